Context: an optimization exercise on an open-source flow, tuned for small area and a short achievable clock period. The choices shown serve that exercise and are no tape-out recipe.
Where RTL was checked, it was by simulation tests only, not by an equivalence proof against the original.
Order is by start time. A run may have started before the one above it ended, and the first run may already hold edits.
Not every run is shown, and edits may drop behaviour that the tests do not exercise.
Function not checked in run 2: the RTL went through the layout flow alone.

==> design/flow/design.v <==
module gpac_dac_tx_core #(
  parameter int unsigned ABUSWIDTH = 16,
  parameter logic [1:0]  DAC_ID    = 2'd0
) (
  input  logic                 BUS_CLK,
  input  logic                 BUS_RST_N,
  input  logic [ABUSWIDTH-1:0] BUS_ADD,
  input  logic [7:0]           BUS_DATA_IN,
  output logic [7:0]           BUS_DATA_OUT,
  input  logic                 BUS_WR,
  input  logic                 BUS_RD,
  input  logic                 DAC_TRIGGER,
  output logic [13:0]          DAC_DATA,
  output logic                 DAC_STB,
  output logic                 DAC_SYNC,
  output logic                 BUSY
);
  localparam logic [5:0]           VERSION   = 6'd1;
  localparam logic [ABUSWIDTH-1:0] REG_COUNT = ABUSWIDTH'(12);
  localparam logic [3:0] A_ID      = 4'd0;
  localparam logic [3:0] A_CMD     = 4'd1;
  localparam logic [3:0] A_CONF    = 4'd2;
  localparam logic [3:0] A_LEN     = 4'd3;
  localparam logic [3:0] A_REPEAT  = 4'd4;
  localparam logic [3:0] A_DIV     = 4'd5;
  localparam logic [3:0] A_IDLE_LO = 4'd6;
  localparam logic [3:0] A_IDLE_HI = 4'd7;
  localparam logic [3:0] A_PTR     = 4'd8;
  localparam logic [3:0] A_STAGE   = 4'd9;
  localparam logic [3:0] A_COMMIT  = 4'd10;
  localparam logic [3:0] A_LOOPS   = 4'd11;
  typedef enum logic [1:0] {S_IDLE, S_ARMED, S_PLAY} state_e;
  logic [1:0] rst_sync;
  logic       rst_n;
  always_ff @(posedge BUS_CLK or negedge BUS_RST_N) begin
    if (!BUS_RST_N) rst_sync <= '0;
    else            rst_sync <= {rst_sync[0], 1'b1};
  end
  assign rst_n = rst_sync[1];
  logic [3:0] reg_sel;
  logic       reg_hit, wr_hit, soft_rst, start_wr, commit;
  assign reg_sel  = BUS_ADD[3:0];
  assign reg_hit  = (BUS_ADD < REG_COUNT);
  assign wr_hit   = BUS_WR && reg_hit;
  assign soft_rst = wr_hit && (reg_sel == A_ID);
  assign start_wr = wr_hit && (reg_sel == A_CMD);
  assign commit   = wr_hit && (reg_sel == A_COMMIT);
  logic [1:0]  conf_q;
  logic [7:0]  len_q, rpt_q, div_q, ptr_q, staging_q;
  logic [13:0] idle_q;
  always_ff @(posedge BUS_CLK or negedge rst_n) begin
    if (!rst_n) begin
      conf_q    <= '0;
      len_q     <= '0;
      rpt_q     <= '0;
      div_q     <= '0;
      idle_q    <= '0;
      ptr_q     <= '0;
      staging_q <= '0;
    end else if (soft_rst) begin
      conf_q    <= '0;
      len_q     <= '0;
      rpt_q     <= '0;
      div_q     <= '0;
      idle_q    <= '0;
      ptr_q     <= '0;
      staging_q <= '0;
    end else if (wr_hit) begin
      case (reg_sel)
        A_CONF:    conf_q         <= BUS_DATA_IN[1:0];
        A_LEN:     len_q          <= BUS_DATA_IN;
        A_REPEAT:  rpt_q          <= BUS_DATA_IN;
        A_DIV:     div_q          <= BUS_DATA_IN;
        A_IDLE_LO: idle_q[7:0]    <= BUS_DATA_IN;
        A_IDLE_HI: idle_q[13:8]   <= BUS_DATA_IN[5:0];
        A_PTR:     ptr_q          <= BUS_DATA_IN;
        A_STAGE:   staging_q      <= BUS_DATA_IN;
        A_COMMIT:  ptr_q          <= ptr_q + 8'd1;
        default: ;
      endcase
    end
  end
  state_e      state_q, state_d;
  logic [7:0]  idx_q, idx_d, tick_q, tick_d, loop_q, loop_d, len_m1;
  logic        done_q, done_d, start_q, trig_q, trig_prev, end_q;
  logic        sample_tick, end_tick;
  logic [13:0] mem_q;
  assign len_m1 = len_q - 8'd1;
  always_comb begin
    state_d     = state_q;
    idx_d       = idx_q;
    tick_d      = tick_q;
    loop_d      = loop_q;
    done_d      = done_q;
    sample_tick = 1'b0;
    end_tick    = 1'b0;
    if (soft_rst) begin
      state_d = S_IDLE;
      idx_d   = '0;
      tick_d  = '0;
      loop_d  = '0;
      done_d  = 1'b0;
    end else begin
      case (state_q)
        S_IDLE: begin
          if (start_q) begin
            state_d = conf_q[0] ? S_ARMED : S_PLAY;
            idx_d   = '0;
            tick_d  = '0;
            loop_d  = '0;
            done_d  = 1'b0;
          end
        end
        S_ARMED: begin
          if (trig_q && !trig_prev) state_d = S_PLAY;
        end
        S_PLAY: begin
          tick_d = (tick_q == div_q) ? 8'd0 : tick_q + 8'd1;
          if (tick_q == 8'd0) begin
            if ((rpt_q != 8'd0) && (loop_q == rpt_q)) begin
              end_tick = 1'b1;
              done_d   = 1'b1;
              state_d  = S_IDLE;
              idx_d    = '0;
              tick_d   = '0;
            end else begin
              sample_tick = 1'b1;
              if (idx_q == len_m1) begin
                idx_d = '0;
                if (loop_q != 8'hFF) loop_d = loop_q + 8'd1;
              end else begin
                idx_d = idx_q + 8'd1;
              end
            end
          end
        end
        default: state_d = S_IDLE;
      endcase
    end
  end
  logic [13:0] mem [256];
  always_ff @(posedge BUS_CLK) begin
    if (commit) mem[ptr_q] <= {BUS_DATA_IN[5:0], staging_q};
    mem_q <= mem[idx_d];
  end
  logic [7:0] rd_data;
  always_comb begin
    rd_data = '0;
    if (reg_hit) begin
      case (reg_sel)
        A_ID:      rd_data = {DAC_ID, VERSION};
        A_CMD:     rd_data = {6'b0, BUSY, done_q};
        A_CONF:    rd_data = {6'b0, conf_q};
        A_LEN:     rd_data = len_q;
        A_REPEAT:  rd_data = rpt_q;
        A_DIV:     rd_data = div_q;
        A_IDLE_LO: rd_data = idle_q[7:0];
        A_IDLE_HI: rd_data = {2'b0, idle_q[13:8]};
        A_PTR:     rd_data = ptr_q;
        A_STAGE:   rd_data = staging_q;
        A_COMMIT:  rd_data = ptr_q;
        A_LOOPS:   rd_data = loop_q;
        default:   rd_data = '0;
      endcase
    end
  end
  always_ff @(posedge BUS_CLK or negedge rst_n) begin
    if (!rst_n) begin
      state_q      <= S_IDLE;
      idx_q        <= '0;
      tick_q       <= '0;
      loop_q       <= '0;
      done_q       <= 1'b0;
      start_q      <= 1'b0;
      trig_q       <= 1'b0;
      trig_prev    <= 1'b0;
      end_q        <= 1'b0;
      DAC_DATA     <= '0;
      DAC_STB      <= 1'b0;
      DAC_SYNC     <= 1'b0;
      BUS_DATA_OUT <= '0;
    end else begin
      state_q   <= state_d;
      idx_q     <= idx_d;
      tick_q    <= tick_d;
      loop_q    <= loop_d;
      done_q    <= done_d;
      start_q   <= start_wr;
      trig_q    <= DAC_TRIGGER;
      trig_prev <= trig_q;
      end_q     <= end_tick;
      DAC_STB   <= sample_tick || end_tick;
      DAC_SYNC  <= sample_tick && (idx_q == 8'd0);
      if (soft_rst)                     DAC_DATA <= '0;
      else if (sample_tick)             DAC_DATA <= mem_q;
      else if (end_tick && !conf_q[1])  DAC_DATA <= idle_q;
      if (BUS_RD) BUS_DATA_OUT <= rd_data;
    end
  end
  assign BUSY = (state_q != S_IDLE) || end_q;
endmodule
==> design/flow/run.sh <==
#!/bin/bash
# synth_recipe.tcl (not shown) runs the flow's synth.tcl, then flattens the netlist and writes it again
# the make line also repeats each setting of config.mk as NAME=value (left out here)
make -C /OpenROAD-flow-scripts/flow DESIGN_CONFIG=/design/flow/config.mk WORK_HOME=/design/flow/orfs CLKGATE_MAP_FILE= SYNTH_SCRIPT=/design/flow/synth_recipe.tcl finish
==> design/flow/config.mk <==
export PLATFORM = sky130hd
export DESIGN_NAME = gpac_dac_tx_core
export DESIGN_NICKNAME = gpac_dac_tx_core
export VERILOG_FILES = /design/flow/design.v
export SDC_FILE = /design/flow/constraint.sdc
export NUM_CORES = 4
export LEC_CHECK = 0
export CAP_MARGIN = 20
export CORE_MARGIN = 2
export CORE_UTILIZATION = 45
export SLEW_MARGIN = 20
==> design/flow/constraint.sdc <==
create_clock -name core_clock -period 6.5 [get_ports {BUS_CLK}]
set_input_delay 1.3000 -clock core_clock [delete_from_list [all_inputs] [get_ports {BUS_CLK}]]
set_output_delay 1.3000 -clock core_clock [all_outputs]
set_load 0.01 [all_outputs]
==> impl_metrics.xml, run 1 <==
<?xml version="1.0" encoding="UTF-8"?>
<metrics>
  <group name="sta">
    <metric name="worst_slew_margin_rel" unit="%">18.6</metric>
    <metric name="fmaxAchievable" unit="MHz">159</metric>
    <metric name="timing.final.crit_share" unit="%">97.0</metric>
    <metric name="hold-worst-slack" unit="ns">0.348</metric>
    <metric name="final_critical_path_setup_slack" unit="ns">0.193</metric>
    <metric name="skew" unit="ns">0.0537</metric>
    <metric name="rsz0062_at_grt" unit="">false</metric>
    <metric name="timing_hold_violations_final" unit="">0</metric>
    <metric name="finalWorstPathRequiredPeriod" unit="ns">6.31</metric>
    <metric name="setup_viol" unit="">0</metric>
    <metric name="slew_violations" unit="">0</metric>
    <metric name="worst-slew-pin-transition" unit="ns">1.21</metric>
  </group>
  <group name="layout">
    <metric name="finish.instance_area" unit="um2">170000</metric>
    <metric name="syn2layout_area_growth" unit="%">15.3</metric>
    <metric name="nNetsFinal" unit="">11700</metric>
    <metric name="drive_gt1_share" unit="%">12.0</metric>
  </group>
  <group name="drt">
    <metric name="detail_route.wirelength.met1" unit="mm">185</metric>
    <metric name="route.vias.total" unit="">99000</metric>
    <metric name="remaining_drc_errors" unit="">0</metric>
    <metric name="sum_of_met3_wire_segment_lengths_after_detailed_routing" unit="mm">52.0</metric>
    <metric name="route.detailed.vias_per_inst" unit="">6.05</metric>
    <metric name="firstDrtPassIters" unit="">6</metric>
    <metric name="wire_per_inst" unit="um">29.4</metric>
    <metric name="met2_wirelength_from_detailed_routing" unit="mm">218</metric>
    <metric name="totalWireLength" unit="mm">480</metric>
    <metric name="final_antenna_net_count" unit="">0</metric>
    <metric name="first_iter_violations" unit="">14300</metric>
    <metric name="highest_routed_layer" unit="">met5</metric>
  </group>
  <group name="logic_synthesis">
    <metric name="synth_edf_count" unit="">3584</metric>
    <metric name="synth.distinct_cells" unit="">89</metric>
    <metric name="synth_area_leader_cell" unit="">sky130_fd_sc_hd__edfxtp_1</metric>
    <metric name="syn-instance-count" unit="">11100</metric>
    <metric name="ys_dominant_reg_cell" unit="">sky130_fd_sc_hd__edfxtp_1</metric>
    <metric name="synth.ff_latch_count" unit="">3711</metric>
    <metric name="synth_area_per_cell" unit="um2">13.3</metric>
    <metric name="synth.yosys.seq_area_share" unit="%">75.2</metric>
    <metric name="synth.top_cell.area_share" unit="%">73.0</metric>
    <metric name="synthesis.area" unit="um2">147000</metric>
    <metric name="synth_warnings" unit="">1</metric>
    <metric name="post_synth_arst_share" unit="%">3.05</metric>
    <metric name="leading_cell_types_by_total_area_after_synthesis" unit="">sky130_fd_sc_hd__edfxtp_1 73%, sky130_fd_sc_hd__nand2_1 8.1%, sky130_fd_sc_hd__nand3_1 3.7%, sky130_fd_sc_hd__dfrtp_1 1.9%, sky130_fd_sc_hd__mux2i_1 1.7%</metric>
  </group>
  <group name="global_routing">
    <metric name="groute.usage.overall" unit="%">28.3</metric>
    <metric name="initial_antenna_violation_count" unit="">21</metric>
    <metric name="wire_length_of_the_first_global_routing_pass" unit="mm">681</metric>
    <metric name="vias_in_the_first_global_route" unit="">92900</metric>
    <metric name="grt_start_max_net_pins" unit="">160</metric>
    <metric name="globalRoute.totalOverflow" unit="">0</metric>
  </group>
  <group name="placement">
    <metric name="dpl-instance-area" unit="um2">158000</metric>
    <metric name="pre_cts_slack" unit="ns">-0.626</metric>
    <metric name="port_buffers" unit="">53</metric>
    <metric name="place.gp.congestion" unit="">0.921</metric>
    <metric name="detailed_place_hpwl" unit="mm">299</metric>
  </group>
  <group name="clock_tree">
    <metric name="tritoncts" unit="">done</metric>
    <metric name="holdBufCountCts" unit="">0</metric>
    <metric name="h_tree_depth_reported_by_cts" unit="">5</metric>
    <metric name="skew_pair_late_insertion_delay" unit="ns">0.91</metric>
    <metric name="cts_buffer_depth" unit="">4</metric>
    <metric name="clock_sink_count" unit="">3711</metric>
    <metric name="cts-buffers-inserted" unit="">377</metric>
    <metric name="cts.reportedPaths.clkPinSlew" unit="ns">0.06</metric>
    <metric name="ctsRootBufferMaster" unit="">sky130_fd_sc_hd__clkbuf_16</metric>
  </group>
  <group name="worst_setup_path">
    <metric name="worst-path-max-fanout" unit="">20</metric>
    <metric name="critPathArrivalTime" unit="ns">7.12</metric>
    <metric name="worst-endpoint-required" unit="ns">7.31</metric>
    <metric name="setup.worst_path.end_class" unit="">flop</metric>
    <metric name="timing.critical_path.cells" unit="">nor4_1 &gt; and3_1 &gt; and2_0 &gt; a31oi_4 &gt; inv_2 &gt; buf_4 &gt; buf_4 &gt; nor2_1 &gt; o21ai_0 &gt; a21oi_1 &gt; a221o_1 &gt; nor4_1 &gt; o21ai_1 &gt; buf_4 &gt; a2111oi_2</metric>
    <metric name="crit_type" unit="">reg2reg</metric>
    <metric name="timing.critical_path.from_type" unit="">flop</metric>
    <metric name="critical_path.max_stage_delay" unit="ns">1.03</metric>
    <metric name="timing.critical_path.slowest_stage_cell" unit="">sky130_fd_sc_hd__nor4_1</metric>
    <metric name="critical_path.n_buffers_inverters" unit="">4</metric>
    <metric name="worst_path_most_repeated_cell" unit="">sky130_fd_sc_hd__buf_4</metric>
    <metric name="critical_path.top_delay_family" unit="">simple AND/OR/NAND/NOR gates</metric>
  </group>
  <group name="die">
    <metric name="floorplan.die.height" unit="um">576</metric>
    <metric name="die_area" unit="um2">332000</metric>
    <metric name="initial_utilization" unit="%">45.1</metric>
    <metric name="rows" unit="">210</metric>
    <metric name="floorplan.core_area" unit="um2">327000</metric>
    <metric name="io-pin-count" unit="">54</metric>
    <metric name="horizontal_extent_of_the_die" unit="um">576</metric>
  </group>
  <group name="job">
    <metric name="maximum_capacitance_violations" unit="">0</metric>
  </group>
  <group name="hold_path">
    <metric name="worst_min_path_class" unit="">reg2reg</metric>
  </group>
  <group name="outcome">
    <metric name="status" unit="">no timing/DRC/antenna violations</metric>
  </group>
</metrics>
-- area by class of cell --
| class | instances | area (um2) |
|---|---|---|
| clock buffers | 483 | 10100 |
| diodes | 16 | 40.0 |
| fillers | 27200 | 157000 |
| multi-input cells | 6673 | 33500 |
| inverters | 31 | 150 |
| flip-flops and latches | 3711 | 111000 |
| clock inverters | 199 | 1890 |
| repair buffers | 886 | 7990 |
| well taps | 4346 | 5440 |
-- per-stage QoR --
step                      std cells  TNS [ns]  utilization, %
after detailed placement      15600     -1.58            48.3
final                         16300         0            52.0
after floorplan               11100         0               -
after global placement        15600     -2.04            48.3
after global routing          16300         0            52.0
after CTS                     16300         0            52.0
-- what timing repair did --
action | 4_1_cts | 5_1_grt
setup buffers | 0 | 5
endpoints found under the setup margin | 0 | 2
resized for setup | 0 | 1
-- sequential cells by signal, indices dropped and copies added, names as in the netlist, 14 cells and up --
register	cells
DAC_DATA	14
idle_q	14
mem	3584
mem_q	14
-- final timing paths --
path | start | endpoint | slack, ns | cells past startpoint
hold reg to reg | rst_sync[0] | rst_sync[1] | 0.35 | 0
min in group asynchronous | rst_sync[1] | loop_q[2] | 0.44 | 0
setup / recovery | tick_q[4] | mem_q[10] | 0.19 | 15
max in group asynchronous | rst_sync[1] | staging_q[5] | 4.78 | 1
hold / removal | rst_sync[0] | rst_sync[1] | 0.35 | 0
setup reg to reg | tick_q[4] | mem_q[10] | 0.19 | 15
-- cell usage after synthesis, types with 39 or more instances --
cell / instances
sky130_fd_sc_hd__o21ai_0: 158
sky130_fd_sc_hd__nor3_1: 39
sky130_fd_sc_hd__buf_1: 53
sky130_fd_sc_hd__nand4_1: 140
sky130_fd_sc_hd__edfxtp_1: 3584
sky130_fd_sc_hd__a22oi_1: 71
sky130_fd_sc_hd__a31oi_1: 256
sky130_fd_sc_hd__mux2i_1: 248
sky130_fd_sc_hd__o22ai_1: 75
sky130_fd_sc_hd__nor2_1: 358
sky130_fd_sc_hd__nand3_1: 1102
sky130_fd_sc_hd__dfrtp_1: 113
sky130_fd_sc_hd__buf_2: 391
sky130_fd_sc_hd__a311oi_1: 61
sky130_fd_sc_hd__nor4_1: 51
sky130_fd_sc_hd__a21oi_1: 281
sky130_fd_sc_hd__and3_1: 206
sky130_fd_sc_hd__nand2_1: 3183
sky130_fd_sc_hd__clkbuf_1: 190
sky130_fd_sc_hd__a32oi_1: 84
sky130_fd_sc_hd__buf_4: 48
-- layout by cell type, fill, tap and decap left out, types with 47 or more instances in the layout --
cell,netlist,layout
sky130_fd_sc_hd__o21ai_0,158,158
sky130_fd_sc_hd__a31oi_1,256,255
sky130_fd_sc_hd__nand4_1,140,140
sky130_fd_sc_hd__clkinv_1,1,81
sky130_fd_sc_hd__nand2_1,3183,3180
sky130_fd_sc_hd__clkbuf_1,190,94
sky130_fd_sc_hd__o22ai_1,75,75
sky130_fd_sc_hd__a22oi_1,71,71
sky130_fd_sc_hd__clkbuf_16,0,386
sky130_fd_sc_hd__edfxtp_1,3584,3584
sky130_fd_sc_hd__nand3_1,1102,1096
sky130_fd_sc_hd__clkdlybuf4s50_1,0,47
sky130_fd_sc_hd__a32oi_1,84,84
sky130_fd_sc_hd__mux2i_1,248,248
sky130_fd_sc_hd__buf_12,0,94
sky130_fd_sc_hd__dfrtp_1,113,104
sky130_fd_sc_hd__a21oi_1,281,280
sky130_fd_sc_hd__buf_4,48,739
sky130_fd_sc_hd__and3_1,206,206
sky130_fd_sc_hd__nor2_1,358,349
sky130_fd_sc_hd__clkinv_2,0,56
sky130_fd_sc_hd__a311oi_1,61,61
-- cell families after synthesis --
family | share of synthesized area [%]
buffers and inverters | 2.31
other | 0.00255
AOI/OAI and AO/OA | 5.49
adders and majority gates | 0.0849
muxes | 1.80
and+or+nand+nor | 15.0
xor gates and xnor gates | 0.202
DFF | 75.2
-- per-layer routing --
metal / global-route usage, % / vias to the layer above
li1: - / 42300
met1: 38.9 / 49800
met2: 43.8 / 5887
met3: 5.41 / 1038
met4: 13.0 / 10
met5: 0 / -
Power of run 1 is not shown: the default activity estimate is doubtful for this run.
==> run 2: changes to the inputs <==
--- a/design/flow/design.v
+++ b/design/flow/design.v
@@ -141,6 +141,12 @@
   logic [13:0] mem [256];
+  logic        pend_v;
+  logic [7:0]  pend_a;
+  logic [13:0] pend_d;
   always_ff @(posedge BUS_CLK) begin
-    if (commit) mem[ptr_q] <= {BUS_DATA_IN[5:0], staging_q};
-    mem_q <= mem[idx_d];
-  end
+    pend_v <= commit;
+    pend_a <= ptr_q;
+    pend_d <= {BUS_DATA_IN[5:0], staging_q};
+    if (pend_v) mem[pend_a] <= pend_d;
+  end
+  assign mem_q = mem[idx_q];
   logic [7:0] rd_data;
==> run 2 against run 1 <==
Against the previous run: still clean; final area is 2.8% lower; wire length fell by 12%; register-to-register slack better by 1.4 ns; clock skew grew 0.019 ns; highest routed layer unchanged.
==> impl_metrics.xml, run 2 <==
<?xml version="1.0" encoding="UTF-8"?>
<metrics>
  <group name="outcome">
    <metric name="status" unit="">no timing/DRC/antenna violations</metric>
  </group>
  <group name="logic_synthesis">
    <metric name="synth.top_cell.area_share" unit="%">74.1</metric>
    <metric name="synth.ff_latch_count" unit="">3720</metric>
    <metric name="synth_warnings" unit="">1</metric>
    <metric name="commonest_cells_post_synth" unit="">3584 x sky130_fd_sc_hd__edfxtp_1, 806 x sky130_fd_sc_hd__mux4_2, 362 x sky130_fd_sc_hd__mux2i_1</metric>
    <metric name="post_synth_arst_share" unit="%">3.04</metric>
    <metric name="yosys.cell_count.top_type" unit="">sky130_fd_sc_hd__edfxtp_1</metric>
    <metric name="synthesis.area" unit="um2">145000</metric>
    <metric name="leading_cell_types_by_total_area_after_synthesis" unit="">sky130_fd_sc_hd__edfxtp_1 74%, sky130_fd_sc_hd__mux4_2 12%, sky130_fd_sc_hd__mux2i_1 2.5%, sky130_fd_sc_hd__dfrtp_1 1.9%, sky130_fd_sc_hd__nor2_1 0.93%</metric>
    <metric name="synth.yosys.seq_area_share" unit="%">76.3</metric>
    <metric name="syn-instance-count" unit="">7064</metric>
    <metric name="synth_area_per_cell" unit="um2">20.6</metric>
    <metric name="synth_area_leader_cell" unit="">sky130_fd_sc_hd__edfxtp_1</metric>
    <metric name="ys_dominant_reg_cell" unit="">sky130_fd_sc_hd__edfxtp_1</metric>
    <metric name="synth_edf_count" unit="">3584</metric>
    <metric name="synth.distinct_cells" unit="">83</metric>
  </group>
  <group name="sta">
    <metric name="setup_viol" unit="">0</metric>
    <metric name="finalWorstPathRequiredPeriod" unit="ns">4.89</metric>
    <metric name="skew" unit="ns">0.0727</metric>
    <metric name="worst_slew_margin_rel" unit="%">9.97</metric>
    <metric name="timing_hold_violations_final" unit="">0</metric>
    <metric name="fmaxAchievable" unit="MHz">204</metric>
    <metric name="final_critical_path_setup_slack" unit="ns">1.61</metric>
    <metric name="rsz0062_at_grt" unit="">false</metric>
    <metric name="timing.final.crit_share" unit="%">75.2</metric>
    <metric name="hold-worst-slack" unit="ns">0.354</metric>
    <metric name="setup_total_negative_slack" unit="ns">0</metric>
    <metric name="slew_violations" unit="">0</metric>
    <metric name="worst-slew-pin-transition" unit="ns">1.35</metric>
  </group>
  <group name="worst_setup_path">
    <metric name="timing.critical_path.cells" unit="">buf_4 &gt; nor2b_4 &gt; buf_4 &gt; a221oi_2 &gt; o21ai_1 &gt; a311oi_1 &gt; nand2_1 &gt; o31ai_1 &gt; o21ai_1 &gt; o21ai_1</metric>
    <metric name="critical_path.max_stage_delay" unit="ns">0.93</metric>
    <metric name="timing.critical_path.slowest_stage_cell" unit="">sky130_fd_sc_hd__dfrtp_4</metric>
    <metric name="critPathArrivalTime" unit="ns">5.77</metric>
    <metric name="crit_type" unit="">reg2reg</metric>
    <metric name="setup.worst_path.end_class" unit="">flop</metric>
    <metric name="worst-path-max-fanout" unit="">37</metric>
    <metric name="r2r_cells" unit="">10</metric>
    <metric name="worst-endpoint-required" unit="ns">7.38</metric>
    <metric name="timing.critical_path.from_type" unit="">flop</metric>
    <metric name="worst_path_most_repeated_cell" unit="">sky130_fd_sc_hd__o21ai_1</metric>
  </group>
  <group name="drt">
    <metric name="remaining_drc_errors" unit="">0</metric>
    <metric name="wire_per_inst" unit="um">34.7</metric>
    <metric name="route.vias.total" unit="">76100</metric>
    <metric name="final_antenna_net_count" unit="">0</metric>
    <metric name="first_iter_violations" unit="">11000</metric>
    <metric name="firstDrtPassIters" unit="">8</metric>
    <metric name="totalWireLength" unit="mm">422</metric>
    <metric name="route.detailed.vias_per_inst" unit="">6.25</metric>
  </group>
  <group name="global_routing">
    <metric name="wire_length_of_the_first_global_routing_pass" unit="mm">590</metric>
    <metric name="groute.usage.overall" unit="%">25.7</metric>
    <metric name="initial_antenna_violation_count" unit="">23</metric>
    <metric name="grt_start_max_net_pins" unit="">202</metric>
    <metric name="vias_in_the_first_global_route" unit="">74700</metric>
    <metric name="globalRoute.totalOverflow" unit="">0</metric>
  </group>
  <group name="clock_tree">
    <metric name="skew_pair_late_insertion_delay" unit="ns">0.96</metric>
    <metric name="clock_sink_count" unit="">3720</metric>
    <metric name="holdBufCountCts" unit="">0</metric>
    <metric name="ctsRootBufferMaster" unit="">sky130_fd_sc_hd__clkbuf_16</metric>
    <metric name="cts.repair.resized" unit="">0</metric>
    <metric name="tritoncts" unit="">done</metric>
    <metric name="h_tree_depth_reported_by_cts" unit="">5</metric>
    <metric name="cts-buffers-inserted" unit="">382</metric>
    <metric name="cts.reportedPaths.clkPinSlew" unit="ns">0.06</metric>
    <metric name="cts_buffer_depth" unit="">4</metric>
    <metric name="number_of_setup_buffers_added_after_cts" unit="">0</metric>
  </group>
  <group name="hold_path">
    <metric name="worst_min_path_class" unit="">reg2reg</metric>
    <metric name="hold_path_depth" unit="">0</metric>
  </group>
  <group name="layout">
    <metric name="drive_gt1_share" unit="%">24.4</metric>
    <metric name="syn2layout_area_growth" unit="%">13.6</metric>
    <metric name="layout.cells.most_common" unit="">sky130_fd_sc_hd__edfxtp_1</metric>
    <metric name="max_ffs_per_register" unit="">3584</metric>
    <metric name="final_cell_mix" unit="">3584 x sky130_fd_sc_hd__edfxtp_1, 806 x sky130_fd_sc_hd__mux4_2, 400 x sky130_fd_sc_hd__buf_4</metric>
    <metric name="layout.core_utilization" unit="%">51.4</metric>
    <metric name="largest_register" unit="">mem</metric>
    <metric name="nNetsFinal" unit="">7570</metric>
  </group>
  <group name="die">
    <metric name="initial_utilization" unit="%">45.3</metric>
    <metric name="io-pin-count" unit="">54</metric>
    <metric name="rows" unit="">208</metric>
    <metric name="floorplan.core_area" unit="um2">321000</metric>
    <metric name="die_area" unit="um2">328000</metric>
    <metric name="floorplan.die.height" unit="um">572</metric>
    <metric name="horizontal_extent_of_the_die" unit="um">572</metric>
  </group>
  <group name="placement">
    <metric name="detailed_place_hpwl" unit="mm">255</metric>
    <metric name="place.gp.congestion" unit="">0.944</metric>
    <metric name="pre_cts_slack" unit="ns">1.52</metric>
    <metric name="port_buffers" unit="">53</metric>
  </group>
  <group name="job">
    <metric name="maximum_capacitance_violations" unit="">0</metric>
  </group>
</metrics>
[run 2: cell type report]
class                           count  area, um2
Sequential cell                  3720     111000
Tap cell                         4305       5390
Fill cell                       25200     156000
Timing Repair Buffer              495       4400
Clock buffer                      472      10000
Clock inverter                    228       2380
Antenna cell                       13       32.5
Multi-Input combinational cell   2900      31800
Inverter                           35        141
[run 2: critical path: cells and delay by family (launching register included)]
family	cells	cell delay, ns
simple gates	2	0.37
compound gates	6	2.46
flops	1	0.93
buf+inv	2	0.94
[run 2: worst paths after layout]
kind,to,startpoint,slack (ns)
max,DAC_DATA[1],idx_q[1],1.61
min,rst_sync[1],rst_sync[0],0.35
max reg2reg,DAC_DATA[1],idx_q[1],1.61
min reg2reg,rst_sync[1],rst_sync[0],0.35
max in group asynchronous,idx_q[1],rst_sync[1],4.68
min in group asynchronous,BUS_DATA_OUT[6],rst_sync[1],0.37
[run 2: kinds of logic (layout without fill, tap and decap cells)]
group | after synthesis | after routing | share of synthesized area (%)
xor gates and xnor gates | 26 | 26 | 0.157
and+or+nand+nor | 968 | 968 | 2.94
other | 1 | 14 | 0.00258
DFF | 3720 | 3720 | 76.3
buffers and inverters | 444 | 1230 | 1.98
adders and majority gates | 7 | 7 | 0.0603
muxes | 1193 | 1193 | 15.2
AOI/OAI and AO/OA | 705 | 705 | 3.37
[run 2: per-stage QoR]
step	instances	instance area, um2
after floorplan	7064	145000
after global placement	11400	152000
after detailed placement	11400	153000
after CTS	12100	165000
after global routing	12200	165000
final	12200	165000
[run 2: routing by layer]
layer  GRT usage, %  up-vias  part of all wire, %
li1               -    30300                    -
met1           35.9    40700                   39
met2           39.1     4175                   46
met3           5.92      824                   10
met4           10.5       16                  4.6
met5              0        -                0.025
Power of run 2 is not shown: the default activity estimate is doubtful for this run.
==> run 3: changes to the inputs <==
--- a/design/flow/design.v
+++ b/design/flow/design.v
@@ -84,3 +84,3 @@
   logic [7:0]  idx_q, idx_d, tick_q, tick_d, loop_q, loop_d, len_m1;
-  logic        done_q, done_d, start_q, trig_q, trig_prev, end_q;
+  logic        done_q, done_d, start_q, trig_q, trig_prev, end_q, busy_q;
   logic        sample_tick, end_tick;
@@ -140,4 +140,3 @@
   end
-  logic [13:0] mem [256];
-  logic        pend_v;
+  logic        pend_v, pend_vn;
   logic [7:0]  pend_a;
@@ -145,8 +144,25 @@
   always_ff @(posedge BUS_CLK) begin
-    pend_v <= commit;
-    pend_a <= ptr_q;
-    pend_d <= {BUS_DATA_IN[5:0], staging_q};
-    if (pend_v) mem[pend_a] <= pend_d;
-  end
-  assign mem_q = mem[idx_q];
+    pend_v  <= commit;
+    pend_vn <= !commit;
+    pend_a  <= ptr_q;
+    pend_d  <= {BUS_DATA_IN[5:0], staging_q};
+  end
+  logic [13:0] mem [256];
+  for (genvar i = 0; i < 256; i++) begin : g_word
+    logic hit, we, hold;
+    assign hit  = (pend_a == 8'(i));
+    assign we   = pend_v && hit;
+    assign hold = pend_vn || !hit;
+    always_ff @(posedge BUS_CLK) begin
+      mem[i] <= ({14{we}} & pend_d) | ({14{hold}} & mem[i]);
+    end
+  end
+  logic [255:0] wsel;
+  always_ff @(posedge BUS_CLK) begin
+    wsel <= 256'd1 << idx_d;
+  end
+  always_comb begin
+    mem_q = '0;
+    for (int i = 0; i < 256; i++) mem_q = mem_q | ({14{wsel[i]}} & mem[i]);
+  end
   logic [7:0] rd_data;
@@ -183,2 +199,3 @@
       end_q        <= 1'b0;
+      busy_q       <= 1'b0;
       DAC_DATA     <= '0;
@@ -197,2 +214,3 @@
       end_q     <= end_tick;
+      busy_q    <= (state_d != S_IDLE) || end_tick;
       DAC_STB   <= sample_tick || end_tick;
@@ -205,3 +223,3 @@
   end
-  assign BUSY = (state_q != S_IDLE) || end_q;
+  assign BUSY = busy_q;
 endmodule
--- a/design/flow/config.mk
+++ b/design/flow/config.mk
@@ -9,3 +9,6 @@
 export CORE_MARGIN = 2
-export CORE_UTILIZATION = 45
+export CORE_UTILIZATION = 55
+export CTS_CLUSTER_DIAMETER = 100
+export CTS_CLUSTER_SIZE = 30
+export SETUP_SLACK_MARGIN = 3.6
 export SLEW_MARGIN = 20
==> run 3 against run 2 <==
Against the previous run: the run now fails in global routing (5_1_grt); synthesized area fell by 2.6%; synthesized cell count rose by 76%.
==> impl_metrics.xml, run 3 <==
<?xml version="1.0" encoding="UTF-8"?>
<metrics>
  <group name="clock_tree">
    <metric name="holdBufCountCts" unit="">0</metric>
    <metric name="cts-buffers-inserted" unit="">154</metric>
    <metric name="ctsRootBufferMaster" unit="">sky130_fd_sc_hd__clkbuf_16</metric>
    <metric name="cts_buffer_depth" unit="">3</metric>
    <metric name="clock_sink_count" unit="">3977</metric>
    <metric name="h_tree_depth_reported_by_cts" unit="">4</metric>
  </group>
  <group name="logic_synthesis">
    <metric name="leading_cell_types_by_total_area_after_synthesis" unit="">sky130_fd_sc_hd__dfxtp_1 55%, sky130_fd_sc_hd__a22o_1 26%, sky130_fd_sc_hd__a221oi_1 4.1%, sky130_fd_sc_hd__clkbuf_1 3.3%, sky130_fd_sc_hd__a22oi_1 2.5%</metric>
    <metric name="synth.yosys.seq_area_share" unit="%">56.6</metric>
    <metric name="synth.distinct_cells" unit="">73</metric>
    <metric name="synth_warnings" unit="">2</metric>
    <metric name="post_synth_arst_share" unit="%">2.84</metric>
    <metric name="synthesis.area" unit="um2">142000</metric>
    <metric name="synth_area_leader_cell" unit="">sky130_fd_sc_hd__dfxtp_1</metric>
    <metric name="yosys.cell_count.top_type" unit="">sky130_fd_sc_hd__a22o_1</metric>
    <metric name="ys_dominant_reg_cell" unit="">sky130_fd_sc_hd__dfxtp_1</metric>
    <metric name="synth_edf_count" unit="">0</metric>
    <metric name="synth.top_cell.area_share" unit="%">54.6</metric>
    <metric name="syn-instance-count" unit="">12400</metric>
    <metric name="synth_area_per_cell" unit="um2">11.4</metric>
    <metric name="commonest_cells_post_synth" unit="">4250 x sky130_fd_sc_hd__a22o_1, 3864 x sky130_fd_sc_hd__dfxtp_1, 1263 x sky130_fd_sc_hd__clkbuf_1</metric>
    <metric name="synth.ff_latch_count" unit="">3977</metric>
  </group>
  <group name="placement">
    <metric name="place.gp.congestion" unit="">1.57</metric>
    <metric name="detailed_place_hpwl" unit="mm">858</metric>
    <metric name="numPlacedInstances" unit="">15500</metric>
    <metric name="port_buffers" unit="">53</metric>
    <metric name="pre_cts_slack" unit="ns">1.33</metric>
  </group>
  <group name="die">
    <metric name="initial_utilization" unit="%">55.2</metric>
    <metric name="floorplan.die.height" unit="um">511</metric>
    <metric name="io-pin-count" unit="">54</metric>
    <metric name="rows" unit="">186</metric>
    <metric name="horizontal_extent_of_the_die" unit="um">511</metric>
  </group>
  <group name="outcome">
    <metric name="status" unit="">aborted with a tool error</metric>
    <metric name="error_line" unit="">[ERROR GRT-0116] Global routing finished with congestion. Check the congestion regions in the DRC Viewer.</metric>
    <metric name="haltStage" unit="">global routing (5_1_grt)</metric>
  </group>
  <group name="global_routing">
    <metric name="grt_start_max_net_pins" unit="">136</metric>
    <metric name="globalRoute.totalOverflow" unit="">22500</metric>
    <metric name="vias_in_the_first_global_route" unit="">168000</metric>
    <metric name="groute.usage.overall" unit="%">106</metric>
    <metric name="wire_length_of_the_first_global_routing_pass" unit="mm">1880</metric>
  </group>
</metrics>
## run 3: how the worst max path moves through the flow
stage                from            to
2_1_floorplan  BUS_ADD[6]      wsel[57]
3_3_place_gp   BUS_ADD[5]     wsel[222]
3_5_place_dp   BUS_ADD[6]     wsel[172]
4_1_cts          wsel[91]  DAC_DATA[12]
## run 3: repair_timing
| action | in CTS |
|---|---|
| gates resized for setup | 1047 |
| gates cloned | 19 |
| setup buffers | 342 |
| pin swaps | 451 |
| endpoints found under the setup margin | 3623 |
## run 3: cells by family after synthesis
logic type / synth area share [%]
other cells: 0.00265
mux: 0.539
compound gates: 33.8
xor+xnor: 0.186
buf+inv: 3.67
simple gates: 5.13
fa+ha+maj: 0.0619
flops: 56.6
## run 3: through the flow
stage / util (%) / hold slack (ns) / cell area, um2
after floorplan: - / 0.331 / 142000
after detailed placement: 59.2 / 0.328 / 152000
after CTS: 64.4 / 0.306 / 165000
after global placement: 58.6 / 0.317 / 150000
## run 3: metal layers
layer	GRT usage (%)	overflow
met4	104	3479
met3	99.8	3161
met5	91.9	396
met1	102	4468
met2	117	11000
==> run 4: changes to the inputs <==
--- a/design/flow/design.v
+++ b/design/flow/design.v
@@ -44,3 +44,3 @@
   assign wr_hit   = BUS_WR && reg_hit;
-  assign soft_rst = wr_hit && (reg_sel == A_ID);
+  assign soft_rst = BUS_WR && (BUS_ADD == '0);   
   assign start_wr = wr_hit && (reg_sel == A_CMD);
@@ -85,5 +85,33 @@
   logic        done_q, done_d, start_q, trig_q, trig_prev, end_q, busy_q;
-  logic        sample_tick, end_tick;
+  logic        sample_tick, end_tick, sample_ns, end_ns;
   logic [13:0] mem_q;
   assign len_m1 = len_q - 8'd1;
+  logic       tick0_q, endc_q, last_q, tick0_d, endc_d, last_d;
+  logic [7:0] len_d, rpt_d;
+  always_comb begin
+    len_d = len_q;
+    rpt_d = rpt_q;
+    if (soft_rst) begin
+      len_d = '0;
+      rpt_d = '0;
+    end else if (wr_hit && reg_sel == A_LEN) begin
+      len_d = BUS_DATA_IN;
+    end else if (wr_hit && reg_sel == A_REPEAT) begin
+      rpt_d = BUS_DATA_IN;
+    end
+  end
+  assign tick0_d = (tick_d == 8'd0);
+  assign endc_d  = (rpt_d != 8'd0) && (loop_d == rpt_d);
+  assign last_d  = (idx_d == len_d - 8'd1);
+  always_ff @(posedge BUS_CLK or negedge rst_n) begin
+    if (!rst_n) begin
+      tick0_q <= 1'b1;
+      endc_q  <= 1'b0;
+      last_q  <= 1'b0;
+    end else begin
+      tick0_q <= tick0_d;
+      endc_q  <= endc_d;
+      last_q  <= last_d;
+    end
+  end
   always_comb begin
@@ -94,11 +122,5 @@
     done_d      = done_q;
-    sample_tick = 1'b0;
-    end_tick    = 1'b0;
-    if (soft_rst) begin
-      state_d = S_IDLE;
-      idx_d   = '0;
-      tick_d  = '0;
-      loop_d  = '0;
-      done_d  = 1'b0;
-    end else begin
+    sample_ns   = 1'b0;
+    end_ns      = 1'b0;
+    begin
       case (state_q)
@@ -118,5 +140,5 @@
           tick_d = (tick_q == div_q) ? 8'd0 : tick_q + 8'd1;
-          if (tick_q == 8'd0) begin
-            if ((rpt_q != 8'd0) && (loop_q == rpt_q)) begin
-              end_tick = 1'b1;
+          if (tick0_q) begin
+            if (endc_q) begin
+              end_ns   = 1'b1;
               done_d   = 1'b1;
@@ -126,4 +148,4 @@
             end else begin
-              sample_tick = 1'b1;
-              if (idx_q == len_m1) begin
+              sample_ns = 1'b1;
+              if (last_q) begin
                 idx_d = '0;
@@ -139,2 +161,11 @@
     end
+    sample_tick = sample_ns && !soft_rst;
+    end_tick    = end_ns && !soft_rst;
+    if (soft_rst) begin
+      state_d = S_IDLE;
+      idx_d   = '0;
+      tick_d  = '0;
+      loop_d  = '0;
+      done_d  = 1'b0;
+    end
   end
@@ -150,7 +181,12 @@
   logic [13:0] mem [256];
+  logic [15:0] pw_lo, pw_hi, pw_hiv;
+  always_ff @(posedge BUS_CLK) begin
+    pw_lo  <= 16'd1 << ptr_q[3:0];
+    pw_hi  <= 16'd1 << ptr_q[7:4];
+    pw_hiv <= commit ? (16'd1 << ptr_q[7:4]) : 16'd0;
+  end
   for (genvar i = 0; i < 256; i++) begin : g_word
-    logic hit, we, hold;
-    assign hit  = (pend_a == 8'(i));
-    assign we   = pend_v && hit;
-    assign hold = pend_vn || !hit;
+    logic we, hold;
+    assign we   = pw_lo[i % 16] && pw_hiv[i / 16];              
+    assign hold = pend_vn || !(pw_lo[i % 16] && pw_hi[i / 16]);  
     always_ff @(posedge BUS_CLK) begin
@@ -159,10 +195,38 @@
   end
-  logic [255:0] wsel;
+  logic         go_zero, go_next;
+  logic [255:0] sel_q, sel_d;
+  logic [13:0]  grp_d [16];
+  logic [13:0]  grp_q [16];
+  logic [13:0]  byp_d, grp_or;
+  logic [7:0]   idx_rd;
+  logic         byp_hit;
+  always_ff @(posedge BUS_CLK or negedge rst_n) begin
+    if (!rst_n) begin
+      go_zero <= 1'b0;
+      go_next <= 1'b0;
+    end else begin
+      go_zero <= ((state_d == S_IDLE) && start_wr) ||
+                 ((state_d == S_PLAY) && tick0_d && (endc_d || last_d));
+      go_next <= (state_d == S_PLAY) && tick0_d && !endc_d && !last_d;
+    end
+  end
+  assign idx_rd = go_zero ? 8'd0 : go_next ? idx_q + 8'd1 : idx_q;
+  assign sel_q  = 256'd1 << idx_q;
+  assign sel_d = go_zero ? 256'd1 : go_next ? {sel_q[254:0], sel_q[255]} : sel_q;
+  always_comb begin
+    for (int j = 0; j < 16; j++) begin
+      grp_d[j] = '0;
+      for (int i = 0; i < 16; i++) grp_d[j] = grp_d[j] | ({14{sel_d[16*j+i]}} & mem[16*j+i]);
+    end
+  end
   always_ff @(posedge BUS_CLK) begin
-    wsel <= 256'd1 << idx_d;
-  end
-  always_comb begin
-    mem_q = '0;
-    for (int i = 0; i < 256; i++) mem_q = mem_q | ({14{wsel[i]}} & mem[i]);
-  end
+    for (int j = 0; j < 16; j++) grp_q[j] <= grp_d[j];
+    byp_hit <= pend_v && (pend_a == idx_rd);
+    byp_d   <= pend_d;
+  end
+  always_comb begin
+    grp_or = '0;
+    for (int j = 0; j < 16; j++) grp_or = grp_or | grp_q[j];
+  end
+  assign mem_q = byp_hit ? byp_d : grp_or;
   logic [7:0] rd_data;
@@ -218,4 +282,4 @@
       if (soft_rst)                     DAC_DATA <= '0;
-      else if (sample_tick)             DAC_DATA <= mem_q;
-      else if (end_tick && !conf_q[1])  DAC_DATA <= idle_q;
+      else if (sample_ns)               DAC_DATA <= mem_q;
+      else if (end_ns && !conf_q[1])    DAC_DATA <= idle_q;
       if (BUS_RD) BUS_DATA_OUT <= rd_data;
==> design/flow/flow/run.sh (new file) <==
#!/bin/bash
# The standard layout (standard.sh, standard synthesis unchanged), with two
# changes: the port buffers are buf_4 instead of the default pick (a delay cell), and
# the buffers ABC inserts during synthesis are removed at floorplan so that placement
# buffers the nets with its own sizing.
# Full make output goes to flow_make.log here; ORFS's per-step logs stay under orfs/logs/.
set -uo pipefail
bash standard.sh \
  "BUFFER_PORTS_ARGS=-buffer_cell sky130_fd_sc_hd__buf_4" \
  REMOVE_ABC_BUFFERS=1 \
  finish > flow_make.log 2>&1
status=$?
tail -40 flow_make.log
exit $status
==> design/flow/standard.sh (new file) <==
#!/bin/bash
# synth_recipe.tcl (not shown) runs the flow's synth.tcl, then flattens the netlist and writes it again
# the make line also repeats each setting of config.mk as NAME=value (left out here)
make -C /OpenROAD-flow-scripts/flow DESIGN_CONFIG=/design/flow/config.mk WORK_HOME=/design/flow/orfs CLKGATE_MAP_FILE= SYNTH_SCRIPT=/design/flow/synth_recipe.tcl "${@:-finish}"
--- a/design/flow/config.mk
+++ b/design/flow/config.mk
@@ -9,5 +9,6 @@
 export CORE_MARGIN = 2
-export CORE_UTILIZATION = 55
+export CORE_UTILIZATION = 45
 export CTS_CLUSTER_DIAMETER = 100
 export CTS_CLUSTER_SIZE = 30
+export GPL_TIMING_DRIVEN = 0
 export SETUP_SLACK_MARGIN = 3.6
removed: design/flow/run.sh
==> run 4 against run 3 <==
Against the previous run: the run now finishes clean; synthesized area increased by 1.7%; synthesized cell count grew 5.2%.
==> impl_metrics.xml, run 4 <==
<?xml version="1.0" encoding="UTF-8"?>
<metrics>
  <group name="logic_synthesis">
    <metric name="syn-instance-count" unit="">13100</metric>
    <metric name="ys_dominant_reg_cell" unit="">sky130_fd_sc_hd__dfxtp_1</metric>
    <metric name="leading_cell_types_by_total_area_after_synthesis" unit="">sky130_fd_sc_hd__dfxtp_1 54%, sky130_fd_sc_hd__a22o_1 24%, sky130_fd_sc_hd__a22oi_1 4.5%, sky130_fd_sc_hd__clkbuf_1 3.7%, sky130_fd_sc_hd__dfrtp_1 2.0%</metric>
    <metric name="synth.ff_latch_count" unit="">4013</metric>
    <metric name="synth_edf_count" unit="">0</metric>
    <metric name="synthesis.area" unit="um2">144000</metric>
    <metric name="synth.yosys.seq_area_share" unit="%">56.2</metric>
    <metric name="post_synth_arst_share" unit="%">2.94</metric>
    <metric name="synth_area_per_cell" unit="um2">11.0</metric>
    <metric name="synth.distinct_cells" unit="">84</metric>
    <metric name="synth_area_leader_cell" unit="">sky130_fd_sc_hd__dfxtp_1</metric>
    <metric name="commonest_cells_post_synth" unit="">3895 x sky130_fd_sc_hd__dfxtp_1, 3863 x sky130_fd_sc_hd__a22o_1, 1401 x sky130_fd_sc_hd__clkbuf_1</metric>
    <metric name="synth.top_cell.area_share" unit="%">54.2</metric>
    <metric name="synth_warnings" unit="">4</metric>
    <metric name="yosys.cell_count.top_type" unit="">sky130_fd_sc_hd__dfxtp_1</metric>
  </group>
  <group name="drt">
    <metric name="final_antenna_net_count" unit="">0</metric>
    <metric name="remaining_drc_errors" unit="">0</metric>
    <metric name="route.detailed.vias_per_inst" unit="">7.13</metric>
    <metric name="firstDrtPassIters" unit="">10</metric>
    <metric name="first_iter_violations" unit="">17700</metric>
    <metric name="wire_per_inst" unit="um">34.3</metric>
    <metric name="route.vias.total" unit="">119000</metric>
    <metric name="totalWireLength" unit="mm">574</metric>
  </group>
  <group name="sta">
    <metric name="setup_viol" unit="">0</metric>
    <metric name="rsz0062_at_grt" unit="">true</metric>
    <metric name="worst-slew-pin-transition" unit="ns">1.26</metric>
    <metric name="final_critical_path_setup_slack" unit="ns">3.20</metric>
    <metric name="fmaxAchievable" unit="MHz">303</metric>
    <metric name="finalWorstPathRequiredPeriod" unit="ns">3.30</metric>
    <metric name="timing_hold_violations_final" unit="">0</metric>
    <metric name="setup_total_negative_slack" unit="ns">0</metric>
    <metric name="skew" unit="ns">0.0540</metric>
    <metric name="slew_violations" unit="">0</metric>
    <metric name="worst_slew_margin_rel" unit="%">15.4</metric>
    <metric name="timing.final.crit_share" unit="%">50.7</metric>
  </group>
  <group name="layout">
    <metric name="drive_gt1_share" unit="%">17.0</metric>
    <metric name="multiInputGateArea" unit="um2">64800</metric>
    <metric name="layout.cells.most_common" unit="">sky130_fd_sc_hd__dfxtp_1</metric>
    <metric name="final_cell_mix" unit="">3864 x sky130_fd_sc_hd__dfxtp_1, 3849 x sky130_fd_sc_hd__a22o_1, 818 x sky130_fd_sc_hd__a22oi_1</metric>
    <metric name="layout.area.seq" unit="um2">81100</metric>
    <metric name="syn2layout_area_growth" unit="%">15.6</metric>
    <metric name="biggestRegsByFlops" unit="">mem: 3584 flops, grp_q: 224 flops</metric>
    <metric name="max_ffs_per_register" unit="">3584</metric>
    <metric name="fillCellCount" unit="">26900</metric>
    <metric name="largest_register" unit="">mem</metric>
    <metric name="nNetsFinal" unit="">12500</metric>
  </group>
  <group name="clock_tree">
    <metric name="cts_buffer_depth" unit="">4</metric>
    <metric name="skew_pair_late_insertion_delay" unit="ns">0.94</metric>
    <metric name="clock_sink_count" unit="">4013</metric>
    <metric name="ctsRootBufferMaster" unit="">sky130_fd_sc_hd__clkbuf_16</metric>
    <metric name="cts-buffers-inserted" unit="">158</metric>
    <metric name="cts.reportedPaths.clkPinSlew" unit="ns">0.11</metric>
    <metric name="h_tree_depth_reported_by_cts" unit="">4</metric>
    <metric name="holdBufCountCts" unit="">0</metric>
    <metric name="tritoncts" unit="">done</metric>
  </group>
  <group name="global_routing">
    <metric name="initial_antenna_violation_count" unit="">59</metric>
    <metric name="grt_start_max_net_pins" unit="">55</metric>
    <metric name="globalRoute.totalOverflow" unit="">0</metric>
    <metric name="groute.usage.overall" unit="%">33.5</metric>
    <metric name="wire_length_of_the_first_global_routing_pass" unit="mm">813</metric>
    <metric name="vias_in_the_first_global_route" unit="">111000</metric>
  </group>
  <group name="worst_setup_path">
    <metric name="reg2reg_slack" unit="ns">3.20</metric>
    <metric name="critical_path.top_delay_family" unit="">simple AND/OR/NAND/NOR gates</metric>
    <metric name="worst-path-max-fanout" unit="">6</metric>
    <metric name="timing.critical_path.slowest_stage_cell" unit="">sky130_fd_sc_hd__dfrtp_2</metric>
    <metric name="critical_path.max_stage_delay" unit="ns">0.47</metric>
    <metric name="worst_path_most_repeated_cell" unit="">sky130_fd_sc_hd__buf_6</metric>
    <metric name="timing.critical_path.cells" unit="">inv_4 &gt; ha_4 &gt; mux2_4 &gt; nand3_4 &gt; buf_6 &gt; buf_12 &gt; nor2_4 &gt; buf_6 &gt; buf_6 &gt; a221oi_4 &gt; nand3_2 &gt; a21oi_4 &gt; nand4_1</metric>
    <metric name="r2r_cells" unit="">13</metric>
    <metric name="worst-endpoint-required" unit="ns">7.16</metric>
    <metric name="critical_path.n_buffers_inverters" unit="">5</metric>
    <metric name="setup.worst_path.end_class" unit="">flop</metric>
    <metric name="crit_type" unit="">reg2reg</metric>
    <metric name="cp_num_cells" unit="">13</metric>
    <metric name="critPathArrivalTime" unit="ns">3.95</metric>
    <metric name="timing.critical_path.from_type" unit="">flop</metric>
  </group>
  <group name="die">
    <metric name="rows" unit="">207</metric>
    <metric name="io-pin-count" unit="">54</metric>
    <metric name="horizontal_extent_of_the_die" unit="um">570</metric>
    <metric name="die_area" unit="um2">324000</metric>
    <metric name="floorplan.die.height" unit="um">570</metric>
    <metric name="initial_utilization" unit="%">45.3</metric>
    <metric name="floorplan.core_area" unit="um2">318000</metric>
  </group>
  <group name="placement">
    <metric name="detailed_place_hpwl" unit="mm">360</metric>
    <metric name="place.gp.congestion" unit="">0.926</metric>
    <metric name="port_buffers" unit="">53</metric>
    <metric name="pre_cts_slack" unit="ns">1.70</metric>
  </group>
  <group name="hold_path">
    <metric name="worst_min_path_class" unit="">in2async</metric>
  </group>
  <group name="outcome">
    <metric name="status" unit="">no timing/DRC/antenna violations</metric>
  </group>
  <group name="job">
    <metric name="maximum_capacitance_violations" unit="">0</metric>
  </group>
</metrics>
-- run 4: cell types whose count changed after synthesis, sizes merged, moves of 108 or more --
| cell | before | now |
|---|---|---|
| and2 | 11 | 271 |
| nand3 | 35 | 251 |
| a22o | 4250 | 3863 |
| clkbuf | 1263 | 1401 |
| a21oi | 33 | 256 |
| nor2 | 582 | 400 |
| a221oi | 671 | 272 |
| a22oi | 464 | 863 |
| buf | 39 | 220 |
| a222oi | 0 | 198 |
| nand4 | 321 | 213 |
-- run 4: through the flow --
stage | std cells | hold slack [ns] | util [%] | cell area (um2)
6_report | 16700 | 0.129 | 52.3 | 166000
5_1_grt | 16700 | 0.0948 | 52.3 | 166000
4_1_cts | 16400 | 0.0789 | 50.8 | 161000
3_5_place_dp | 15900 | 0.200 | 46.5 | 148000
3_3_place_gp | 15700 | 0.340 | 45.1 | 143000
2_1_floorplan | 11500 | 0.331 | - | 138000
-- run 4: cell type report --
class                   count  share of cell area, %
flip-flops and latches   4013                   48.7
multi-input cells        7466                   39.0
repair buffers            811                   6.36
well taps                4180                   3.14
clock buffers             175                   2.49
clock inverters            17                  0.144
diodes                     55                 0.0827
inverters                  28                 0.0662
-- run 4: metal layers --
layer / wire [um] / global-route usage (%)
met1: 227000 / 44.9
met2: 242000 / 48.6
met3: 67300 / 9.45
met4: 36500 / 18.0
met5: 553 / 0.149
-- run 4: logic make-up after synthesis --
family,Yosys count,synth area share [%]
adders and majority gates,15,0.130
AOI/OAI and AO/OA,5596,32.6
muxes,64,0.461
xor gates and xnor gates,36,0.219
and+or+nand+nor,1717,6.01
DFF,4013,56.2
buffers and inverters,1649,4.32
other,1,0.00261
-- run 4: path summary, 6_finish.rpt --
kind,from,to
min in group core_clock,rst_sync[0],rst_sync[1]
min,BUS_RST_N,rst_sync[1]
min reg2reg,rst_sync[1],idle_q[0]
max reg2reg,idx_q[0],grp_q[11][9]
max in group asynchronous,rst_sync[1],tick0_q
max,idx_q[0],grp_q[11][9]
-- run 4: worst register-to-register path: stages (launching register included) --
cell	delay, ns
sky130_fd_sc_hd__dfrtp_2	0.47
sky130_fd_sc_hd__inv_4	0.07
sky130_fd_sc_hd__ha_4	0.16
sky130_fd_sc_hd__mux2_4	0.36
sky130_fd_sc_hd__nand3_4	0.19
sky130_fd_sc_hd__buf_6	0.13
sky130_fd_sc_hd__buf_12	0.16
sky130_fd_sc_hd__nor2_4	0.13
sky130_fd_sc_hd__buf_6	0.15
sky130_fd_sc_hd__buf_6	0.11
sky130_fd_sc_hd__a221oi_4	0.36
sky130_fd_sc_hd__nand3_2	0.17
sky130_fd_sc_hd__a21oi_4	0.19
sky130_fd_sc_hd__nand4_1	0.38
-- run 4: repair_timing --
action	in CTS	in global routing
resized for setup	1132	407
pin swaps	431	420
cloned	35	12
setup endpoints to repair	249	333
setup buffers	321	259
Power of run 4 is not shown: the default activity estimate is doubtful for this run.
==> run 5: changes to the inputs <==
--- a/design/flow/design.v
+++ b/design/flow/design.v
@@ -213,4 +213,6 @@
   assign idx_rd = go_zero ? 8'd0 : go_next ? idx_q + 8'd1 : idx_q;
-  assign sel_q  = 256'd1 << idx_q;
-  assign sel_d = go_zero ? 256'd1 : go_next ? {sel_q[254:0], sel_q[255]} : sel_q;
+  assign sel_d  = go_zero ? 256'd1 : go_next ? {sel_q[254:0], sel_q[255]} : sel_q;
+  always_ff @(posedge BUS_CLK) begin
+    sel_q <= sel_d;
+  end
   always_comb begin
--- a/design/flow/config.mk
+++ b/design/flow/config.mk
@@ -10,4 +10,4 @@
 export CORE_UTILIZATION = 45
-export CTS_CLUSTER_DIAMETER = 100
-export CTS_CLUSTER_SIZE = 30
+export CTS_CLUSTER_DIAMETER = 80
+export CTS_CLUSTER_SIZE = 20
 export GPL_TIMING_DRIVEN = 0
==> run 5 against run 4 <==
Against the previous run: now fails the layout checks on antenna rules; worst hold slack got worse by 0.019 ns; die area rose by 5.3%; critical path depth down 6; maximum frequency rose by 6.9%; first-iteration DRC count is 4.3% lower.
==> impl_metrics.xml, run 5 <==
<?xml version="1.0" encoding="UTF-8"?>
<metrics>
  <group name="outcome">
    <metric name="status" unit="">failed layout checks</metric>
    <metric name="checkFailReasons" unit="">antenna rules</metric>
  </group>
  <group name="worst_setup_path">
    <metric name="timing.critical_path.from_type" unit="">flop</metric>
    <metric name="worst-endpoint-required" unit="ns">7.16</metric>
    <metric name="critical_path.max_stage_delay" unit="ns">0.57</metric>
    <metric name="timing.critical_path.slowest_stage_cell" unit="">sky130_fd_sc_hd__nand4_1</metric>
    <metric name="crit_type" unit="">reg2reg</metric>
    <metric name="critPathArrivalTime" unit="ns">3.74</metric>
    <metric name="worst-path-max-fanout" unit="">20</metric>
    <metric name="timing.critical_path.cells" unit="">buf_4 &gt; buf_8 &gt; bufbuf_16 &gt; nor2_2 &gt; a22o_1 &gt; a221oi_1 &gt; nand4_1</metric>
    <metric name="setup.worst_path.end_class" unit="">flop</metric>
  </group>
  <group name="logic_synthesis">
    <metric name="synth.top_cell.area_share" unit="%">54.8</metric>
    <metric name="ys_dominant_reg_cell" unit="">sky130_fd_sc_hd__dfxtp_1</metric>
    <metric name="yosys.cell_count.top_type" unit="">sky130_fd_sc_hd__a22o_1</metric>
    <metric name="synthesis.area" unit="um2">152000</metric>
    <metric name="synth_edf_count" unit="">0</metric>
    <metric name="synth.distinct_cells" unit="">75</metric>
    <metric name="synth_warnings" unit="">4</metric>
    <metric name="synth_area_leader_cell" unit="">sky130_fd_sc_hd__dfxtp_1</metric>
    <metric name="commonest_cells_post_synth" unit="">4484 x sky130_fd_sc_hd__a22o_1, 4151 x sky130_fd_sc_hd__dfxtp_1, 1406 x sky130_fd_sc_hd__clkbuf_1</metric>
    <metric name="post_synth_arst_share" unit="%">2.76</metric>
    <metric name="leading_cell_types_by_total_area_after_synthesis" unit="">sky130_fd_sc_hd__dfxtp_1 55%, sky130_fd_sc_hd__a22o_1 26%, sky130_fd_sc_hd__a221oi_1 5.2%, sky130_fd_sc_hd__clkbuf_1 3.5%, sky130_fd_sc_hd__mux2i_1 2.0%</metric>
    <metric name="synth.yosys.seq_area_share" unit="%">56.8</metric>
    <metric name="syn-instance-count" unit="">13300</metric>
    <metric name="synth_area_per_cell" unit="um2">11.4</metric>
    <metric name="synth.ff_latch_count" unit="">4269</metric>
  </group>
  <group name="sta">
    <metric name="skew" unit="ns">0.0655</metric>
    <metric name="fmaxAchievable" unit="MHz">324</metric>
    <metric name="worst-slew-pin-transition" unit="ns">1.32</metric>
    <metric name="timing.final.crit_share" unit="%">47.4</metric>
    <metric name="setup_total_negative_slack" unit="ns">0</metric>
    <metric name="final_critical_path_setup_slack" unit="ns">3.42</metric>
    <metric name="timing_hold_violations_final" unit="">0</metric>
    <metric name="setup_viol" unit="">0</metric>
    <metric name="rsz0062_at_grt" unit="">true</metric>
    <metric name="slew_violations" unit="">0</metric>
    <metric name="worst_slew_margin_rel" unit="%">11.4</metric>
    <metric name="finalWorstPathRequiredPeriod" unit="ns">3.08</metric>
  </group>
  <group name="placement">
    <metric name="port_buffers" unit="">53</metric>
    <metric name="numPlacedInstances" unit="">16500</metric>
    <metric name="place.gp.congestion" unit="">0.916</metric>
    <metric name="dpl-instance-area" unit="um2">158000</metric>
    <metric name="detailed_place_hpwl" unit="mm">385</metric>
    <metric name="pre_cts_slack" unit="ns">1.97</metric>
  </group>
  <group name="drt">
    <metric name="route.detailed.vias_per_inst" unit="">7.19</metric>
    <metric name="final_antenna_net_count" unit="">1</metric>
    <metric name="remaining_drc_errors" unit="">0</metric>
    <metric name="firstDrtPassIters" unit="">8</metric>
    <metric name="totalWireLength" unit="mm">599</metric>
    <metric name="route.vias.total" unit="">122000</metric>
    <metric name="first_iter_violations" unit="">17000</metric>
    <metric name="wire_per_inst" unit="um">35.3</metric>
  </group>
  <group name="layout">
    <metric name="layout.area.seq" unit="um2">86200</metric>
    <metric name="max_ffs_per_register" unit="">3584</metric>
    <metric name="layout.cells.most_common" unit="">sky130_fd_sc_hd__a22o_1</metric>
    <metric name="fillCellCount" unit="">29200</metric>
    <metric name="final_cell_mix" unit="">4484 x sky130_fd_sc_hd__a22o_1, 4119 x sky130_fd_sc_hd__dfxtp_1, 756 x sky130_fd_sc_hd__a221oi_1</metric>
    <metric name="drive_gt1_share" unit="%">9.91</metric>
    <metric name="syn2layout_area_growth" unit="%">9.93</metric>
    <metric name="multiInputGateArea" unit="um2">61600</metric>
    <metric name="largest_register" unit="">mem</metric>
    <metric name="biggestRegsByFlops" unit="">mem: 3584 flops, sel_q: 256 flops, grp_q: 224 flops</metric>
    <metric name="final-instance-count-excl-fill" unit="">17000</metric>
    <metric name="finish.instance_area" unit="um2">167000</metric>
    <metric name="nNetsFinal" unit="">12400</metric>
  </group>
  <group name="clock_tree">
    <metric name="clock_sink_count" unit="">4269</metric>
    <metric name="cts-buffers-inserted" unit="">239</metric>
    <metric name="holdBufCountCts" unit="">0</metric>
    <metric name="cts_buffer_depth" unit="">4</metric>
    <metric name="h_tree_depth_reported_by_cts" unit="">4</metric>
    <metric name="ctsRootBufferMaster" unit="">sky130_fd_sc_hd__clkbuf_16</metric>
    <metric name="tritoncts" unit="">done</metric>
    <metric name="skew_pair_late_insertion_delay" unit="ns">1.00</metric>
    <metric name="cts.reportedPaths.clkPinSlew" unit="ns">0.09</metric>
  </group>
  <group name="die">
    <metric name="initial_utilization" unit="%">45.1</metric>
    <metric name="rows" unit="">213</metric>
    <metric name="floorplan.core_area" unit="um2">336000</metric>
    <metric name="floorplan.die.height" unit="um">584</metric>
    <metric name="horizontal_extent_of_the_die" unit="um">584</metric>
    <metric name="die_area" unit="um2">342000</metric>
    <metric name="io-pin-count" unit="">54</metric>
  </group>
  <group name="global_routing">
    <metric name="globalRoute.totalOverflow" unit="">0</metric>
    <metric name="initial_antenna_violation_count" unit="">55</metric>
    <metric name="vias_in_the_first_global_route" unit="">113000</metric>
    <metric name="grt_start_max_net_pins" unit="">56</metric>
    <metric name="wire_length_of_the_first_global_routing_pass" unit="mm">845</metric>
    <metric name="groute.usage.overall" unit="%">33.4</metric>
  </group>
  <group name="hold_path">
    <metric name="worst_min_path_class" unit="">in2async</metric>
  </group>
  <group name="job">
    <metric name="maximum_capacitance_violations" unit="">0</metric>
  </group>
</metrics>
## run 5: area by class of cell
cell class | instances | area share, %
Clock buffer | 262 | 3.75
Clock inverter | 15 | 0.117
Multi-Input combinational cell | 7386 | 37.0
Sequential cell | 4269 | 51.7
Tap cell | 4515 | 3.39
Inverter | 21 | 0.0473
Antenna cell | 90 | 0.135
Timing Repair Buffer | 397 | 3.87
## run 5: final timing paths
| path | start | endpoint | slack [ns] | cells past startpoint |
|---|---|---|---|---|
| worst max-delay path | go_zero | grp_q[5][0] | 3.42 | 7 |
| min in group core_clock | rst_sync[0] | rst_sync[1] | 0.36 | 0 |
| worst min-delay path | BUS_RST_N | rst_sync[1] | 0.11 | 1 |
| worst max register to register | go_zero | grp_q[5][0] | 3.42 | 7 |
| worst min register to register | rst_sync[1] | loop_q[0] | 0.20 | 0 |
| max in group asynchronous | rst_sync[1] | tick0_q | 5.70 | 1 |
## run 5: worst max-delay path: cells and delay by family, from the launching register on
kind / cells / cell delay [ns]
buf+inv: 3 / 0.93
simple gates: 2 / 0.75
flops: 1 / 0.54
compound gates: 2 / 0.50
## run 5: cells by family after synthesis
logic type                 after synthesis  synth area share [%]
AOI/OAI and AO/OA                     5586                  32.0
DFF                                   4269                  56.8
buffers and inverters                 1649                  4.10
and+or+nand+nor                       1442                  4.81
muxes                                  307                  2.05
xor gates and xnor gates                38                 0.220
adders and majority gates               11                0.0908
other                                    1               0.00247
## run 5: through the flow
stage | hold slack (ns) | utilization (%)
3_3_place_gp | 0.344 | 45.1
6_report | 0.110 | 49.6
5_1_grt | 0.0716 | 49.5
4_1_cts | 0.0429 | 49.2
3_5_place_dp | 0.207 | 46.9
2_1_floorplan | 0.331 | -
## run 5: per-layer routing
metal	global-route usage [%]	wire length, um
met3	7.79	69900
met5	0	424
met1	45.5	239000
met2	49.5	256000
met4	16.3	33000
## run 5: repair_timing
item                       in CTS  in global routing
setup endpoints to repair     364                127
gates resized for setup       131                129
pin swaps                      26                 32
setup buffers                  37                 32
gates cloned                   11                  5
Power of run 5 is not shown: the default activity estimate is doubtful for this run.
==> run 6: changes to the inputs <==
--- a/design/flow/config.mk
+++ b/design/flow/config.mk
@@ -12,3 +12,3 @@
 export CTS_CLUSTER_SIZE = 20
-export GPL_TIMING_DRIVEN = 0
+export GPL_TIMING_DRIVEN = 1
 export SETUP_SLACK_MARGIN = 3.6
==> run 6 against run 5 <==
Against the previous run: the layout still fails its checks (antenna rules); non-clock buffer count rose by 82; synthesized area unchanged; via count is 0.84% higher; synthesized cell count unchanged; setup slack improved by 0.083 ns; first-iteration DRC count is 1.2% lower; die area unchanged; critical path type unchanged.
==> impl_metrics.xml, run 6 <==
<?xml version="1.0" encoding="UTF-8"?>
<metrics>
  <group name="drt">
    <metric name="first_iter_violations" unit="">16800</metric>
    <metric name="wire_per_inst" unit="um">35.8</metric>
    <metric name="route.vias.total" unit="">123000</metric>
    <metric name="totalWireLength" unit="mm">610</metric>
    <metric name="remaining_drc_errors" unit="">0</metric>
    <metric name="final_antenna_net_count" unit="">3</metric>
    <metric name="route.detailed.vias_per_inst" unit="">7.21</metric>
    <metric name="firstDrtPassIters" unit="">6</metric>
  </group>
  <group name="sta">
    <metric name="slew_violations" unit="">0</metric>
    <metric name="finalWorstPathRequiredPeriod" unit="ns">3.00</metric>
    <metric name="worst-slew-pin-transition" unit="ns">1.26</metric>
    <metric name="timing_hold_violations_final" unit="">0</metric>
    <metric name="worst_slew_margin_rel" unit="%">15.6</metric>
    <metric name="setup_viol" unit="">0</metric>
    <metric name="rsz0062_at_grt" unit="">true</metric>
    <metric name="fmaxAchievable" unit="MHz">333</metric>
    <metric name="timing.final.crit_share" unit="%">46.2</metric>
    <metric name="skew" unit="ns">0.0709</metric>
  </group>
  <group name="layout">
    <metric name="max_ffs_per_register" unit="">3584</metric>
    <metric name="nNetsFinal" unit="">12400</metric>
    <metric name="multiInputGateArea" unit="um2">60600</metric>
    <metric name="layout.cells.most_common" unit="">sky130_fd_sc_hd__a22o_1</metric>
    <metric name="largest_register" unit="">mem</metric>
    <metric name="syn2layout_area_growth" unit="%">7.72</metric>
    <metric name="drive_gt1_share" unit="%">8.40</metric>
    <metric name="layout.core_utilization" unit="%">48.6</metric>
    <metric name="fillCellCount" unit="">29800</metric>
    <metric name="biggestRegsByFlops" unit="">mem: 3584 flops, sel_q: 256 flops, grp_q: 224 flops</metric>
    <metric name="finish.instance_area" unit="um2">163000</metric>
    <metric name="layout.area.seq" unit="um2">86100</metric>
    <metric name="final_cell_mix" unit="">4484 x sky130_fd_sc_hd__a22o_1, 4121 x sky130_fd_sc_hd__dfxtp_1, 824 x sky130_fd_sc_hd__a221oi_1</metric>
  </group>
  <group name="global_routing">
    <metric name="initial_antenna_violation_count" unit="">40</metric>
    <metric name="grt_start_max_net_pins" unit="">150</metric>
    <metric name="wire_length_of_the_first_global_routing_pass" unit="mm">863</metric>
    <metric name="groute.usage.overall" unit="%">34.1</metric>
    <metric name="vias_in_the_first_global_route" unit="">115000</metric>
    <metric name="globalRoute.totalOverflow" unit="">0</metric>
  </group>
  <group name="die">
    <metric name="die_area" unit="um2">342000</metric>
    <metric name="rows" unit="">213</metric>
    <metric name="floorplan.core_area" unit="um2">336000</metric>
    <metric name="io-pin-count" unit="">54</metric>
    <metric name="floorplan.die.height" unit="um">584</metric>
    <metric name="horizontal_extent_of_the_die" unit="um">584</metric>
    <metric name="initial_utilization" unit="%">45.1</metric>
  </group>
  <group name="clock_tree">
    <metric name="cts_buffer_depth" unit="">4</metric>
    <metric name="clock_sink_count" unit="">4269</metric>
    <metric name="cts-buffers-inserted" unit="">239</metric>
    <metric name="ctsRootBufferMaster" unit="">sky130_fd_sc_hd__clkbuf_16</metric>
    <metric name="cts.reportedPaths.clkPinSlew" unit="ns">0.09</metric>
    <metric name="tritoncts" unit="">done</metric>
    <metric name="skew_pair_late_insertion_delay" unit="ns">0.99</metric>
    <metric name="h_tree_depth_reported_by_cts" unit="">4</metric>
  </group>
  <group name="placement">
    <metric name="detailed_place_hpwl" unit="mm">368</metric>
    <metric name="port_buffers" unit="">53</metric>
    <metric name="place.gp.congestion" unit="">0.946</metric>
    <metric name="dpl-instance-area" unit="um2">155000</metric>
  </group>
  <group name="worst_setup_path">
    <metric name="crit_type" unit="">reg2reg</metric>
    <metric name="critPathArrivalTime" unit="ns">3.75</metric>
    <metric name="critical_path.max_stage_delay" unit="ns">0.60</metric>
    <metric name="setup.worst_path.end_class" unit="">flop</metric>
    <metric name="worst-path-max-fanout" unit="">41</metric>
    <metric name="timing.critical_path.cells" unit="">buf_12 &gt; buf_16 &gt; mux2i_1 &gt; nor2_2 &gt; a22o_1 &gt; a221oi_1 &gt; nand4_1</metric>
    <metric name="reg2reg_slack" unit="ns">3.50</metric>
    <metric name="regToRegEndpoint" unit="">grp_q[11][7]</metric>
    <metric name="timing.critical_path.slowest_stage_cell" unit="">sky130_fd_sc_hd__a221oi_1</metric>
    <metric name="worst-endpoint-required" unit="ns">7.24</metric>
    <metric name="timing.critical_path.from_type" unit="">flop</metric>
    <metric name="regToRegStartpoint" unit="">go_next</metric>
    <metric name="r2r_cells" unit="">7</metric>
  </group>
  <group name="logic_synthesis">
    <metric name="synth_area_per_cell" unit="um2">11.4</metric>
    <metric name="syn-instance-count" unit="">13300</metric>
    <metric name="post_synth_arst_share" unit="%">2.76</metric>
    <metric name="synth_area_leader_cell" unit="">sky130_fd_sc_hd__dfxtp_1</metric>
    <metric name="synth.ff_latch_count" unit="">4269</metric>
    <metric name="leading_cell_types_by_total_area_after_synthesis" unit="">sky130_fd_sc_hd__dfxtp_1 55%, sky130_fd_sc_hd__a22o_1 26%, sky130_fd_sc_hd__a221oi_1 5.2%, sky130_fd_sc_hd__clkbuf_1 3.5%, sky130_fd_sc_hd__mux2i_1 2.0%</metric>
    <metric name="synthesis.area" unit="um2">152000</metric>
    <metric name="yosys.cell_count.top_type" unit="">sky130_fd_sc_hd__a22o_1</metric>
    <metric name="synth_edf_count" unit="">0</metric>
    <metric name="synth.top_cell.area_share" unit="%">54.8</metric>
    <metric name="synth.distinct_cells" unit="">75</metric>
    <metric name="synth_warnings" unit="">4</metric>
    <metric name="ys_dominant_reg_cell" unit="">sky130_fd_sc_hd__dfxtp_1</metric>
    <metric name="synth.yosys.seq_area_share" unit="%">56.8</metric>
    <metric name="commonest_cells_post_synth" unit="">4484 x sky130_fd_sc_hd__a22o_1, 4151 x sky130_fd_sc_hd__dfxtp_1, 1406 x sky130_fd_sc_hd__clkbuf_1</metric>
  </group>
  <group name="outcome">
    <metric name="checkFailReasons" unit="">antenna rules</metric>
    <metric name="status" unit="">failed layout checks</metric>
  </group>
  <group name="job">
    <metric name="maximum_capacitance_violations" unit="">0</metric>
  </group>
  <group name="hold_path">
    <metric name="worst_min_path_class" unit="">in2async</metric>
  </group>
</metrics>
[run 6: layout make-up]
cell class              instances  area share (%)
clock buffers                 258            3.79
diodes                        114           0.175
repair buffers                479            2.55
inverters                      21          0.0483
well taps                    4515            3.46
clock inverters                16           0.106
flip-flops and latches       4269            52.7
multi-input cells            7387            37.1
[run 6: timing repair]
item                       4_1_cts  5_1_grt
setup endpoints to repair     1158      329
hold buffers                     0        0
gates cloned                     4        1
pin swaps                       21       13
gates resized for setup        107       94
setup buffers                   55       18
[run 6: metal layers]
layer	vias up	GRT usage, %	routed length, um
met2	8440	50.2	261000
li1	50100	-	-
met4	14	17.7	33800
met5	-	0	84
met1	62800	45.9	245000
met3	1607	8.86	70000
[run 6: worst max-delay path by stage]
stage | slack [ns] | to | cells after the start | startpoint
3_5_place_dp | 1.83 | go_zero | 11 | BUS_ADD[4]
6_report | 3.50 | grp_q[11][7] | 7 | go_next
3_3_place_gp | 1.78 | go_zero | 11 | BUS_ADD[4]
5_1_grt | 3.44 | go_zero | 11 | BUS_ADD[10]
2_1_floorplan | -3.23 | grp_q[7][9] | 5 | go_next
4_1_cts | 3.56 | mem[140][1] | 5 | pw_lo[12]
[run 6: critical path, delay by kind of cell (launching register included)]
family	cells	cell delay, ns
AOI/OAI and AO/OA	2	0.88
buffers and inverters	2	0.54
muxes	1	0.27
DFF	1	0.45
and+or+nand+nor	2	0.57
[run 6: through the flow]
stage / cells / hold slack [ns] / setup TNS (ns) / setup slack [ns]
2_1_floorplan: 11700 / 0.331 / -1429.36 / -3.23
3_3_place_gp: 16600 / 0.345 / 0 / 1.78
3_5_place_dp: 16600 / 0.344 / 0 / 1.83
4_1_cts: 16900 / 0.0747 / 0 / 3.56
5_1_grt: 17000 / 0.107 / 0 / 3.44
6_report: 17100 / 0.134 / 0 / 3.50
[run 6: logic make-up after synthesis]
logic type	Yosys count	synth area share (%)
mux	307	2.05
fa+ha+maj	11	0.0908
simple gates	1442	4.81
xor+xnor	38	0.220
compound gates	5586	32.0
other cells	1	0.00247
buf+inv	1649	4.10
flops	4269	56.8
Power of run 6 is not shown: the default activity estimate is doubtful for this run.

what the ideal ports hide:
Ports are ideal in the flow. The routed layouts listed here were re-timed in OpenROAD. Step 1: set_driving_cell puts a clkbuf_16 on BUS_CLK and a buf_2 on each other input, an assumption about the parent block. Step 2 adds t to the input delays and takes it off the output delays; t is the mean of the earliest and latest rising clock arrival at the registers after step 1. Input paths then give back, and output paths get back, about the clock's delay inside the block. Slacks: ideal ports / drivers / drivers and shift; pairs: ideal ports / drivers.
run	shift t [ns]	slack for setup (ns)	worst hold slack (ns)
run 1	0.989	0.193 / 0.193 / -0.498	0.348 / 0.348 / 0.348
run 2	1.026	1.609 / 1.609 / 1.512	0.354 / 0.354 / 0.354
run 4	1.034	3.204 / 3.204 / 2.614	0.129 / 0.060 / 0.187
run 5	1.078	3.417 / 3.417 / 2.502	0.110 / 0.038 / 0.204
run 6	1.074	3.499 / 3.499 / 2.537	0.134 / 0.066 / 0.362
Met with ideal ports but missed after step 2: setup timing in run 1. For run 6, which loses most, drivers alone change the setup slack by 0.000 ns; drivers and shift together by -0.962 ns.
